What follows belongs to an exercise in optimizing a design on an open flow for small area and a short achievable clock period; a production flow would make more cautious choices. The RTL was checked by simulation tests, not by an equivalence proof against the original design. Order is by start time. A run may have started before the one above it ended, and the first run may already hold edits. Some runs may be left out. An edit can pass the tests and still lose a function that they never use. No activity file was given, so power comes from the tool's default toggle rates.

File: config.mk
export PLATFORM = sky130hd
export DESIGN_NAME = rv32i_pipeline
export DESIGN_NICKNAME = rv32i_pipeline
export VERILOG_FILES = /design/flow/design.v
export SDC_FILE = /design/flow/constraint.sdc
export NUM_CORES = 4
export LEC_CHECK = 0
export CAP_MARGIN = 20
export CORE_MARGIN = 2
export CORE_UTILIZATION = 40
export SLEW_MARGIN = 20
File: constraint.sdc
create_clock -name core_clock -period 5.5 [get_ports {clk}]
set_input_delay 1.1000 -clock core_clock [delete_from_list [all_inputs] [get_ports {clk}]]
set_output_delay 1.1000 -clock core_clock [all_outputs]
set_load 0.01 [all_outputs]
File: design.v
`timescale 1ns/1ps
`default_nettype none
package rv32i_pkg;
	localparam logic [6:0] OP_REG = 7'b0110011;
	localparam logic [6:0] OP_IMM = 7'b0010011;
	localparam logic [6:0] OP_LUI = 7'b0110111;
	localparam logic [3:0] ALU_ADD  = 4'b0000;
	localparam logic [3:0] ALU_SLL  = 4'b0001;
	localparam logic [3:0] ALU_SLT  = 4'b0010;
	localparam logic [3:0] ALU_SLTU = 4'b0011;
	localparam logic [3:0] ALU_XOR  = 4'b0100;
	localparam logic [3:0] ALU_SRL  = 4'b0101;
	localparam logic [3:0] ALU_OR   = 4'b0110;
	localparam logic [3:0] ALU_AND  = 4'b0111;
	localparam logic [3:0] ALU_SUB  = 4'b1000;
	localparam logic [3:0] ALU_SRA  = 4'b1101;
	localparam logic [1:0] FWD_NONE   = 2'd0;
	localparam logic [1:0] FWD_EX_MEM = 2'd1;
	localparam logic [1:0] FWD_MEM_WB = 2'd2;
endpackage
`default_nettype wire
`timescale 1ns/1ps
`default_nettype none
module fetch_unit #(
	parameter logic [31:0] RESET_PC = 32'h0
) (
	input  wire logic        clk,
	input  wire logic        rst_n,
	input  wire logic        run,
	input  wire logic [31:0] instr,
	output logic      [31:0] instr_addr,
	output logic      [31:0] if_id_instr,
	output logic             if_id_valid
);
	logic [31:0] pc;
	assign instr_addr = pc;  
	always_ff @(posedge clk) begin
		if (!rst_n) begin
			pc          <= RESET_PC;
			if_id_valid <= 1'b0;
		end else if (run) begin
			pc          <= pc + 32'd4;
			if_id_valid <= 1'b1;
			if_id_instr <= instr;
		end
	end
endmodule
`default_nettype wire
`timescale 1ns/1ps
`default_nettype none
module decode_unit (
	input  wire logic        clk,
	input  wire logic        rst_n,
	input  wire logic        run,
	input  wire logic [31:0] if_id_instr,
	input  wire logic        if_id_valid,
	input  wire logic [31:0] rs1_data,
	input  wire logic [31:0] rs2_data,
	output logic      [4:0]  rs1,
	output logic      [4:0]  rs2,
	output logic      [3:0]  ex_alu_op,
	output logic             ex_use_imm,  
	output logic             ex_lui,      
	output logic      [4:0]  ex_rd,
	output logic             ex_wr_en,    
	output logic             ex_valid,
	output logic      [4:0]  ex_rs1,
	output logic      [4:0]  ex_rs2,
	output logic      [31:0] ex_rs1_data,
	output logic      [31:0] ex_rs2_data,
	output logic      [31:0] ex_imm
);
	logic [6:0]  opcode;
	logic [2:0]  funct3;
	logic        alt;    
	logic        known;
	logic [3:0]  alu_op_d;
	logic        use_imm_d;
	logic        lui_d;
	logic [31:0] imm_d;
	assign opcode = if_id_instr[6:0];
	assign funct3 = if_id_instr[14:12];
	assign rs1    = if_id_instr[19:15];
	assign rs2    = if_id_instr[24:20];
	assign alt    = if_id_instr[30];
	always_comb begin
		alu_op_d  = 4'b0;
		use_imm_d = 1'b0;
		lui_d     = 1'b0;
		imm_d     = 32'b0;
		known     = 1'b1;
		case (opcode)
			rv32i_pkg::OP_REG: begin
				alu_op_d = {alt && (funct3 == 3'b000 || funct3 == 3'b101), funct3};
			end
			rv32i_pkg::OP_IMM: begin
				alu_op_d  = {alt && (funct3 == 3'b101), funct3};
				use_imm_d = 1'b1;
				imm_d     = {{20{if_id_instr[31]}}, if_id_instr[31:20]};
			end
			rv32i_pkg::OP_LUI: begin
				lui_d     = 1'b1;
				use_imm_d = 1'b1;
				imm_d     = {if_id_instr[31:12], 12'b0};
			end
			default: known = 1'b0;  
		endcase
	end
	always_ff @(posedge clk) begin
		if (!rst_n) begin
			ex_alu_op  <= 4'b0;
			ex_use_imm <= 1'b0;
			ex_lui     <= 1'b0;
			ex_rd      <= 5'b0;
			ex_wr_en   <= 1'b0;
			ex_valid   <= 1'b0;
		end else if (run) begin
			ex_alu_op   <= alu_op_d;
			ex_use_imm  <= use_imm_d;
			ex_lui      <= lui_d;
			ex_rd       <= if_id_instr[11:7];
			ex_wr_en    <= known && (if_id_instr[11:7] != 5'b0);
			ex_valid    <= if_id_valid;
			ex_rs1      <= rs1;
			ex_rs2      <= rs2;
			ex_rs1_data <= rs1_data;
			ex_rs2_data <= rs2_data;
			ex_imm      <= imm_d;
		end
	end
endmodule
`default_nettype wire
`timescale 1ns/1ps
`default_nettype none
module regfile (
	input  wire logic        clk,
	input  wire logic        rst_n,
	input  wire logic [4:0]  rs1,
	input  wire logic [4:0]  rs2,
	input  wire logic        wb_valid,
	input  wire logic [4:0]  wb_rd,
	input  wire logic [31:0] wb_data,
	output logic      [31:0] rs1_data,
	output logic      [31:0] rs2_data
);
	logic [31:0] regs [1:31];  
	always_comb begin
		if (rs1 == 5'd0)
			rs1_data = 32'b0;
		else if (wb_valid && wb_rd == rs1)
			rs1_data = wb_data;
		else
			rs1_data = regs[rs1];
		if (rs2 == 5'd0)
			rs2_data = 32'b0;
		else if (wb_valid && wb_rd == rs2)
			rs2_data = wb_data;
		else
			rs2_data = regs[rs2];
	end
	always_ff @(posedge clk) begin
		if (!rst_n) begin
			for (int i = 1; i < 32; i++)
				regs[i] <= 32'b0;
		end else if (wb_valid && wb_rd != 5'd0) begin
			regs[wb_rd] <= wb_data;
		end
	end
endmodule
`default_nettype wire
`timescale 1ns/1ps
`default_nettype none
module forwarding_unit (
	input  wire logic [4:0] ex_rs1,
	input  wire logic [4:0] ex_rs2,
	input  wire logic       ex_use_imm,
	input  wire logic       ex_mem_valid,
	input  wire logic [4:0] ex_mem_rd,
	input  wire logic       wb_valid,
	input  wire logic [4:0] wb_rd,
	output logic      [1:0] fwd_a,
	output logic      [1:0] fwd_b
);
	always_comb begin
		if (ex_mem_valid && ex_mem_rd == ex_rs1)
			fwd_a = rv32i_pkg::FWD_EX_MEM;
		else if (wb_valid && wb_rd == ex_rs1)
			fwd_a = rv32i_pkg::FWD_MEM_WB;
		else
			fwd_a = rv32i_pkg::FWD_NONE;
		if (ex_use_imm)
			fwd_b = rv32i_pkg::FWD_NONE;
		else if (ex_mem_valid && ex_mem_rd == ex_rs2)
			fwd_b = rv32i_pkg::FWD_EX_MEM;
		else if (wb_valid && wb_rd == ex_rs2)
			fwd_b = rv32i_pkg::FWD_MEM_WB;
		else
			fwd_b = rv32i_pkg::FWD_NONE;
	end
endmodule
`default_nettype wire
`timescale 1ns/1ps
`default_nettype none
module exec_pipe (
	input  wire logic        clk,
	input  wire logic        rst_n,
	input  wire logic        run,
	input  wire logic [3:0]  ex_alu_op,
	input  wire logic        ex_use_imm,
	input  wire logic        ex_lui,
	input  wire logic [4:0]  ex_rd,
	input  wire logic        ex_wr_en,
	input  wire logic        ex_valid,
	input  wire logic [31:0] ex_rs1_data,
	input  wire logic [31:0] ex_rs2_data,
	input  wire logic [31:0] ex_imm,
	input  wire logic [1:0]  fwd_a,
	input  wire logic [1:0]  fwd_b,
	output logic             ex_mem_valid,
	output logic      [4:0]  ex_mem_rd,
	output logic      [31:0] ex_mem_data,
	output logic             wb_valid,
	output logic      [4:0]  wb_rd,
	output logic      [31:0] wb_data
);
	logic [31:0] op_a;
	logic [31:0] op_b;
	logic [31:0] alu_y;
	logic        mem_wb_valid;
	always_comb begin
		case (fwd_a)
			rv32i_pkg::FWD_EX_MEM: op_a = ex_mem_data;
			rv32i_pkg::FWD_MEM_WB: op_a = wb_data;
			default:    op_a = ex_rs1_data;
		endcase
		if (ex_use_imm)
			op_b = ex_imm;
		else if (fwd_b == rv32i_pkg::FWD_EX_MEM)
			op_b = ex_mem_data;
		else if (fwd_b == rv32i_pkg::FWD_MEM_WB)
			op_b = wb_data;
		else
			op_b = ex_rs2_data;
	end
	always_comb begin
		case (ex_alu_op)
			rv32i_pkg::ALU_ADD:  alu_y = op_a + op_b;
			rv32i_pkg::ALU_SUB:  alu_y = op_a - op_b;
			rv32i_pkg::ALU_SLL:  alu_y = op_a << op_b[4:0];
			rv32i_pkg::ALU_SLT:  alu_y = {31'b0, $signed(op_a) < $signed(op_b)};
			rv32i_pkg::ALU_SLTU: alu_y = {31'b0, op_a < op_b};
			rv32i_pkg::ALU_XOR:  alu_y = op_a ^ op_b;
			rv32i_pkg::ALU_SRL:  alu_y = op_a >> op_b[4:0];
			rv32i_pkg::ALU_SRA:  alu_y = $unsigned($signed(op_a) >>> op_b[4:0]);
			rv32i_pkg::ALU_OR:   alu_y = op_a | op_b;
			rv32i_pkg::ALU_AND:  alu_y = op_a & op_b;
			default:  alu_y = op_a + op_b;
		endcase
	end
	always_ff @(posedge clk) begin
		if (!rst_n) begin
			ex_mem_valid <= 1'b0;
			mem_wb_valid <= 1'b0;
		end else if (run) begin
			ex_mem_valid <= ex_valid && ex_wr_en;
			ex_mem_rd    <= ex_rd;
			ex_mem_data  <= ex_lui ? ex_imm : alu_y;  
			mem_wb_valid <= ex_mem_valid;
			wb_rd        <= ex_mem_rd;
			wb_data      <= ex_mem_data;
		end
	end
	assign wb_valid = mem_wb_valid && run;  
endmodule
`default_nettype wire
`timescale 1ns/1ps
`default_nettype none
module rv32i_pipeline #(
	parameter logic [31:0] RESET_PC = 32'h0
) (
	input  wire logic        clk,
	input  wire logic        rst_n,
	input  wire logic        run,
	output logic      [31:0] instr_addr,
	input  wire logic [31:0] instr,
	output logic             wb_valid,
	output logic      [4:0]  wb_rd,
	output logic      [31:0] wb_data
);
	logic [31:0] if_id_instr;
	logic        if_id_valid;
	logic [4:0]  rs1;
	logic [4:0]  rs2;
	logic [31:0] rs1_data;
	logic [31:0] rs2_data;
	logic [3:0]  ex_alu_op;
	logic        ex_use_imm;
	logic        ex_lui;
	logic [4:0]  ex_rd;
	logic        ex_wr_en;
	logic        ex_valid;
	logic [4:0]  ex_rs1;
	logic [4:0]  ex_rs2;
	logic [31:0] ex_rs1_data;
	logic [31:0] ex_rs2_data;
	logic [31:0] ex_imm;
	logic        ex_mem_valid;
	logic [4:0]  ex_mem_rd;
	logic [31:0] ex_mem_data;
	logic [1:0]  fwd_a;
	logic [1:0]  fwd_b;
	fetch_unit #(
		.RESET_PC(RESET_PC)
	) i_fetch (
		.clk         (clk),
		.rst_n       (rst_n),
		.run         (run),
		.instr       (instr),
		.instr_addr  (instr_addr),
		.if_id_instr (if_id_instr),
		.if_id_valid (if_id_valid)
	);
	decode_unit i_decode (
		.clk         (clk),
		.rst_n       (rst_n),
		.run         (run),
		.if_id_instr (if_id_instr),
		.if_id_valid (if_id_valid),
		.rs1_data    (rs1_data),
		.rs2_data    (rs2_data),
		.rs1         (rs1),
		.rs2         (rs2),
		.ex_alu_op   (ex_alu_op),
		.ex_use_imm  (ex_use_imm),
		.ex_lui      (ex_lui),
		.ex_rd       (ex_rd),
		.ex_wr_en    (ex_wr_en),
		.ex_valid    (ex_valid),
		.ex_rs1      (ex_rs1),
		.ex_rs2      (ex_rs2),
		.ex_rs1_data (ex_rs1_data),
		.ex_rs2_data (ex_rs2_data),
		.ex_imm      (ex_imm)
	);
	regfile i_regfile (
		.clk      (clk),
		.rst_n    (rst_n),
		.rs1      (rs1),
		.rs2      (rs2),
		.wb_valid (wb_valid),
		.wb_rd    (wb_rd),
		.wb_data  (wb_data),
		.rs1_data (rs1_data),
		.rs2_data (rs2_data)
	);
	forwarding_unit i_fwd (
		.ex_rs1       (ex_rs1),
		.ex_rs2       (ex_rs2),
		.ex_use_imm   (ex_use_imm),
		.ex_mem_valid (ex_mem_valid),
		.ex_mem_rd    (ex_mem_rd),
		.wb_valid     (wb_valid),
		.wb_rd        (wb_rd),
		.fwd_a        (fwd_a),
		.fwd_b        (fwd_b)
	);
	exec_pipe i_exec (
		.clk          (clk),
		.rst_n        (rst_n),
		.run          (run),
		.ex_alu_op    (ex_alu_op),
		.ex_use_imm   (ex_use_imm),
		.ex_lui       (ex_lui),
		.ex_rd        (ex_rd),
		.ex_wr_en     (ex_wr_en),
		.ex_valid     (ex_valid),
		.ex_rs1_data  (ex_rs1_data),
		.ex_rs2_data  (ex_rs2_data),
		.ex_imm       (ex_imm),
		.fwd_a        (fwd_a),
		.fwd_b        (fwd_b),
		.ex_mem_valid (ex_mem_valid),
		.ex_mem_rd    (ex_mem_rd),
		.ex_mem_data  (ex_mem_data),
		.wb_valid     (wb_valid),
		.wb_rd        (wb_rd),
		.wb_data      (wb_data)
	);
endmodule
`default_nettype wire
File: run.sh
#!/bin/bash
# synth_recipe.tcl (not shown) runs the flow's synth.tcl, then flattens the netlist and writes it again
# the make line also repeats each setting of config.mk as NAME=value (left out here)
make -C /OpenROAD-flow-scripts/flow DESIGN_CONFIG=/design/flow/config.mk WORK_HOME=/design/flow/orfs CLKGATE_MAP_FILE= SYNTH_SCRIPT=/design/flow/synth_recipe.tcl finish
==> results of run 1 <==
==> synth_stat cells, types with 10 or more instances <==
cell type  instances
ha_1              98
and3_1            22
nand4_1           23
buf_2             53
a31oi_1           65
xor2_1            34
nand2_1          182
nor3_1           140
mux2i_1           92
a21o_1            69
o21ai_1           28
mux2_2            10
or3_1             12
clkbuf_1         433
mux4_2           641
buf_1             73
dfxtp_1           46
nor2b_1           24
o21ai_0          164
a311oi_1          36
a211oi_1          88
nand2b_1          18
o31ai_1           11
inv_1            100
a221oi_1          10
o211ai_1          30
o21a_1            15
nor2_1           264
edfxtp_1        1236
xnor2_1           58
a22oi_1           16
a2111oi_0         16
nand3_1          198
o22ai_1           21
a21oi_1          149
and2_1           984
==> cells by family (layout without fill, tap and decap cells) <==
logic type / after synthesis / after routing
AND/OR/NAND/NOR: 1912 / 1912
buffers and inverters: 677 / 1125
adder cells (fa/ha/maj): 100 / 100
AO/OA/AOI/OAI: 841 / 841
flip-flops: 1282 / 1282
XOR/XNOR: 92 / 92
multiplexers: 744 / 744
other: 1 / 38
==> critical path: cells and delay by family (launching register included) <==
| family | cells | cell delay (ns) |
|---|---|---|
| AOI/OAI and AO/OA | 9 | 2.03 |
| buffers and inverters | 6 | 1.07 |
| and+or+nand+nor | 5 | 0.75 |
| DFF | 1 | 0.42 |
| adders and majority gates | 1 | 0.41 |
| xor gates and xnor gates | 2 | 0.36 |
==> area by class of cell <==
class / instances / area (sq um)
Antenna cell: 4 / 10.0
Clock buffer: 184 / 3850
Clock inverter: 71 / 878
Fill cell: 16500 / 97900
Inverter: 105 / 394
Multi-Input combinational cell: 3723 / 34500
Sequential cell: 1282 / 38000
Tap cell: 2480 / 3100
Timing Repair Buffer: 765 / 6430
==> per-layer routing <==
layer	GRT usage, %	up-vias
met5	0	-
met4	13.1	6
met3	5.59	654
met2	49.2	2725
met1	36.9	27400
li1	-	22400
==> worst max-delay path by stage <==
stage | from | endpoint | cells past startpoint
2_1_floorplan | run | i_exec.ex_mem_data[30] | 25
3_3_place_gp | run | i_exec.ex_mem_data[28] | 19
3_5_place_dp | run | i_exec.ex_mem_data[29] | 20
4_1_cts | i_decode.ex_rs2[4] | i_exec.ex_mem_data[28] | 21
5_1_grt | i_exec.wb_rd[4] | i_exec.ex_mem_data[30] | 23
6_report | i_decode.ex_rs2[3] | i_exec.ex_mem_data[21] | 23
==> timing repair <==
action                                  CTS  global route
hold buffers                              0             0
setup buffers                             0             5
gates resized for setup                   0            12
endpoints found under the setup margin    0            14
==> report_power, final <==
part | internal, mW | switching (mW)
clock network | 5.45 | 4.28
logic | 1.93 | 2.60
registers | 11.1 | 0.244
==> registers in the layout (all words and copies together) (netlist names), 4 cells and up <==
name                  cells
i_decode.ex_rs1_data     32
i_decode.ex_rd            5
i_decode.ex_rs2_data     32
i_decode.ex_rs2           5
i_decode.ex_imm          32
i_fetch.if_id_instr      32
i_fetch.pc               30
i_exec.ex_mem_data       32
i_decode.ex_rs1           5
i_decode.ex_alu_op        4
i_exec.wb_data           32
i_regfile.regs         1024
i_exec.ex_mem_rd          5
i_exec.wb_rd              5
==> through the flow <==
stage	power (mW)	instance area [sq um]	util [%]	setup WS, ns
5_1_grt	26.3	87200	47.1	-0.0300
3_3_place_gp	16.0	82300	44.5	-0.735
2_1_floorplan	14.0	74600	-	0.0177
3_5_place_dp	16.0	82300	44.5	-0.753
6_report	25.6	87200	47.1	0.140
4_1_cts	25.6	87100	47.1	0.00776
==> results by group, run 1 <==
Hold path
  • Hold Crit Depth: 0
  • Min-Delay Startpoint: i_decode.ex_rd[4]
  • Hold Path Class: reg -> reg
  • Hold path endpoint: i_exec.ex_mem_rd[4]

Setup path
  • Reg2reg start: i_decode.ex_rs2[3]
  • Critical Path AT: 5.89 ns
  • Reg2Reg Depth: 23
  • Slowest CP cell: edfxtp_1
  • Crit-path cells: xor2_1 > nor4_4 > buf_6 > nand2_2 > buf_4 > buf_4 > nor2_1 > a311oi_1 > a21o_1 > ha_1 > inv_1 > a21oi_1 > a2bb2oi_1 > buf_4 > nand3b_1 > a21oi_1 > buf_4 > o21ai_0 > a21oi_1 > xor2_1 > nand2_1 > o2111ai_1 > o32a_1
  • Reg2Reg Capture Point: i_exec.ex_mem_data[21]
  • Crit path top cell by count: buf_4
  • R2R setup slack: 0.14 ns
  • Critical Path RT: 6.03 ns
  • Critical path type: reg -> reg
  • Slowest stage delay, CP: 0.42 ns
  • Critical Path End Type: flip-flop
  • CP max FO: 21
  • Setup crit start kind: flip-flop

Drt
  • DRT Pass-1 Iters: 6
  • WL met2: 137,000 um
  • DRC violation count after routing: 0
  • DRC violation total after the first TritonRoute iteration: 6,534
  • Wire per inst: 32.6 um
  • Wire length on met3: 24,300 um
  • Highest routed layer: met5
  • Vias per cell: 6.17
  • Final ANT Viol Nets: 0
  • Via count: 53,100
  • Post-Route WL: 281,000 um
  • M1 WL: 105,000 um

Synth
  • Synth area leader: edfxtp_1
  • Flops & latches, synth: 1,282
  • Synth top area share: 49.9%
  • Largest family of logic cells by synthesized area: multiplexers
  • Cell Area, Synth: 0.0744 sq mm
  • Synth warn: 5
  • Distinct cells, synth: 91
  • Post-synth top flop: edfxtp_1
  • Top post-synthesis cells by area: edfxtp_1 (50%), mux4_2 (19%), and2_1 (8.3%), clkbuf_1 (2.2%), ha_1 (1.6%)
  • Compound-Gate Fraction of Synth Area: 7.57%
  • Post-synthesis async set-or-reset flop share: 0%
  • Mapped Cells: 5,649
  • Post-synth EDFFs: 1,236
  • Mapped Avg Cell Area: 13.2 sq um
  • Seq/Total Area, Yosys: 51.1%
  • Multiplexer share of the synthesized area: 20.8%
  • XOR/XNOR Fraction of Synth Area: 1.08%
  • Adder-cell share of the synthesized area: 1.70%
  • Post-synthesis simple-gate area fraction: 14.1%

Clock tree
  • CTS sink count: 1,282
  • Root Buffer: clkbuf_16
  • CTS Buf Count: 146
  • CTS H-tree lvls: 4
  • Clk buf depth: 3
  • CTS tree: built
  • Clk Latency, worst-skew pair: 0.83 ns
  • Clk pin slew, worst setup/hold paths: 0.06 ns

GRT
  • GR Overflow Total: 0
  • Initial antenna violation count: 12
  • First-pass GRT wire length: 399,000 um
  • Vias in the first global route: 53,600
  • Largest net degree at the start of global routing: 102
  • Total track usage: 29.3%

Outcome
  • Outcome: finished clean

Timing
  • Minimum clock period after layout: 5.36 ns
  • Fin crit share: 97.4%
  • TNS Setup: 0 ns
  • Clock skew: 0.0528 ns
  • Worst Tran Pin Value: 1.04 ns
  • Final count of pins violating max slew: 0
  • Final setup vio count: 0
  • Final hold violation count: 0
  • Min Hold Slack: 0.432 ns
  • Rel. slew slack: 30.9%
  • Fmax: 187 MHz

Layout
  • Commonest non-fill, non-tap cells in the layout: edfxtp_1 (1,236), and2_1 (983), mux4_2 (641)
  • Synth-to-Final Area Change: 17.1%
  • Commonest non-fill, non-tap cell in the layout: edfxtp_1
  • Layout Cells excl Fill: 8,614
  • Nets: 6,158
  • Share of cells above drive strength 1: 26.7%

Place
  • Hpwl dp: 184,000 um
  • I/O Buffers: 102
  • Gpl congestion: 1.01
  • Placed insts: 8,350

Power and ir drop
  • VDD IR-drop max: 0.000263 V
  • PwrDens: 294 mW/mm^2
  • Leakage power: 31.8 nW

Floorplanning
  • Die W: 435 um
  • # rows: 158
  • Initial core utilization: 40.2%
  • Io pins: 105
  • DIE AREA: 0.189 sq mm
  • Height of the die: 435 um
  • Core Box Area: 0.185 sq mm

Flow run
  • Max Cap Viol: 0
==> inputs of run 2 (changes only) <==
==> design.v (replaced) <==
`timescale 1ns/1ps
`default_nettype none
package rv32i_pkg;
	localparam logic [6:0] OP_REG = 7'b0110011;
	localparam logic [6:0] OP_IMM = 7'b0010011;
	localparam logic [6:0] OP_LUI = 7'b0110111;
	localparam logic [3:0] ALU_ADD  = 4'b0000;
	localparam logic [3:0] ALU_SLL  = 4'b0001;
	localparam logic [3:0] ALU_SLT  = 4'b0010;
	localparam logic [3:0] ALU_SLTU = 4'b0011;
	localparam logic [3:0] ALU_XOR  = 4'b0100;
	localparam logic [3:0] ALU_SRL  = 4'b0101;
	localparam logic [3:0] ALU_OR   = 4'b0110;
	localparam logic [3:0] ALU_AND  = 4'b0111;
	localparam logic [3:0] ALU_SUB  = 4'b1000;
	localparam logic [3:0] ALU_SRA  = 4'b1101;
	localparam logic [1:0] FWD_NONE   = 2'd0;
	localparam logic [1:0] FWD_EX_MEM = 2'd1;
	localparam logic [1:0] FWD_MEM_WB = 2'd2;
endpackage
`default_nettype wire
`timescale 1ns/1ps
`default_nettype none
module regfile (
	input  wire logic        clk,
	input  wire logic        rst_n,
	input  wire logic [4:0]  rs1,
	input  wire logic [4:0]  rs2,
	input  wire logic        we,      
	input  wire logic [4:0]  wrd,
	input  wire logic [31:0] wdata,
	output logic      [31:0] rs1_data,
	output logic      [31:0] rs2_data
);
	logic [31:0] regs [1:31];  
	always_comb begin
		if (rs1 == 5'd0)
			rs1_data = 32'b0;
		else if (we && wrd == rs1)
			rs1_data = wdata;
		else
			rs1_data = regs[rs1];
		if (rs2 == 5'd0)
			rs2_data = 32'b0;
		else if (we && wrd == rs2)
			rs2_data = wdata;
		else
			rs2_data = regs[rs2];
	end
	always_ff @(posedge clk) begin
		if (!rst_n) begin
			for (int i = 1; i < 32; i++)
				regs[i] <= 32'b0;
		end else if (we) begin
			regs[wrd] <= wdata;
		end
	end
endmodule
`default_nettype wire
`timescale 1ns/1ps
`default_nettype none
module exec_pipe (
	input  wire logic [31:0] a,
	input  wire logic [31:0] b,
	input  wire logic        sub,     
	input  wire logic        arith,   
	input  wire logic [2:0]  f3,
	output logic      [31:0] y
);
	logic [32:0] sum;
	logic        lt;
	logic        ltu;
	logic        left;
	logic [31:0] sh_in;
	logic [32:0] sh_ext;
	logic [31:0] sh_out;
	logic [31:0] sh_rev;
	assign sum = {1'b0, a} + {1'b0, b ^ {32{sub}}} + {32'b0, sub};
	assign ltu = ~sum[32];
	assign lt  = (a[31] == b[31]) ? ~sum[32] : a[31];
	assign left = (f3 == 3'b001);
	always_comb begin
		for (int i = 0; i < 32; i++)
			sh_in[i] = left ? a[31 - i] : a[i];
	end
	assign sh_ext = $unsigned($signed({arith & ~left & a[31], sh_in}) >>> b[4:0]);
	assign sh_out = sh_ext[31:0];
	always_comb begin
		for (int i = 0; i < 32; i++)
			sh_rev[i] = sh_out[31 - i];
	end
	always_comb begin
		case (f3)
			3'b000: y = sum[31:0];
			3'b001: y = sh_rev;
			3'b010: y = {31'b0, lt};
			3'b011: y = {31'b0, ltu};
			3'b100: y = a ^ b;
			3'b101: y = sh_out;
			3'b110: y = a | b;
			default: y = a & b;
		endcase
	end
endmodule
`default_nettype wire
`timescale 1ns/1ps
`default_nettype none
module rv32i_pipeline #(
	parameter logic [31:0] RESET_PC = 32'h0
) (
	input  wire logic        clk,
	input  wire logic        rst_n,
	input  wire logic        run,
	output logic      [31:0] instr_addr,
	input  wire logic [31:0] instr,
	output logic             wb_valid,
	output logic      [4:0]  wb_rd,
	output logic      [31:0] wb_data
);
	logic [29:0] pc;
	logic        f_reg;
	logic        f_imm;
	logic        f_lui;
	assign instr_addr = {pc, RESET_PC[1:0]};
	assign f_reg = instr[6:0] == rv32i_pkg::OP_REG;
	assign f_imm = instr[6:0] == rv32i_pkg::OP_IMM;
	assign f_lui = instr[6:0] == rv32i_pkg::OP_LUI;
	logic        d_wr;    
	logic        d_imm;
	logic        d_lui;
	logic [31:7] d_ins;
	logic [4:0]  d_rs1;
	logic [4:0]  d_rs2;
	logic [2:0]  d_f3;
	logic [31:0] d_ival;
	logic [31:0] d_r1;
	logic [31:0] d_r2;
	assign d_rs1 = d_ins[19:15];
	assign d_rs2 = d_ins[24:20];
	assign d_f3  = d_ins[14:12];
	assign d_ival = d_lui ? {d_ins[31:12], 12'b0} : {{20{d_ins[31]}}, d_ins[31:20]};
	logic        e_wr;
	logic [4:0]  e_rd;
	logic [31:0] e_a;
	logic [31:0] e_b;
	logic        e_fa;    
	logic        e_fb;
	logic        e_sub;
	logic        e_arith;
	logic [2:0]  e_f3;
	logic [31:0] e_opa;
	logic [31:0] e_opb;
	logic [31:0] e_y;
	logic        w_v;
	logic [4:0]  w_rd;
	logic [31:0] w_data;
	regfile i_regfile (
		.clk      (clk),
		.rst_n    (rst_n),
		.rs1      (d_rs1),
		.rs2      (d_rs2),
		.we       (w_v),
		.wrd      (w_rd),
		.wdata    (w_data),
		.rs1_data (d_r1),
		.rs2_data (d_r2)
	);
	assign e_opa = e_fa ? w_data : e_a;
	assign e_opb = e_fb ? w_data : e_b;
	exec_pipe i_alu (
		.a     (e_opa),
		.b     (e_opb),
		.sub   (e_sub),
		.arith (e_arith),
		.f3    (e_f3),
		.y     (e_y)
	);
	always_ff @(posedge clk) begin
		if (!rst_n) begin
			pc   <= RESET_PC[31:2];
			d_wr <= 1'b0;
			e_wr <= 1'b0;
			w_v  <= 1'b0;
		end else if (run) begin
			pc    <= pc + 30'd1;
			d_wr  <= (f_reg || f_imm || f_lui) && instr[11:7] != 5'd0;
			d_imm <= f_imm;
			d_lui <= f_lui;
			d_ins <= instr[31:7];
			e_wr    <= d_wr;
			e_rd    <= d_ins[11:7];
			e_a     <= d_lui ? 32'b0 : d_r1;
			e_b     <= (d_lui || d_imm) ? d_ival : d_r2;
			e_fa    <= e_wr && e_rd == d_rs1 && !d_lui;
			e_fb    <= e_wr && e_rd == d_rs2 && !d_lui && !d_imm;
			e_f3    <= d_lui ? 3'b000 : d_f3;
			e_sub   <= !d_lui && ((!d_imm && d_f3 == 3'b000 && d_ins[30])
				|| d_f3 == 3'b010 || d_f3 == 3'b011);
			e_arith <= d_ins[30];
			w_v    <= e_wr;
			w_rd   <= e_rd;
			w_data <= e_y;
		end
	end
	assign wb_valid = w_v && run;  
	assign wb_rd    = w_rd;
	assign wb_data  = w_data;
endmodule
`default_nettype wire
==> run 2 against run 1 <==
  * Combinational power shrank 13%
  * Register-to-register slack better by 0.097 ns
  * Clock-buffer cell count unchanged
  * Highest routed layer unchanged
  * Routed wire length decreased by 11%
  * Largest power group unchanged
  * Synthesized cell count fell by 6.6%
  * Clock power is 6.2% lower
==> results by group, run 2 <==
Outcome
  • Outcome: finished clean

Floorplanning
  • # rows: 152
  • Height of the die: 420 um
  • Core Box Area: 0.172 sq mm
  • Initial core utilization: 40.3%
  • DIE AREA: 0.176 sq mm
  • Die W: 420 um
  • Io pins: 105

Setup path
  • Critical path type: reg -> reg
  • Critical Path End Type: flip-flop
  • Critical Path RT: 6.12 ns
  • Critical Path AT: 5.88 ns
  • CP max FO: 14
  • Setup crit start kind: flip-flop

Power and ir drop
  • Clk network pwr share: 38.6%
  • Reg power frac: 44.8%
  • Sw Share: 28.1%
  • Logic gate share of total power: 16.6%
  • VDD IR-drop max: 0.000299 V
  • Switch Pwr: 6.64 mW
  • Leakage power: 28.4 nW
  • PwrDens: 302 mW/mm^2
  • Internal power: 17.0 mW

Synth
  • Synth top area share: 50.5%
  • Post-synth top flop: edfxtp_1
  • Post-synthesis async set-or-reset flop share: 0%
  • Top post-synthesis cells by count: edfxtp_1 (1,164), and2_1 (1,026), mux4_2 (460)
  • Mapped Cells: 5,276
  • Synth warn: 3
  • Seq/Total Area, Yosys: 51.6%
  • Synth area leader: edfxtp_1
  • Cell Area, Synth: 0.0692 sq mm
  • Most common cell in the netlist: edfxtp_1
  • Post-synth EDFFs: 1,164
  • Mapped Avg Cell Area: 13.1 sq um
  • Flops & latches, synth: 1,202
  • Distinct cells, synth: 84
  • Top post-synthesis cells by area: edfxtp_1 (50%), mux4_2 (15%), and2_1 (9.3%), mux2i_1 (5.4%), clkbuf_1 (2.2%)

Timing
  • Clock skew: 0.0305 ns
  • Final setup vio count: 0
  • RSZ-0062 raised after global routing: false
  • Rel. slew slack: 14.6%
  • Final count of pins violating max slew: 0
  • Worst Tran Pin Value: 1.27 ns
  • Fmax: 190 MHz
  • Post-layout worst setup margin: 0.237 ns
  • Fin crit share: 95.7%
  • Minimum clock period after layout: 5.26 ns
  • TNS Setup: 0 ns
  • Final hold violation count: 0

Clock tree
  • CTS H-tree lvls: 4
  • CTS Buf Count: 141
  • CTS tree: built
  • Clk pin slew, worst setup/hold paths: 0.06 ns
  • Postcts setup bufs: 0
  • Clk buf depth: 3
  • Root Buffer: clkbuf_16
  • Cts repair resizes: 0
  • # hold bufs at CTS: 0
  • CTS sink count: 1,202
  • Clk Latency, worst-skew pair: 0.80 ns

Layout
  • Synth-to-Final Area Change: 13.1%
  • Commonest non-fill, non-tap cell in the layout: edfxtp_1
  • Nets: 5,382
  • Commonest non-fill, non-tap cells in the layout: edfxtp_1 (1,164), and2_1 (1,026), mux4_2 (460)
  • Register area: 0.0357 sq mm
  • Area of the multi-input gates: 0.0319 sq mm
  • Max reg flops: 1,024
  • Register with the highest flop count: i_regfile.regs
  • Share of cells above drive strength 1: 20.2%
  • Layout filler cell count: 15,300

Place
  • Gpl congestion: 0.933
  • I/O Buffers: 102
  • Hpwl dp: 159,000 um
  • Setup WS pre-CTS: 0.465 ns

Drt
  • Wire length on met3: 24,000 um
  • Post-Route WL: 250,000 um
  • Vias per cell: 6.22
  • DRT Pass-1 Iters: 6
  • WL met2: 117,000 um
  • Highest routed layer: met5
  • Via count: 47,700
  • DRC violation count after routing: 0
  • Wire per inst: 32.7 um
  • M1 WL: 96,800 um
  • Final ANT Viol Nets: 0
  • DRC violation total after the first TritonRoute iteration: 6,216

GRT
  • Vias in the first global route: 47,200
  • Total track usage: 28.4%
  • First-pass GRT wire length: 354,000 um
  • Largest net degree at the start of global routing: 74
  • Initial antenna violation count: 10
  • GR Overflow Total: 0

Flow run
  • Max Cap Viol: 0

Hold path
  • Hold Path Class: reg -> reg
## run 2: through the flow
step | power [mW] | utilization (%) | instance area, sq um | hold slack [ns] | cells
6_report | 23.7 | 45.6 | 78300 | 0.418 | 7664
5_1_grt | 24.3 | 45.6 | 78300 | 0.436 | 7662
4_1_cts | 23.7 | 45.6 | 78300 | 0.420 | 7661
3_5_place_dp | 14.6 | 43.1 | 73900 | 0.406 | 7416
3_3_place_gp | 14.6 | 43.0 | 73900 | 0.405 | 7415
2_1_floorplan | 13.1 | - | 69200 | 0.400 | 5277
## run 2: worst max-delay path: stages (launching register included)
cell and delay (ns):
edfxtp_1 0.88, mux2i_1 0.63, inv_1 0.16, ha_1 0.39, a21oi_1 0.24, o22ai_1 0.18
o21ai_0 0.60, o21ai_1 0.26, a21bo_2 0.27, o311ai_1 0.26, o21ai_0 0.48, o311a_1 0.49
o31ai_1 0.23
## run 2: path summary, 6_finish.rpt
check	from	endpoint	slack, ns	cells after the start
worst min-delay path	d_ins[11]	e_rd[4]	0.42	0
worst max register to register	e_fa	w_data[0]	0.24	12
worst max-delay path	e_fa	w_data[0]	0.24	12
worst min register to register	d_ins[11]	e_rd[4]	0.42	0
## run 2: cell type report
type / count / area share, %
diodes: 2 / 0.00639
clock buffers: 184 / 4.85
clock inverters: 61 / 0.711
inverters: 81 / 0.395
multi-input cells: 3490 / 40.8
flip-flops and latches: 1202 / 45.6
well taps: 2310 / 3.69
repair buffers: 334 / 3.97
## run 2: layer usage
metal	track usage [%]	vias up
met5	0	-
met4	12.8	8
met3	6.24	632
met2	45.3	2560
met1	37.0	24500
li1	-	19900
## run 2: cell families (layout without fill, tap and decap cells)
logic type,after synthesis,count (layout),synth area share (%)
AND/OR/NAND/NOR,1534,1534,12.5
multiplexers,937,937,22.1
buffers and inverters,585,660,3.30
adder cells (fa/ha/maj),97,97,1.76
other,1,4,0.00542
XOR/XNOR,100,100,1.27
flip-flops,1202,1202,51.6
AO/OA/AOI/OAI,820,820,7.48
## run 2: power by group through the flow
stage	combinational (mW)	clock, mW	sequential [mW]
final	3.92	9.13	10.6
after global routing	4.11	9.55	10.6
after CTS	3.84	9.23	10.6
after detailed placement	3.83	0	10.8
after global placement	3.82	0	10.8
after floorplan	2.39	0	10.7
==> inputs of run 3 (changes only) <==
==> design.v (replaced) <==
`timescale 1ns/1ps
`default_nettype none
package rv32i_pkg;
	localparam logic [6:0] OP_REG = 7'b0110011;
	localparam logic [6:0] OP_IMM = 7'b0010011;
	localparam logic [6:0] OP_LUI = 7'b0110111;
	localparam logic [3:0] ALU_ADD  = 4'b0000;
	localparam logic [3:0] ALU_SLL  = 4'b0001;
	localparam logic [3:0] ALU_SLT  = 4'b0010;
	localparam logic [3:0] ALU_SLTU = 4'b0011;
	localparam logic [3:0] ALU_XOR  = 4'b0100;
	localparam logic [3:0] ALU_SRL  = 4'b0101;
	localparam logic [3:0] ALU_OR   = 4'b0110;
	localparam logic [3:0] ALU_AND  = 4'b0111;
	localparam logic [3:0] ALU_SUB  = 4'b1000;
	localparam logic [3:0] ALU_SRA  = 4'b1101;
	localparam logic [1:0] FWD_NONE   = 2'd0;
	localparam logic [1:0] FWD_EX_MEM = 2'd1;
	localparam logic [1:0] FWD_MEM_WB = 2'd2;
endpackage
`default_nettype wire
`timescale 1ns/1ps
`default_nettype none
module rf_ao3 (
	input  wire logic [2:0] s,
	input  wire logic [2:0] d,
	output logic            yn
);
	assign yn = ~|(s & d);
endmodule
module rf_ao2 (
	input  wire logic [1:0] s,
	input  wire logic [1:0] d,
	output logic            yn
);
	assign yn = ~|(s & d);
endmodule
module regfile (
	input  wire logic [31:0] s,       
	input  wire logic [31:0] d,       
	output logic             q
);
	logic [10:0] n;
	for (genvar g = 0; g < 10; g++) begin : g_ao3
		rf_ao3 u (.s(s[3*g +: 3]), .d(d[3*g +: 3]), .yn(n[g]));
	end
	rf_ao2 u_ao2 (.s(s[31:30]), .d(d[31:30]), .yn(n[10]));
	assign q = ~&n;
endmodule
`default_nettype wire
`timescale 1ns/1ps
`default_nettype none
module ks_pg (
	input  wire logic a,
	input  wire logic b,
	output logic      gn,
	output logic      pn
);
	assign gn = ~(a & b);
	assign pn = ~(a | b);
endmodule
module ks_pg0 (
	input  wire logic a,
	input  wire logic b,
	input  wire logic c,
	output logic      gn
);
	assign gn = ~((a & b) | ((a | b) & c));
endmodule
module ks_np (
	input  wire logic gnh,
	input  wire logic pnh,
	input  wire logic gnl,
	input  wire logic pnl,
	output logic      g,
	output logic      p
);
	assign g = ~(gnh & (pnh | gnl));
	assign p = ~(pnh | pnl);
endmodule
module ks_np_g (
	input  wire logic gnh,
	input  wire logic pnh,
	input  wire logic gnl,
	output logic      g
);
	assign g = ~(gnh & (pnh | gnl));
endmodule
module ks_pn (
	input  wire logic gh,
	input  wire logic ph,
	input  wire logic gl,
	input  wire logic pl,
	output logic      gn,
	output logic      pn
);
	assign gn = ~(gh | (ph & gl));
	assign pn = ~(ph & pl);
endmodule
module ks_pn_g (
	input  wire logic gh,
	input  wire logic ph,
	input  wire logic gl,
	output logic      gn
);
	assign gn = ~(gh | (ph & gl));
endmodule
module ks_inv (
	input  wire logic a,
	output logic      y
);
	assign y = ~a;
endmodule
module sh_step #(
	parameter int N = 4
) (
	input  wire logic [N-1:0] s,
	input  wire logic [N-1:0] d,
	output logic              q
);
	assign q = |(s & d);
endmodule
module ao_n #(
	parameter int N = 2
) (
	input  wire logic [N-1:0] s,
	input  wire logic [N-1:0] d,
	output logic              yn
);
	assign yn = ~|(s & d);
endmodule
module alu_ylate (
	input  wire logic s,
	input  wire logic sum,
	input  wire logic en,
	output logic      y,
	output logic      yn
);
	logic a;
	assign a  = ~(s & sum);
	assign y  = ~(a & en);
	assign yn = a & en;
endmodule
module exec_pipe (
	input  wire logic [31:0] a,
	input  wire logic [31:0] b,
	input  wire logic        cin,     
	input  wire logic        arith,   
	input  wire logic [3:0]  sh0,     
	input  wire logic [3:0]  sh1,     
	input  wire logic [1:0]  sh2,     
	input  wire logic [7:0]  sel,     
	output logic      [31:0] y,
	output logic      [31:0] yn       
);
	logic [31:0] sum;
	logic        cout;
	logic        lt;
	logic        ltu;
	logic        fill;
	logic [31:0] sa;
	logic [31:0] sb;
	logic [31:0] sh;
	logic [31:0] sh_rev;
	logic [31:0] x;
	logic [31:0] g [0:5];
	logic [31:0] p [0:5];
	logic [31:0] gf;
	logic [31:0] gfi;
	logic [31:0] c;        
	function automatic int fl(int j);
		fl = 0;
		while ((1 << fl) <= j)
			fl++;
	endfunction
	assign x = a ^ b;
	ks_pg0 u_pg0 (.a(a[0]), .b(b[0]), .c(cin), .gn(g[0][0]));
	assign p[0][0] = 1'b1;  
	for (genvar i = 1; i < 32; i++) begin : g_pg
		ks_pg u_pg (.a(a[i]), .b(b[i]), .gn(g[0][i]), .pn(p[0][i]));
	end
	for (genvar j = 0; j < 32; j++) begin : g_fin
		assign gf[j] = g[fl(j)][j];
		ks_inv u_inv (.a(gf[j]), .y(gfi[j]));
		assign c[j] = (fl(j) % 2 == 0) ? gfi[j] : gf[j];
	end
	for (genvar l = 0; l < 5; l++) begin : g_lvl
		for (genvar i = (1 << l); i < 32; i++) begin : g_bit
			localparam int J = i - (1 << l);
			if (fl(J) > l) begin : g_grp
				if (l % 2 == 0) begin : g_np
					ks_np u (.gnh(g[l][i]), .pnh(p[l][i]), .gnl(g[l][J]), .pnl(p[l][J]),
						.g(g[l + 1][i]), .p(p[l + 1][i]));
				end else begin : g_pn
					ks_pn u (.gh(g[l][i]), .ph(p[l][i]), .gl(g[l][J]), .pl(p[l][J]),
						.gn(g[l + 1][i]), .pn(p[l + 1][i]));
				end
			end else begin : g_fin
				if (l % 2 == 0) begin : g_np
					ks_np_g u (.gnh(g[l][i]), .pnh(p[l][i]),
						.gnl((fl(J) % 2 == 0) ? gf[J] : gfi[J]), .g(g[l + 1][i]));
				end else begin : g_pn
					ks_pn_g u (.gh(g[l][i]), .ph(p[l][i]),
						.gl((fl(J) % 2 == 1) ? gf[J] : gfi[J]), .gn(g[l + 1][i]));
				end
			end
		end
	end
	assign sum  = x ^ {c[30:0], cin};
	assign cout = c[31];
	assign ltu = ~cout;
	assign lt  = (a[31] ^ b[31]) ? ~cout : a[31];
	assign fill = arith & a[31];
	for (genvar i = 0; i < 32; i++) begin : g_sh
		sh_step #(.N(4)) u_sa (
			.s (sh0),
			.d ({(i + 3 < 32) ? a[i + 3] : fill, (i + 2 < 32) ? a[i + 2] : fill,
				(i + 1 < 32) ? a[i + 1] : fill, a[i]}),
			.q (sa[i])
		);
		sh_step #(.N(4)) u_sb (
			.s (sh1),
			.d ({(i + 12 < 32) ? sa[i + 12] : fill, (i + 8 < 32) ? sa[i + 8] : fill,
				(i + 4 < 32) ? sa[i + 4] : fill, sa[i]}),
			.q (sb[i])
		);
		sh_step #(.N(2)) u_sc (
			.s (sh2),
			.d ({(i + 16 < 32) ? sb[i + 16] : fill, sb[i]}),
			.q (sh[i])
		);
	end
	always_comb begin
		for (int i = 0; i < 32; i++)
			sh_rev[i] = sh[31 - i];
	end
	logic [31:0] y_en;
	logic        y_ln;
	ao_n #(.N(5)) u_ye0 (
		.s  ({sel[7:4], sel[1]}),
		.d  ({a[0] & b[0], a[0] | b[0], sh[0], x[0], sh_rev[0]}),
		.yn (y_en[0])
	);
	ao_n #(.N(2)) u_yl0 (
		.s  (sel[3:2]),
		.d  ({ltu, lt}),
		.yn (y_ln)
	);
	alu_ylate u_y0 (
		.s   (sel[0]),
		.sum (sum[0]),
		.en  (y_en[0] & y_ln),
		.y   (y[0]),
		.yn  (yn[0])
	);
	for (genvar i = 1; i < 32; i++) begin : g_y
		ao_n #(.N(5)) u_ye (
			.s  ({sel[7:4], sel[1]}),
			.d  ({a[i] & b[i], a[i] | b[i], sh[i], x[i], sh_rev[i]}),
			.yn (y_en[i])
		);
		alu_ylate u_y (
			.s   (sel[0]),
			.sum (sum[i]),
			.en  (y_en[i]),
			.y   (y[i]),
			.yn  (yn[i])
		);
	end
endmodule
`default_nettype wire
`timescale 1ns/1ps
`default_nettype none
module fwd_bit #(
	parameter int N = 3
) (
	input  wire logic [N-1:0] s,
	input  wire logic [N-1:0] d,
	output logic              q
);
	assign q = |(s & d);
endmodule
module fwd_late #(
	parameter int N = 2
) (
	input  wire logic [N-1:0] s,
	input  wire logic [N-1:0] d,
	input  wire logic         en,
	output logic              q
);
	logic [N-1:0] a;
	assign a = ~(s & d);
	assign q = ~(&a & en);
endmodule
module rv32i_pipeline #(
	parameter logic [31:0] RESET_PC = 32'h0
) (
	input  wire logic        clk,
	input  wire logic        rst_n,
	input  wire logic        run,
	output logic      [31:0] instr_addr,
	input  wire logic [31:0] instr,
	output logic             wb_valid,
	output logic      [4:0]  wb_rd,
	output logic      [31:0] wb_data
);
	logic [29:0] pc;
	logic        f_reg;
	logic        f_imm;
	logic        f_lui;
	logic [4:0]  f_rd;
	logic [4:0]  f_rs1;
	logic [4:0]  f_rs2;
	logic [2:0]  f_f3;
	logic        f_alt;
	logic        f_wr;
	logic        f_sub;
	logic        f_left;
	logic        f_shift;
	logic [7:0]  f_sel;
	logic        f_fa;
	logic        f_fb;
	logic        f_byp1;
	logic        f_byp2;
	logic [31:1] f_oh1;
	logic [31:1] f_oh2;
	logic        d_wr;    
	logic        d_imm;
	logic        d_lui;
	logic [31:7] d_ins;
	logic        d_sub;   
	logic        d_left;
	logic        d_shift;  
	logic        d_arith;
	logic [7:0]  d_sel;
	logic        d_fa;    
	logic        d_fb;
	logic        d_byp1;  
	logic        d_byp2;
	logic [31:1] d_oh1;   
	logic [31:1] d_oh2;
	logic [31:0] d_ival;
	logic [31:0] d_r1;
	logic [31:0] d_r2;
	logic [31:0] d_r1_rev;
	logic [31:0] d_a;
	logic [31:0] d_b;
	logic [3:0]  d_as;
	logic [4:0]  d_bs;
	logic [4:0]  d_as_r;
	logic [5:0]  d_bs_r;
	logic [31:0] d_bo;
	logic [3:0]  d_s0;
	logic [3:0]  d_s1;
	logic [1:0]  d_s2;
	logic [3:0]  d_y0;    
	logic [3:0]  d_y1;
	logic [1:0]  d_y2;
	logic [2:0]  d_ss;    
	logic [9:0]  d_sh;
	logic        e_wr;
	logic [4:0]  e_rd;
	logic [31:0] e_a;
	logic [31:0] e_b;
	logic        e_cin;
	logic        e_arith;
	logic [7:0]  e_sel;
	logic [9:0]  e_ctl;   
	logic [9:0]  d_ctl;
	logic [9:0]  d_ctlv;
	logic [9:0]  e_sh;    
	logic [9:0]  d_yv;
	logic [9:0]  d_sv;
	logic [31:0] e_y;
	logic [31:0] e_yn;
	logic [31:0] e_y_rev;
	logic        w_v;
	logic [4:0]  w_rd;
	logic [31:0] w_data;
	logic [31:0] regs [1:31];
	logic [31:0] wd;
	assign wd = w_data & {32{rst_n}};
	always_ff @(posedge clk) begin
		for (int i = 1; i < 32; i++)
			if (!rst_n || (w_v && w_rd == 5'(i)))
				regs[i] <= wd;
	end
	assign instr_addr = {pc, RESET_PC[1:0]};
	always_comb begin
		f_reg   = instr[6:0] == rv32i_pkg::OP_REG;
		f_imm   = instr[6:0] == rv32i_pkg::OP_IMM;
		f_lui   = instr[6:0] == rv32i_pkg::OP_LUI;
		f_rd    = instr[11:7];
		f_f3    = instr[14:12];
		f_rs1   = instr[19:15];
		f_rs2   = instr[24:20];
		f_alt   = instr[30];
		f_wr    = (f_reg || f_imm || f_lui) && f_rd != 5'd0;
		f_sub   = !f_lui && ((f_reg && f_f3 == 3'b000 && f_alt)
			|| f_f3 == 3'b010 || f_f3 == 3'b011);
		f_left  = !f_lui && f_f3 == 3'b001;
		f_shift = !f_lui && f_f3[1:0] == 2'b01;
		f_sel   = 8'b0;
		if (f_lui)
			f_sel[0] = 1'b1;
		else
			f_sel[f_f3] = 1'b1;
		f_fa    = d_wr && d_ins[11:7] == f_rs1 && !f_lui;
		f_fb    = d_wr && d_ins[11:7] == f_rs2 && !f_lui && !f_imm;
		f_byp1  = e_wr && e_rd == f_rs1;
		f_byp2  = e_wr && e_rd == f_rs2;
		for (int k = 1; k < 32; k++) begin
			f_oh1[k] = f_rs1 == 5'(k) && !f_byp1;
			f_oh2[k] = f_rs2 == 5'(k) && !f_byp2;
		end
	end
	assign d_ival = d_lui ? {d_ins[31:12], 12'b0} : {{20{d_ins[31]}}, d_ins[31:20]};
	always_comb begin
		for (int i = 0; i < 32; i++) begin
			d_r1_rev[i] = d_r1[31 - i];
			e_y_rev[i]  = e_y[31 - i];
		end
		d_as = {!d_fa && d_left, !d_fa && !d_left && !d_lui, d_fa && d_left, d_fa && !d_left};
		d_bs = {d_lui || d_imm,
			!d_fb && !d_lui && !d_imm && d_sub, !d_fb && !d_lui && !d_imm && !d_sub,
			d_fb && d_sub, d_fb && !d_sub};
		d_bo = (d_lui || d_imm) ? d_ival : d_r2;
		d_s0 = 4'b0001 << d_bo[1:0];
		d_s1 = 4'b0001 << d_bo[3:2];
		d_s2 = 2'b01 << d_bo[4];
		d_y0 = 4'b0001 << e_y[1:0];
		d_y1 = 4'b0001 << e_y[3:2];
		d_y2 = 2'b01 << e_y[4];
		d_ss = run ? {1'b0, d_shift && d_fb, d_shift && !d_fb} : 3'b100;
	end
	for (genvar k = 0; k < 10; k++) begin : g_sh
		logic en;
		ao_n #(.N(2)) u_she (
			.s  ({d_ss[2], d_ss[0]}),
			.d  ({e_sh[k], d_sv[k]}),
			.yn (en)
		);
		fwd_late #(.N(1)) u_sh (
			.s  (d_ss[1]),
			.d  (d_yv[k]),
			.en (en),
			.q  (d_sh[k])
		);
	end
	for (genvar k = 0; k < 10; k++) begin : g_ctl
		fwd_bit #(.N(2)) u_ctl (
			.s ({!run, run}),
			.d ({e_ctl[k], d_ctlv[k]}),
			.q (d_ctl[k])
		);
	end
	assign d_as_r = run ? {1'b0, d_as} : 5'b10000;
	assign d_bs_r = run ? {1'b0, d_bs} : 6'b100000;
	for (genvar i = 0; i < 32; i++) begin : g_rd
		logic [31:0] col;
		assign col[0] = w_data[i];
		for (genvar k = 1; k < 32; k++) begin : g_col
			assign col[k] = regs[k][i];
		end
		regfile u_r1 (.s({d_oh1, d_byp1}), .d(col), .q(d_r1[i]));
		regfile u_r2 (.s({d_oh2, d_byp2}), .d(col), .q(d_r2[i]));
	end
	for (genvar i = 0; i < 32; i++) begin : g_fwd
		logic ena;
		logic enb;
		ao_n #(.N(3)) u_fae (
			.s  (d_as_r[4:2]),
			.d  ({e_a[i], d_r1_rev[i], d_r1[i]}),
			.yn (ena)
		);
		fwd_late #(.N(2)) u_fa (
			.s  (d_as_r[1:0]),
			.d  ({e_y_rev[i], e_y[i]}),
			.en (ena),
			.q  (d_a[i])
		);
		ao_n #(.N(4)) u_fbe (
			.s  (d_bs_r[5:2]),
			.d  ({e_b[i], d_ival[i] ^ d_sub, ~d_r2[i], d_r2[i]}),
			.yn (enb)
		);
		fwd_late #(.N(2)) u_fb (
			.s  (d_bs_r[1:0]),
			.d  ({e_yn[i], e_y[i]}),
			.en (enb),
			.q  (d_b[i])
		);
	end
	assign d_ctlv = {d_sel, d_arith, d_sub};
	assign {e_sel, e_arith, e_cin} = e_ctl;
	assign d_yv = {d_y2, d_y1, d_y0};
	assign d_sv = {d_s2, d_s1, d_s0};
	exec_pipe i_alu (
		.a     (e_a),
		.b     (e_b),
		.cin   (e_cin),
		.arith (e_arith),
		.sh0   (e_sh[3:0]),
		.sh1   (e_sh[7:4]),
		.sh2   (e_sh[9:8]),
		.sel   (e_sel),
		.y     (e_y),
		.yn    (e_yn)
	);
	always_ff @(posedge clk) begin
		if (!rst_n) begin
			pc   <= RESET_PC[31:2];
			d_wr <= 1'b0;
			e_wr <= 1'b0;
			w_v  <= 1'b0;
		end else if (run) begin
			pc      <= pc + 30'd1;
			d_wr    <= f_wr;
			d_imm   <= f_imm;
			d_lui   <= f_lui;
			d_ins   <= instr[31:7];
			d_sub   <= f_sub;
			d_left  <= f_left;
			d_shift <= f_shift;
			d_arith <= f_f3 == 3'b101 && f_alt;
			d_sel   <= f_sel;
			d_fa    <= f_fa;
			d_fb    <= f_fb;
			d_byp1  <= f_byp1;
			d_byp2  <= f_byp2;
			d_oh1   <= f_oh1;
			d_oh2   <= f_oh2;
			e_wr    <= d_wr;
			e_rd    <= d_ins[11:7];
			w_v     <= e_wr;
			w_rd    <= e_rd;
			w_data  <= e_y;
		end
	end
	always_ff @(posedge clk) begin
		e_a <= d_a;
		e_b <= d_b;
		e_sh <= d_sh;
		e_ctl <= d_ctl;
	end
	assign wb_valid = w_v && run;  
	assign wb_rd    = w_rd;
	assign wb_data  = w_data;
endmodule
`default_nettype wire
--- a/config.mk
+++ b/config.mk
@@ -8,4 +8,9 @@
 export CAP_MARGIN = 20
 export CORE_MARGIN = 2
-export CORE_UTILIZATION = 40
+export CORE_UTILIZATION = 55
+export CTS_CLUSTER_DIAMETER = 60
+export CTS_CLUSTER_SIZE = 20
+export PLACE_DENSITY = 0.6
+export SETUP_SLACK_MARGIN = 2.5
 export SLEW_MARGIN = 20
+export SYNTH_HIERARCHICAL = 1
==> run 3 against run 2 <==
  * Still clean
  * Hold slack better by 0.044 ns
  * Design area down 17%
  * Core utilization up 18 points
  * Clock skew up 0.0091 ns
  * Via count down 7.3%
  * Critical endpoint is now wb_data[7]
  * Largest cell class unchanged
  * Highest routed layer unchanged
==> results by group, run 3 <==
Outcome
  • Outcome: finished clean

GRT
  • GR Overflow Total: 0
  • Total track usage: 38.8%
  • Largest net degree at the start of global routing: 66
  • Initial antenna violation count: 11
  • First-pass GRT wire length: 298,000 um
  • Vias in the first global route: 42,000

Drt
  • DRC violation count after routing: 0
  • Vias per cell: 7.66
  • Final ANT Viol Nets: 0
  • Post-Route WL: 213,000 um
  • Via count: 44,200
  • DRC violation total after the first TritonRoute iteration: 9,821
  • DRT Pass-1 Iters: 13
  • Wire per inst: 37.0 um

Clock tree
  • Clk pin slew, worst setup/hold paths: 0.07 ns
  • CTS sink count: 1,256
  • CTS H-tree lvls: 3
  • # hold bufs at CTS: 0
  • Clk Latency, worst-skew pair: 0.73 ns
  • Root Buffer: clkbuf_16
  • CTS Buf Count: 101
  • Clk buf depth: 3
  • CTS tree: built

Place
  • I/O Buffers: 102
  • Hpwl dp: 129,000 um
  • Placed insts: 5,537
  • Placed cell area: 0.0607 sq mm
  • Setup WS pre-CTS: 1.42 ns
  • Gpl congestion: 0.987

Setup path
  • Buf+Inv Stages, Crit Path: 1
  • Setup crit start kind: flip-flop
  • Critical path type: reg -> out
  • Reg2reg start: d_oh2[18]
  • Critical Path RT: 4.40 ns
  • R2R setup slack: 2.52 ns
  • Reg2Reg Depth: 9
  • Slowest CP cell: clkdlybuf4s50_1
  • Reg2Reg Capture Point: e_sh[9]
  • Critical Path AT: 1.90 ns
  • Crit-path cells: clkdlybuf4s50_1
  • CP top delay family: buffers and inverters
  • Critical Path End Type: output pin
  • Slowest stage delay, CP: 0.62 ns
  • CP max FO: 4

Synth
  • Post-synthesis async set-or-reset flop share: 0%
  • Flops & latches, synth: 1,256
  • Mapped Cells: 3,996
  • Top post-synthesis cells by area: edfxtp_1 (60%), a222oi_1 (12%), dfxtp_1 (4.1%), a22oi_1 (2.5%), nand2_1 (2.0%)
  • Synth area leader: edfxtp_1
  • Most common cell in the netlist: edfxtp_1
  • Synth warn: 12
  • Post-synth EDFFs: 1,139
  • Mapped Avg Cell Area: 14.2 sq um
  • Post-synth top flop: edfxtp_1
  • Seq/Total Area, Yosys: 64.2%
  • Top post-synthesis cells by count: edfxtp_1 (1,139), a222oi_1 (704), nand2_1 (297)
  • Distinct cells, synth: 61
  • Cell Area, Synth: 0.0569 sq mm
  • Synth top area share: 60.1%

Floorplanning
  • Height of the die: 326 um
  • # rows: 118
  • Initial core utilization: 55.2%
  • DIE AREA: 0.106 sq mm
  • Core Box Area: 0.103 sq mm
  • Die W: 326 um
  • Io pins: 105

Layout
  • Synth-to-Final Area Change: 14.3%
  • Max reg flops: 992
  • Share of cells above drive strength 1: 16.1%
  • Layout filler cell count: 7,997
  • Core Util, Final: 63.1%
  • Layout Cells excl Fill: 5,769
  • Commonest non-fill, non-tap cells in the layout: edfxtp_1 (1,139), a222oi_1 (704), nand2_1 (295)
  • Register with the highest flop count: regs
  • Fin area: 0.0650 sq mm
  • Commonest non-fill, non-tap cell in the layout: edfxtp_1
  • Nets: 4,397

Timing
  • TNS Setup: 0 ns
  • Clock skew: 0.0396 ns
  • Final setup vio count: 0
  • Final count of pins violating max slew: 0
  • Minimum clock period after layout: 3.00 ns
  • RSZ-0062 raised after global routing: true
  • Min Hold Slack: 0.462 ns
  • Post-layout worst setup margin: 2.50 ns
  • Fmax: 334 MHz
  • Worst Tran Pin Value: 1.19 ns
  • Rel. slew slack: 20.8%
  • Final hold violation count: 0
  • Fin crit share: 54.5%

Power and ir drop
  • Overall Power: 26.1 mW
  • PwrDens: 402 mW/mm^2
  • Leakage power: 22.3 nW
  • VDD IR-drop max: 0.000373 V

Hold path
  • Hold path endpoint: e_ctl[3]
  • Hold Path Class: reg -> reg
  • Min-Delay Startpoint: d_sel[1]
  • Hold Crit Depth: 1

Flow run
  • Max Cap Viol: 0
-- run 3: how the worst max path moves through the flow --
stage,cells past startpoint,startpoint,end
floorplan,2,run,d_arith
global placement,5,run,pc[28]
detailed placement,5,run,pc[26]
CTS,3,run,wb_valid
global route,9,d_oh2[6],e_sh[9]
finish,1,w_data[7],wb_data[7]
-- run 3: cells by family after synthesis --
| logic type | share of synthesized area, % |
|---|---|
| XOR/XNOR | 1.42 |
| other | 0.00659 |
| AO/OA/AOI/OAI | 22.7 |
| flip-flops | 64.2 |
| buffers and inverters | 1.79 |
| adder cells (fa/ha/maj) | 1.56 |
| AND/OR/NAND/NOR | 8.20 |
| multiplexers | 0.0703 |
-- run 3: layout make-up --
| class | instances | area (sq um) | share of cell area (%) |
|---|---|---|---|
| well taps | 1380 | 1730 | 2.65 |
| multi-input cells | 2505 | 20000 | 30.7 |
| diodes | 13 | 32.5 | 0.0500 |
| inverters | 165 | 622 | 0.956 |
| clock buffers | 105 | 2540 | 3.91 |
| flip-flops and latches | 1256 | 36600 | 56.3 |
| clock inverters | 83 | 1130 | 1.73 |
| repair buffers | 262 | 2420 | 3.71 |
-- run 3: timing repair --
action                     4_1_cts  5_1_grt
setup endpoints to repair      128      112
cloned                           0        4
gates resized for setup         24       87
setup buffers                   13       12
pin swaps                        2       20
-- run 3: power breakdown --
part / switching [mW] / leakage (nW) / internal, mW
Combinational: 3.74 / 8.26 / 1.93
Sequential: 0.865 / 12.3 / 11.6
Clock: 3.76 / 1.74 / 4.23
Total: 8.37 / 22.3 / 17.7
-- run 3: per-layer routing --
metal  global-route usage (%)  vias up  part of all wire [%]
li1                         -    18300                     -
met1                     50.9    22000                    36
met2                     59.6     3387                    45
met3                     11.5      537                    15
met4                     18.3        2                   4.8
met5                        0        -                0.0061
-- run 3: per-module statistics from Yosys (local to each module, per instance), a selection --
module	cells	flops+latches	copies in the design
ks_inv	1	0	16
ks_np	2	0	54
rv32i_pipeline	1861	1256	1
regfile	4	0	64
exec_pipe	197	0	1
rf_ao2	1	0	64
ks_pn_g	1	0	10
ks_pn	2	0	44
ks_pg	2	0	31
ks_np_g	1	0	21
ks_pg0	2	0	1
alu_ylate	2	0	32
==> inputs of run 4 (changes only) <==
--- a/config.mk
+++ b/config.mk
@@ -9,6 +9,4 @@
 export CORE_MARGIN = 2
 export CORE_UTILIZATION = 55
-export CTS_CLUSTER_DIAMETER = 60
-export CTS_CLUSTER_SIZE = 20
 export PLACE_DENSITY = 0.6
 export SETUP_SLACK_MARGIN = 2.5
==> run 4 against run 3 <==
  * Area after synthesis stayed put
  * Critical path type unchanged
  * Die area stayed put
  * Clock power is 8.6% higher
  * Combinational power hardly changed
  * Maximum frequency hardly changed
  * Sequential power hardly changed
  * Critical path depth stayed put
  * Clock skew is 0.0083 ns higher
  * Largest power group unchanged
  * Flip-flop and latch count stayed put
  * Register-to-register slack better by 0.04 ns
  * Highest routed layer unchanged
==> results by group, run 4 <==
Floorplanning
  • Die W: 326 um
  • DIE AREA: 0.106 sq mm
  • Core Box Area: 0.103 sq mm
  • Height of the die: 326 um
  • Initial core utilization: 55.2%
  • # rows: 118
  • Io pins: 105

Synth
  • Top post-synthesis cells by count: edfxtp_1 (1,139), a222oi_1 (704), nand2_1 (297)
  • Synth area leader: edfxtp_1
  • Top post-synthesis cells by area: edfxtp_1 (60%), a222oi_1 (12%), dfxtp_1 (4.1%), a22oi_1 (2.5%), nand2_1 (2.0%)
  • Synth warn: 12
  • Synth top area share: 60.1%
  • Post-synth EDFFs: 1,139
  • Cell Area, Synth: 0.0569 sq mm
  • Distinct cells, synth: 61
  • Flops & latches, synth: 1,256
  • Mapped Cells: 3,996
  • Mapped Avg Cell Area: 14.2 sq um
  • Post-synthesis async set-or-reset flop share: 0%
  • Seq/Total Area, Yosys: 64.2%
  • Post-synth top flop: edfxtp_1
  • Most common cell in the netlist: edfxtp_1

Layout
  • Layout filler cell count: 7,954
  • Core Util, Final: 63.6%
  • Register with the highest flop count: regs
  • Commonest non-fill, non-tap cell in the layout: edfxtp_1
  • Fin area: 0.0656 sq mm
  • Area of the multi-input gates: 0.0200 sq mm
  • Nets: 4,437
  • Synth-to-Final Area Change: 15.2%
  • Register area: 0.0366 sq mm
  • Max reg flops: 992
  • Share of cells above drive strength 1: 15.9%
  • Commonest non-fill, non-tap cells in the layout: edfxtp_1 (1,139), a222oi_1 (704), nand2_1 (294)
  • Layout Cells excl Fill: 5,815

Clock tree
  • CTS sink count: 1,256
  • CTS tree: built
  • CTS H-tree lvls: 4
  • Clk buf depth: 3
  • Root Buffer: clkbuf_16
  • Clk pin slew, worst setup/hold paths: 0.06 ns
  • Clk Latency, worst-skew pair: 0.75 ns
  • CTS Buf Count: 134
  • # hold bufs at CTS: 0

GRT
  • Initial antenna violation count: 8
  • First-pass GRT wire length: 299,000 um
  • Vias in the first global route: 42,200
  • GR Overflow Total: 0
  • Total track usage: 39.0%
  • Largest net degree at the start of global routing: 66

Timing
  • Rel. slew slack: 21.3%
  • TNS Setup: 0 ns
  • Fin crit share: 54.5%
  • Worst Tran Pin Value: 1.18 ns
  • Final setup vio count: 0
  • Fmax: 334 MHz
  • Post-layout worst setup margin: 2.50 ns
  • RSZ-0062 raised after global routing: true
  • Final hold violation count: 0
  • Final count of pins violating max slew: 0
  • Minimum clock period after layout: 3.00 ns
  • Clock skew: 0.0478 ns
  • Min Hold Slack: 0.463 ns

Power and ir drop
  • Leakage power: 22.6 nW
  • Overall Power: 26.8 mW
  • VDD IR-drop max: 0.000359 V
  • PwrDens: 409 mW/mm^2

Setup path
  • Crit-path cells: clkdlybuf4s50_1
  • Buf+Inv Stages, Crit Path: 1
  • Critical Path RT: 4.40 ns
  • CP Depth: 1
  • Reg2reg start: d_oh1[18]
  • Critical path type: reg -> out
  • Slowest stage delay, CP: 0.61 ns
  • Slowest CP cell: clkdlybuf4s50_1
  • Setup crit start kind: flip-flop
  • Critical Path AT: 1.90 ns
  • Worst setup startpoint: w_data[18]
  • Reg2Reg Depth: 6
  • CP top delay family: buffers and inverters
  • Critical Path End: wb_data[18]
  • R2R setup slack: 2.56 ns
  • Reg2Reg Capture Point: e_a[19]
  • CP max FO: 4
  • Critical Path End Type: output pin

Drt
  • Wire per inst: 36.9 um
  • DRC violation total after the first TritonRoute iteration: 9,709
  • Post-Route WL: 215,000 um
  • Via count: 44,500
  • DRC violation count after routing: 0
  • DRT Pass-1 Iters: 11
  • Final ANT Viol Nets: 0
  • Vias per cell: 7.66

Place
  • Setup WS pre-CTS: 1.42 ns
  • Placed cell area: 0.0607 sq mm
  • I/O Buffers: 102
  • Gpl congestion: 0.987
  • Placed insts: 5,537
  • Hpwl dp: 129,000 um

Outcome
  • Outcome: finished clean

Hold path
  • Hold Path Class: reg -> reg

Flow run
  • Max Cap Viol: 0
-- run 4: final cells by class --
| type | instances | area share (%) |
|---|---|---|
| timing repair buffer | 269 | 3.83 |
| sequential | 1256 | 55.8 |
| clock inverter | 66 | 0.910 |
| inverter | 165 | 0.948 |
| multi-input combinational | 2505 | 30.4 |
| tap | 1380 | 2.63 |
| clock buffer | 171 | 5.44 |
| antenna | 3 | 0.0114 |
-- run 4: cells by family after synthesis --
| family | Yosys count | share of synthesized area [%] |
|---|---|---|
| adder cells (fa/ha/maj) | 71 | 1.56 |
| other | 1 | 0.00659 |
| multiplexers | 4 | 0.0703 |
| flip-flops | 1256 | 64.2 |
| XOR/XNOR | 92 | 1.42 |
| AND/OR/NAND/NOR | 943 | 8.20 |
| AO/OA/AOI/OAI | 1393 | 22.7 |
| buffers and inverters | 236 | 1.79 |
-- run 4: modules after synthesis, one instance, submodules excluded, a selection --
module | cells inside | copies in the design | flip-flops and latches
ks_inv | 1 | 16 | 0
exec_pipe | 197 | 1 | 0
rf_ao2 | 1 | 64 | 0
ks_np | 2 | 54 | 0
ks_pg | 2 | 31 | 0
ks_pn | 2 | 44 | 0
alu_ylate | 2 | 32 | 0
rf_ao3 | 1 | 640 | 0
rv32i_pipeline | 1861 | 1 | 1256
ks_np_g | 1 | 21 | 0
-- run 4: how the worst min path moves through the flow --
stage	start	endpoint	cells past startpoint	slack, ns
finish	d_sel[5]	e_ctl[7]	1	0.46
detailed placement	d_sel[0]	e_ctl[2]	1	0.45
global placement	d_sel[7]	e_ctl[9]	1	0.45
CTS	d_sel[1]	e_ctl[3]	1	0.47
global route	d_sel[1]	e_ctl[3]	1	0.48
floorplan	e_rd[1]	w_rd[1]	0	0.42
-- run 4: metal layers --
metal / part of all wire [%] / global-route usage [%]
met5: 0.10 / 0.444
met4: 5.3 / 18.4
met3: 14 / 11.3
met2: 44 / 59.5
met1: 36 / 51.7
-- run 4: report_power, final --
group          switching (mW)  total [mW]  internal (mW)  leakage [nW]
combinational            3.74        5.66           1.93          8.31
sequential              0.861        12.5           11.6          12.3
clock                    3.78        8.68           4.90          2.03
total                    8.38        26.8           18.4          22.6
-- run 4: what timing repair did --
item	4_1_cts	5_1_grt
setup buffers	12	19
gates resized for setup	24	90
pin swaps	2	17
cloned	0	5
setup endpoints to repair	131	119
==> inputs of run 5 (changes only) <==
--- a/config.mk
+++ b/config.mk
@@ -9,4 +9,6 @@
 export CORE_MARGIN = 2
 export CORE_UTILIZATION = 55
+export CTS_CLUSTER_DIAMETER = 80
+export CTS_CLUSTER_SIZE = 30
 export PLACE_DENSITY = 0.6
 export SETUP_SLACK_MARGIN = 2.5
==> run 5 against run 4 <==
  * Hold slack improved by 0.012 ns
  * Power decreased by 14%
  * Combinational power about the same
  * Register-to-register slack got worse by 0.097 ns
  * Clock skew increased by 0.020 ns
  * Die area unchanged
  * First-iteration DRC count increased by 1.9%
  * Critical path depth increased by 7
  * Via count decreased by 1.9%
  * Sequential share of layout area increased by 2.2 points
  * Routed wire length decreased by 1.3%
  * Non-clock buffer count decreased by 9
  * Largest cell class unchanged
==> results by group, run 5 <==
Outcome
  • Outcome: finished clean

Synth
  • Distinct cells, synth: 61
  • Multiplexer share of the synthesized area: 0.0703%
  • Mapped Avg Cell Area: 14.2 sq um
  • Compound-Gate Fraction of Synth Area: 22.7%
  • Most common cell in the netlist: edfxtp_1
  • Adder-cell share of the synthesized area: 1.56%
  • Post-synth EDFFs: 1,139
  • Top post-synthesis cells by count: edfxtp_1 (1,139), a222oi_1 (704), nand2_1 (297)
  • Post-synthesis async set-or-reset flop share: 0%
  • Synth top area share: 60.1%
  • Cell Area, Synth: 0.0569 sq mm
  • Seq/Total Area, Yosys: 64.2%
  • Synth area leader: edfxtp_1
  • Mapped Cells: 3,996
  • Largest family of logic cells by synthesized area: compound AO/OA/AOI/OAI gates
  • Flops & latches, synth: 1,256
  • Post-synth top flop: edfxtp_1
  • Top post-synthesis cells by area: edfxtp_1 (60%), a222oi_1 (12%), dfxtp_1 (4.1%), a22oi_1 (2.5%), nand2_1 (2.0%)
  • Post-synthesis simple-gate area fraction: 8.20%
  • Synth warn: 12
  • XOR/XNOR Fraction of Synth Area: 1.42%

Drt
  • Final ANT Viol Nets: 0
  • Post-Route WL: 212,000 um
  • DRT Pass-1 Iters: 14
  • Wire per inst: 37.5 um
  • Vias per cell: 7.72
  • DRC violation total after the first TritonRoute iteration: 9,893
  • Via count: 43,700
  • DRC violation count after routing: 0

Setup path
  • Setup crit start kind: flip-flop
  • CP top delay family: simple AND/OR/NAND/NOR gates
  • CP max FO: 11
  • Critical Path End Type: flip-flop
  • Buf+Inv Stages, Crit Path: 2
  • Crit-path cells: buf_12 > buf_4 > a222oi_1 > nand4_1 > or3_1 > a22o_1 > a221oi_2 > nand2_1
  • Critical Path AT: 3.59 ns
  • Critical path type: reg -> reg
  • Slowest stage delay, CP: 0.63 ns
  • Critical Path RT: 6.05 ns
  • Slowest CP cell: or3_1

Clock tree
  • CTS sink count: 1,256
  • # hold bufs at CTS: 0
  • Clk Latency, worst-skew pair: 0.72 ns
  • Clk buf depth: 3
  • Clk pin slew, worst setup/hold paths: 0.12 ns
  • Root Buffer: clkbuf_16
  • CTS H-tree lvls: 2
  • CTS tree: built
  • CTS Buf Count: 52

Place
  • Placed cell area: 0.0607 sq mm
  • Placed insts: 5,537
  • Gpl congestion: 0.987
  • Hpwl dp: 129,000 um
  • I/O Buffers: 102
  • Setup WS pre-CTS: 1.42 ns

GRT
  • Initial antenna violation count: 11
  • Total track usage: 38.4%
  • Vias in the first global route: 41,400
  • GR Overflow Total: 0
  • First-pass GRT wire length: 295,000 um
  • Largest net degree at the start of global routing: 66

Floorplanning
  • Io pins: 105
  • Initial core utilization: 55.2%
  • Core Box Area: 0.103 sq mm
  • # rows: 118
  • Height of the die: 326 um
  • DIE AREA: 0.106 sq mm
  • Die W: 326 um

Flow run
  • Max Cap Viol: 0

Timing
  • Fmax: 329 MHz
  • Final count of pins violating max slew: 0
  • Rel. slew slack: 18.1%
  • RSZ-0062 raised after global routing: true
  • Final hold violation count: 0
  • Clock skew: 0.0678 ns
  • Worst Tran Pin Value: 1.22 ns
  • Fin crit share: 55.2%
  • Min Hold Slack: 0.475 ns
  • TNS Setup: 0 ns
  • Final setup vio count: 0
  • Minimum clock period after layout: 3.04 ns
  • Post-layout worst setup margin: 2.46 ns

Power and ir drop
  • Overall Power: 23.1 mW
  • VDD IR-drop max: 0.000359 V
  • PwrDens: 366 mW/mm^2
  • Leakage power: 21.4 nW

Layout
  • Nets: 4,346
  • Synth-to-Final Area Change: 10.8%
  • Commonest non-fill, non-tap cells in the layout: edfxtp_1 (1,139), a222oi_1 (704), nand2_1 (290)
  • Commonest non-fill, non-tap cell in the layout: edfxtp_1
  • Share of cells above drive strength 1: 14.1%
  • Core Util, Final: 61.2%
  • Layout Cells excl Fill: 5,656
  • Max reg flops: 992
  • Register with the highest flop count: regs
  • Fin area: 0.0630 sq mm

Hold path
  • Hold Path Class: reg -> reg
-- run 5: cell counts after synthesis --
Identical to the previous run, type by type.
-- run 5: routing by layer --
layer,up-vias,routed length (um),track usage (%)
met5,-,36,0.133
met4,6,11100,17.6
met3,590,30200,10.9
met2,3332,94500,59.1
met1,21700,76100,50.8
li1,18100,-,-
-- run 5: final cells by class --
cell class | instances | area [sq um]
sequential | 1256 | 36600
clock buffer | 64 | 1380
antenna | 7 | 17.5
multi-input combinational | 2505 | 20000
tap | 1380 | 1730
clock inverter | 19 | 293
inverter | 165 | 622
fill | 8207 | 40000
timing repair buffer | 260 | 2450
-- run 5: cells by family (layout without fill, tap and decap cells) --
group / count (synthesis) / count (layout)
fa+ha+maj: 71 / 71
mux: 4 / 4
simple gates: 943 / 943
other cells: 1 / 9
buf+inv: 236 / 508
compound gates: 1393 / 1393
flops: 1256 / 1256
xor+xnor: 92 / 92
-- run 5: per-module statistics from Yosys (local to each module, per instance), a selection --
| module | cell area [sq um] | cells | times used |
|---|---|---|---|
| ks_np | 12.5 | 2 | 54 |
| rv32i_pipeline | 40100 | 1861 | 1 |
| ks_pn | 12.5 | 2 | 44 |
| ks_pn_g | 8.76 | 1 | 10 |
| ks_np_g | 5.00 | 1 | 21 |
| alu_ylate | 17.5 | 2 | 32 |
| regfile | 23.8 | 4 | 64 |
| rf_ao3 | 10.0 | 1 | 640 |
| exec_pipe | 1470 | 197 | 1 |
| ks_inv | 3.75 | 1 | 16 |
| rf_ao2 | 12.5 | 1 | 64 |
| ks_pg0 | 12.5 | 2 | 1 |
| ks_pg | 7.51 | 2 | 31 |
-- run 5: report_power, final --
group | total [mW] | leakage (nW) | internal, mW | switching, mW
sequential | 12.4 | 12.3 | 11.6 | 0.864
combinational | 5.64 | 8.26 | 1.92 | 3.72
clock | 5.02 | 0.801 | 2.00 | 3.02
-- run 5: final timing paths --
kind	cells past startpoint	startpoint	slack [ns]	endpoint
min reg2reg	1	d_sel[0]	0.47	e_ctl[2]
max	8	d_oh2[6]	2.46	e_b[17]
min	1	d_sel[0]	0.47	e_ctl[2]
max reg2reg	8	d_oh2[6]	2.46	e_b[17]
-- run 5: repair_timing --
action,CTS,global route
gates resized for setup,22,97
pin swaps,2,19
cloned,0,4
endpoints found under the setup margin,135,134
setup buffers,10,10
==> inputs of run 6 (changes only) <==
--- a/config.mk
+++ b/config.mk
@@ -8,8 +8,8 @@
 export CAP_MARGIN = 20
 export CORE_MARGIN = 2
-export CORE_UTILIZATION = 55
-export CTS_CLUSTER_DIAMETER = 80
-export CTS_CLUSTER_SIZE = 30
-export PLACE_DENSITY = 0.6
+export CORE_UTILIZATION = 62
+export CTS_CLUSTER_DIAMETER = 70
+export CTS_CLUSTER_SIZE = 25
+export PLACE_DENSITY = 0.66
 export SETUP_SLACK_MARGIN = 2.5
 export SLEW_MARGIN = 20
==> run 6 against run 5 <==
  * First-iteration DRC count increased by 16%
  * Sequential share of layout area shrank 0.15 points
  * Core utilization rose by 8.0 points
  * Area after synthesis stayed put
  * Design area up 0.27%
  * Sequential power hardly changed
  * Hold slack barely moved
  * Clock power is 15% higher
  * Non-clock buffer count fell by 4
  * Combinational power is 2% higher
  * Maximum frequency increased by 0.51%
  * Routed wire length is 2.8% lower
  * Still clean
==> results by group, run 6 <==
Outcome
  • Outcome: finished clean

Setup path
  • Critical Path RT: 6.06 ns
  • CP max FO: 6
  • Critical Path AT: 3.59 ns
  • Worst setup startpoint: e_a[0]
  • Critical Path End Type: flip-flop
  • Critical path type: reg -> reg
  • Setup crit start kind: flip-flop
  • Reg2reg start: e_a[0]

Floorplanning
  • # rows: 111
  • Die W: 307 um
  • Initial core utilization: 62.3%
  • DIE AREA: 0.0942 sq mm
  • Io pins: 105
  • Core Box Area: 0.0914 sq mm
  • Height of the die: 307 um

GRT
  • Largest net degree at the start of global routing: 99
  • First-pass GRT wire length: 291,000 um
  • GR Overflow Total: 0
  • Total track usage: 42.7%
  • Initial antenna violation count: 8
  • Vias in the first global route: 41,900

Layout
  • Register with the highest flop count: regs
  • Core Util, Final: 69.2%
  • Synth-to-Final Area Change: 11.1%
  • Commonest non-fill, non-tap cells in the layout: edfxtp_1 (1,139), a222oi_1 (704), nand2_1 (292)
  • Nets: 4,359
  • Max reg flops: 992
  • Commonest non-fill, non-tap cell in the layout: edfxtp_1
  • Share of cells above drive strength 1: 14.5%

Power and ir drop
  • PwrDens: 380 mW/mm^2
  • VDD IR-drop max: 0.000398 V
  • Leakage power: 21.6 nW

Synth
  • Synth area leader: edfxtp_1
  • Synth top area share: 60.1%
  • Cell Area, Synth: 0.0569 sq mm
  • Post-synth EDFFs: 1,139
  • Post-synthesis async set-or-reset flop share: 0%
  • Mapped Cells: 3,996
  • Top post-synthesis cells by area: edfxtp_1 (60%), a222oi_1 (12%), dfxtp_1 (4.1%), a22oi_1 (2.5%), nand2_1 (2.0%)
  • Post-synth top flop: edfxtp_1
  • Mapped Avg Cell Area: 14.2 sq um
  • Top post-synthesis cells by count: edfxtp_1 (1,139), a222oi_1 (704), nand2_1 (297)
  • Seq/Total Area, Yosys: 64.2%
  • Synth warn: 12
  • Distinct cells, synth: 61
  • Flops & latches, synth: 1,256
  • Most common cell in the netlist: edfxtp_1

Clock tree
  • CTS Buf Count: 69
  • CTS tree: built
  • Clk Latency, worst-skew pair: 0.70 ns
  • Clk pin slew, worst setup/hold paths: 0.10 ns
  • CTS sink count: 1,256
  • Root Buffer: clkbuf_16
  • Clk buf depth: 3
  • CTS H-tree lvls: 3

Drt
  • DRC violation count after routing: 0
  • Wire length on met3: 33,500 um
  • DRC violation total after the first TritonRoute iteration: 11,500
  • Highest routed layer: met5
  • DRT Pass-1 Iters: 14
  • Via count: 44,600
  • WL met2: 90,200 um
  • Wire per inst: 37.6 um
  • Post-Route WL: 206,000 um
  • Vias per cell: 8.15
  • Final ANT Viol Nets: 0
  • M1 WL: 69,400 um

Timing
  • Min Hold Slack: 0.474 ns
  • Minimum clock period after layout: 3.02 ns
  • Final setup vio count: 0
  • Final hold violation count: 0
  • Rel. slew slack: 20.7%
  • RSZ-0062 raised after global routing: true
  • Final count of pins violating max slew: 0
  • Worst Tran Pin Value: 1.19 ns
  • Fin crit share: 54.9%
  • Clock skew: 0.0551 ns
  • Fmax: 331 MHz

Flow run
  • Max Cap Viol: 0

Place
  • I/O Buffers: 102
  • Hpwl dp: 126,000 um
  • Gpl congestion: 1.05

Hold path
  • Min-Delay Startpoint: d_sel[1]
  • Hold Path Class: reg -> reg
run 6: changes by cell type in the layout (fill, tap and decap cells not counted), sizes merged:
cell	before	now
bufbuf	0	1
clkinv	6	16
buf	156	154
inv	172	175
clkbuf	68	78
clkdlybuf4s50	98	99
diode	7	1
dlymetal6s2s	1	0
bufinv	3	2
run 6: cells by family after synthesis:
group / after synthesis / share of synthesized area [%]
DFF: 1256 / 64.2
xor gates and xnor gates: 92 / 1.42
muxes: 4 / 0.0703
adders and majority gates: 71 / 1.56
other: 1 / 0.00659
buffers and inverters: 236 / 1.79
and+or+nand+nor: 943 / 8.20
AOI/OAI and AO/OA: 1393 / 22.7
run 6: repair_timing:
action                                  CTS  global route
pin swaps                                 1            26
endpoints found under the setup margin  104            95
hold buffers                              0             0
cloned                                    1             1
setup buffers                             2            11
endpoints found under the hold margin     0             0
gates resized for setup                  29            79
run 6: final timing paths:
check | endpoint | slack, ns | cells past startpoint
worst max-delay path | e_a[31] | 2.48 | 10
worst min-delay path | e_ctl[3] | 0.47 | 1
worst max register to register | e_a[31] | 2.48 | 10
worst min register to register | e_ctl[3] | 0.47 | 1
run 6: through the flow:
step	cell area (sq um)	total power [mW]	worst slack [ns]	std cells	setup TNS [ns]
detailed placement	60500	18.0	1.76	5348	0
global route	63200	24.7	2.49	5476	0
CTS	62800	23.6	2.49	5459	0
finish	63200	24.0	2.48	5477	0
floorplan	56900	15.9	-3.82	3997	-560.94
global placement	60400	17.9	1.81	5348	0
run 6: report_power, final:
part | total, mW | internal, mW | leakage, nW | switching [mW]
Sequential | 12.5 | 11.6 | 12.3 | 0.893
Clock | 5.78 | 2.54 | 1.05 | 3.24
Combinational | 5.75 | 1.92 | 8.20 | 3.83
run 6: layout make-up:
class | count | area (sq um)
Inverter | 165 | 622
Fill cell | 6361 | 28200
Clock inverter | 31 | 414
Timing Repair Buffer | 256 | 2310
Sequential cell | 1256 | 36600
Antenna cell | 1 | 2.50
Tap cell | 1186 | 1480
Multi-Input combinational cell | 2505 | 20000
Clock buffer | 77 | 1780
run 6: modules after synthesis (local to each module, per instance), excerpt:
module | flops+latches | cells inside | times used
rf_ao2 | 0 | 1 | 64
ks_pg0 | 0 | 2 | 1
ks_np_g | 0 | 1 | 21
regfile | 0 | 4 | 64
ks_np | 0 | 2 | 54
ks_pn | 0 | 2 | 44
ks_pg | 0 | 2 | 31
run 6: worst max-delay path: stages (launching register included):
cell	delay [ns]
dfxtp_1	0.39
o21ai_2	0.41
inv_1	0.18
a21oi_2	0.34
o21ai_1	0.19
a21oi_2	0.46
o21ai_1	0.22
xor2_1	0.19
a21bo_1	0.25
a22oi_1	0.18
nand2_1	0.09
run 6: layer usage:
layer | up-vias | global-route usage [%]
met4 | 8 | 21.7
met5 | - | 0
met2 | 4173 | 63.8
met3 | 764 | 13.0
met1 | 21500 | 57.1
li1 | 18100 | -

[re-timing with driven ports]
Ports are ideal in the flow. The routed layouts listed here were re-timed in OpenROAD.
Step 1: set_driving_cell puts a clkbuf_16 on clk and a buf_2 on each other input, an assumption about the parent block.
Step 2 adds t to the input delays and takes it off the output delays; t is the mean of the earliest and latest rising clock arrival at the registers after step 1. Input paths then give back, and output paths get back, about the clock's delay inside the block.
a / b / c = ideal ports / drivers / drivers and shift; a / b = the first two.
run | shift t [ns] | setup WS [ns] | worst slew at a driven data input, ns | cell pins on the clock port's net
run 1 | 0.879 | 0.140 / 0.140 / -0.510 | 0.13 | 1
run 2 | 0.883 | 0.237 / 0.237 / 0.237 | 0.09 | 1
run 3 | 0.786 | 2.502 / 2.426 / 1.896 | 0.06 | 1
run 4 | 0.799 | 2.503 / 2.431 / 1.912 | 0.06 | 1
run 5 | 0.766 | 2.463 / 2.453 / 1.925 | 0.06 | 1
run 6 | 0.741 | 2.479 / 2.420 / 1.854 | 0.06 | 1
Met with ideal ports but missed after step 2: setup timing in run 1. The setup slack of run 1, which loses most, moves by 0.000 ns with the drivers and by -0.650 ns with both steps.
